This is an optimization exercise on Yosys and OpenROAD, whose aim is small area, not a production implementation. The RTL was checked by simulation tests, not by an equivalence proof against the original design. The runs stand in the order in which they began. Some may have run side by side, so a run need not build on the results above it, and the first need not be the original design. Some runs may be left out. An edit can pass the tests and still lose a function that they never use.

===== design/flow/config.mk =====
export PLATFORM = sky130hd
export DESIGN_NAME = max7219_top
export DESIGN_NICKNAME = max7219_top
export VERILOG_FILES = /design/flow/design.v
export SDC_FILE = /design/flow/constraint.sdc
export NUM_CORES = 4
export LEC_CHECK = 0
export CAP_MARGIN = 20
export CORE_MARGIN = 2
export CORE_UTILIZATION = 40
export SLEW_MARGIN = 20

===== design/flow/constraint.sdc =====
create_clock -name core_clock -period 10.0 [get_ports {i_clk}]
set_input_delay 2.0000 -clock core_clock [delete_from_list [all_inputs] [get_ports {i_clk}]]
set_output_delay 2.0000 -clock core_clock [all_outputs]
set_load 0.01 [all_outputs]

===== design/flow/design.v =====
`timescale 1ns/1ns
`default_nettype none
package max7219_pkg;
   localparam int C_MATRIX_NB     = 8;
   localparam int C_HALF_PERIOD   = 4;
   localparam int C_LOAD_DURATION = 4;
   localparam logic [7:0] C_REG_DIGIT0     = 8'h01;
   localparam logic [7:0] C_REG_DECODE     = 8'h09;
   localparam logic [7:0] C_REG_INTENSITY  = 8'h0A;
   localparam logic [7:0] C_REG_SCAN_LIMIT = 8'h0B;
   localparam logic [7:0] C_REG_SHUTDOWN   = 8'h0C;
   localparam logic [7:0] C_REG_TEST       = 8'h0F;
   typedef struct packed {
      logic [7:0] addr;
      logic [7:0] data;
   } max7219_word_t;
   typedef struct packed {
      max7219_word_t word;
      logic          last;
   } frame_word_t;
endpackage
`default_nettype wire
`timescale 1ns/1ns
`default_nettype none
package ctrl_pkg;
   localparam int C_RAM_ADDR_W = 8;
   typedef logic [C_RAM_ADDR_W-1:0] ram_addr_t;
   typedef struct packed {
      logic       display_test;
      logic [7:0] decode_mode;
      logic [7:0] intensity;
      logic [7:0] scan_limit;
      logic [7:0] shutdown;
   } cfg_t;
   typedef struct packed {
      logic                       me;
      logic                       we;
      ram_addr_t                  addr;
      logic [15:0]                wdata;
   } ram_req_t;
   typedef struct packed {
      ram_addr_t start_ptr;
      ram_addr_t last_ptr;
      logic      loop;
   } play_cmd_t;
endpackage
`default_nettype wire
`timescale 1ns/1ns
`default_nettype none
module max7219_serializer (
   input  wire                      i_clk,
   input  wire                      i_rst,
   input  wire max7219_pkg::frame_word_t i_word,
   input  wire                      i_req,
   output logic                     o_ack,
   output logic                     o_max7219_clk,
   output logic                     o_max7219_data,
   output logic                     o_max7219_load
);
   typedef logic [$clog2(max7219_pkg::C_HALF_PERIOD + max7219_pkg::C_LOAD_DURATION)-1:0] cnt_t;
   typedef enum logic [1:0] {S_IDLE, S_SHIFT, S_LOAD, S_ACK} state_t;
   state_t      state_q;
   cnt_t        cnt_q;
   logic [3:0]  bit_q;
   logic        sclk_q;
   logic        load_q;
   logic        ack_q;
   logic [15:0] shift_q;
   logic        last_q;
   logic        half_end;
   logic        bit_end;
   assign half_end = (cnt_q == cnt_t'(max7219_pkg::C_HALF_PERIOD - 1));
   assign bit_end  = half_end & sclk_q;
   always_ff @(posedge i_clk) begin
      if (i_rst) begin
         state_q <= S_IDLE;
         cnt_q   <= '0;
         bit_q   <= '0;
         sclk_q  <= 1'b0;
         load_q  <= 1'b0;
         ack_q   <= 1'b0;
      end else begin
         case (state_q)
            S_IDLE: begin
               if (i_req) begin
                  cnt_q   <= '0;
                  bit_q   <= '0;
                  state_q <= S_SHIFT;
               end
            end
            S_SHIFT: begin
               if (half_end) begin
                  cnt_q  <= '0;
                  sclk_q <= ~sclk_q;
                  if (bit_end) begin
                     if (bit_q == 4'd15) begin
                        load_q  <= last_q;
                        ack_q   <= ~last_q;
                        state_q <= last_q ? S_LOAD : S_ACK;
                     end else begin
                        bit_q <= bit_q + 4'd1;
                     end
                  end
               end else begin
                  cnt_q <= cnt_q + cnt_t'(1);
               end
            end
            S_LOAD: begin
               if (cnt_q == cnt_t'(max7219_pkg::C_LOAD_DURATION - 1)) begin
                  cnt_q   <= '0;
                  load_q  <= 1'b0;
                  ack_q   <= 1'b1;
                  state_q <= S_ACK;
               end else begin
                  cnt_q <= cnt_q + cnt_t'(1);
               end
            end
            default: begin
               if (!i_req) begin
                  ack_q   <= 1'b0;
                  state_q <= S_IDLE;
               end
            end
         endcase
      end
   end
   always_ff @(posedge i_clk) begin
      if (state_q == S_IDLE && i_req) begin
         shift_q <= i_word.word;
         last_q  <= i_word.last;
      end else if (state_q == S_SHIFT && bit_end) begin
         shift_q <= {shift_q[14:0], 1'b0};
      end
   end
   assign o_ack          = ack_q;
   assign o_max7219_clk  = sclk_q;
   assign o_max7219_data = (state_q == S_SHIFT) & shift_q[15];
   assign o_max7219_load = load_q;
endmodule
`default_nettype wire
`timescale 1ns/1ns
`default_nettype none
module static_ram (
   input  wire                          i_clk,
   input  wire ctrl_pkg::ram_req_t      i_ram,
   output max7219_pkg::max7219_word_t   o_rdata,
   input  wire ctrl_pkg::ram_addr_t     i_rd_addr,
   output max7219_pkg::max7219_word_t   o_rd_data
);
   logic [15:0] mem [0:2**ctrl_pkg::C_RAM_ADDR_W-1];
   always_ff @(posedge i_clk) begin
      if (i_ram.me) begin
         if (i_ram.we) begin
            mem[i_ram.addr] <= i_ram.wdata;
         end else begin
            o_rdata <= mem[i_ram.addr];
         end
      end
   end
   always_ff @(posedge i_clk) begin
      o_rd_data <= mem[i_rd_addr];
   end
endmodule
`default_nettype wire
`timescale 1ns/1ns
`default_nettype none
module config_sequencer (
   input  wire                      i_clk,
   input  wire                      i_rst,
   input  wire ctrl_pkg::cfg_t      i_cfg,
   input  wire                      i_cfg_req,
   output logic                     o_cfg_ack,
   output max7219_pkg::frame_word_t o_word,
   output logic                     o_req,
   input  wire                      i_ack
);
   typedef logic [$clog2(max7219_pkg::C_MATRIX_NB)-1:0] word_cnt_t;
   typedef enum logic [1:0] {S_IDLE, S_REQ, S_WAIT, S_DONE} state_t;
   state_t        state_q;
   logic [2:0]    reg_idx_q;
   word_cnt_t     word_cnt_q;
   logic          req_q;
   logic          cfg_ack_q;
   ctrl_pkg::cfg_t          cfg_q;
   max7219_pkg::max7219_word_t reg_word;
   logic          frame_end;
   always_comb begin
      case (reg_idx_q)
         3'd0:    reg_word = {max7219_pkg::C_REG_TEST, {7'd0, cfg_q.display_test}};
         3'd1:    reg_word = {max7219_pkg::C_REG_DECODE, cfg_q.decode_mode};
         3'd2:    reg_word = {max7219_pkg::C_REG_INTENSITY, cfg_q.intensity};
         3'd3:    reg_word = {max7219_pkg::C_REG_SCAN_LIMIT, cfg_q.scan_limit};
         default: reg_word = {max7219_pkg::C_REG_SHUTDOWN, cfg_q.shutdown};
      endcase
   end
   assign frame_end = (word_cnt_q == word_cnt_t'(max7219_pkg::C_MATRIX_NB - 1));
   always_ff @(posedge i_clk) begin
      if (i_rst) begin
         state_q    <= S_IDLE;
         reg_idx_q  <= '0;
         word_cnt_q <= '0;
         req_q      <= 1'b0;
         cfg_ack_q  <= 1'b0;
      end else begin
         case (state_q)
            S_IDLE: begin
               if (i_cfg_req) begin
                  reg_idx_q  <= '0;
                  word_cnt_q <= '0;
                  req_q      <= 1'b1;
                  state_q    <= S_REQ;
               end
            end
            S_REQ: begin
               if (i_ack) begin
                  req_q   <= 1'b0;
                  state_q <= S_WAIT;
               end
            end
            S_WAIT: begin
               if (!i_ack) begin
                  if (frame_end && reg_idx_q == 3'd4) begin
                     cfg_ack_q <= 1'b1;
                     state_q   <= S_DONE;
                  end else begin
                     if (frame_end) begin
                        reg_idx_q <= reg_idx_q + 3'd1;
                     end
                     word_cnt_q <= word_cnt_q + word_cnt_t'(1);
                     req_q      <= 1'b1;
                     state_q    <= S_REQ;
                  end
               end
            end
            default: begin
               if (!i_cfg_req) begin
                  cfg_ack_q <= 1'b0;
                  state_q   <= S_IDLE;
               end
            end
         endcase
      end
   end
   always_ff @(posedge i_clk) begin
      if (state_q == S_IDLE && i_cfg_req) begin
         cfg_q <= i_cfg;
      end
   end
   assign o_word    = {reg_word, frame_end};
   assign o_req     = req_q;
   assign o_cfg_ack = cfg_ack_q;
endmodule
`default_nettype wire
`timescale 1ns/1ns
`default_nettype none
module static_player (
   input  wire                        i_clk,
   input  wire                        i_rst,
   input  wire ctrl_pkg::play_cmd_t   i_play,
   input  wire                        i_play_en,
   output logic                       o_busy,
   output ctrl_pkg::ram_addr_t        o_rd_addr,
   input  wire max7219_pkg::max7219_word_t i_rd_data,
   output max7219_pkg::frame_word_t   o_word,
   output logic                       o_req,
   input  wire                        i_ack
);
   typedef logic [$clog2(max7219_pkg::C_MATRIX_NB)-1:0] frm_cnt_t;
   typedef enum logic [2:0] {S_IDLE, S_FETCH, S_CAPT, S_REQ, S_WAIT} state_t;
   state_t        state_q;
   logic          en_q;
   logic          busy_q;
   logic          req_q;
   ctrl_pkg::ram_addr_t     addr_q;
   frm_cnt_t      frm_cnt_q;
   ctrl_pkg::play_cmd_t     cmd_q;
   max7219_pkg::max7219_word_t word_q;
   logic          last_q;
   logic          start;
   logic          at_last;
   logic          stop;
   assign start   = (state_q == S_IDLE) & i_play_en & ~en_q;
   assign at_last = (addr_q == cmd_q.last_ptr);
   assign stop    = (at_last & ~cmd_q.loop) | (last_q & cmd_q.loop & ~i_play_en);
   always_ff @(posedge i_clk) begin
      if (i_rst) begin
         state_q   <= S_IDLE;
         en_q      <= 1'b0;
         busy_q    <= 1'b0;
         req_q     <= 1'b0;
         addr_q    <= '0;
         frm_cnt_q <= '0;
      end else begin
         en_q <= i_play_en;
         case (state_q)
            S_IDLE: begin
               if (start) begin
                  addr_q    <= i_play.start_ptr;
                  frm_cnt_q <= '0;
                  busy_q    <= 1'b1;
                  state_q   <= S_FETCH;
               end
            end
            S_FETCH: state_q <= S_CAPT;
            S_CAPT: begin
               req_q   <= 1'b1;
               state_q <= S_REQ;
            end
            S_REQ: begin
               if (i_ack) begin
                  req_q   <= 1'b0;
                  state_q <= S_WAIT;
               end
            end
            default: begin
               if (!i_ack) begin
                  if (stop) begin
                     busy_q  <= 1'b0;
                     state_q <= S_IDLE;
                  end else begin
                     addr_q    <= at_last ? cmd_q.start_ptr : addr_q + ctrl_pkg::ram_addr_t'(1);
                     frm_cnt_q <= last_q ? '0 : frm_cnt_q + frm_cnt_t'(1);
                     state_q   <= S_FETCH;
                  end
               end
            end
         endcase
      end
   end
   always_ff @(posedge i_clk) begin
      if (start) begin
         cmd_q <= i_play;
      end
      if (state_q == S_CAPT) begin
         word_q <= i_rd_data;
         last_q <= at_last | (frm_cnt_q == frm_cnt_t'(max7219_pkg::C_MATRIX_NB - 1));
      end
   end
   assign o_busy    = busy_q;
   assign o_rd_addr = addr_q;
   assign o_word    = {word_q, last_q};
   assign o_req     = req_q;
endmodule
`default_nettype wire
`timescale 1ns/1ns
`default_nettype none
module frame_arbiter (
   input  wire                           i_clk,
   input  wire                           i_rst,
   input  wire max7219_pkg::frame_word_t i_cfg_word,
   input  wire                           i_cfg_req,
   output logic                          o_cfg_ack,
   input  wire max7219_pkg::frame_word_t i_play_word,
   input  wire                           i_play_req,
   output logic                          o_play_ack,
   output max7219_pkg::frame_word_t      o_word,
   output logic                          o_req,
   input  wire                           i_ack
);
   logic grant_q;
   logic sel_play_q;
   logic done_q;
   always_ff @(posedge i_clk) begin
      if (i_rst) begin
         grant_q    <= 1'b0;
         sel_play_q <= 1'b0;
         done_q     <= 1'b0;
      end else if (!grant_q) begin
         if (i_cfg_req) begin
            grant_q    <= 1'b1;
            sel_play_q <= 1'b0;
         end else if (i_play_req) begin
            grant_q    <= 1'b1;
            sel_play_q <= 1'b1;
         end
      end else if (done_q) begin
         if (!i_ack) begin
            grant_q <= 1'b0;
            done_q  <= 1'b0;
         end
      end else if (o_req && i_ack && o_word.last) begin
         done_q <= 1'b1;
      end
   end
   assign o_word     = sel_play_q ? i_play_word : i_cfg_word;
   assign o_req      = grant_q & (sel_play_q ? i_play_req : i_cfg_req);
   assign o_cfg_ack  = grant_q & ~sel_play_q & i_ack;
   assign o_play_ack = grant_q & sel_play_q & i_ack;
endmodule
`default_nettype wire
`timescale 1ns/1ns
`default_nettype none
module max7219_display_controller (
   input  wire                        i_clk,
   input  wire                        i_rst,
   input  wire ctrl_pkg::cfg_t        i_cfg,
   input  wire                        i_cfg_req,
   output logic                       o_cfg_ack,
   input  wire ctrl_pkg::ram_req_t    i_ram,
   output max7219_pkg::max7219_word_t o_rdata,
   input  wire ctrl_pkg::play_cmd_t   i_play,
   input  wire                        i_play_en,
   output logic                       o_busy,
   output logic                       o_max7219_clk,
   output logic                       o_max7219_data,
   output logic                       o_max7219_load
);
   max7219_pkg::frame_word_t   cfg_word;
   logic          cfg_req;
   logic          cfg_ack;
   max7219_pkg::frame_word_t   play_word;
   logic          play_req;
   logic          play_ack;
   max7219_pkg::frame_word_t   ser_word;
   logic          ser_req;
   logic          ser_ack;
   ctrl_pkg::ram_addr_t     rd_addr;
   max7219_pkg::max7219_word_t rd_data;
   config_sequencer config_sequencer_inst (
      .i_clk     (i_clk),
      .i_rst     (i_rst),
      .i_cfg     (i_cfg),
      .i_cfg_req (i_cfg_req),
      .o_cfg_ack (o_cfg_ack),
      .o_word    (cfg_word),
      .o_req     (cfg_req),
      .i_ack     (cfg_ack)
   );
   static_ram static_ram_inst (
      .i_clk     (i_clk),
      .i_ram     (i_ram),
      .o_rdata   (o_rdata),
      .i_rd_addr (rd_addr),
      .o_rd_data (rd_data)
   );
   static_player static_player_inst (
      .i_clk     (i_clk),
      .i_rst     (i_rst),
      .i_play    (i_play),
      .i_play_en (i_play_en),
      .o_busy    (o_busy),
      .o_rd_addr (rd_addr),
      .i_rd_data (rd_data),
      .o_word    (play_word),
      .o_req     (play_req),
      .i_ack     (play_ack)
   );
   frame_arbiter frame_arbiter_inst (
      .i_clk       (i_clk),
      .i_rst       (i_rst),
      .i_cfg_word  (cfg_word),
      .i_cfg_req   (cfg_req),
      .o_cfg_ack   (cfg_ack),
      .i_play_word (play_word),
      .i_play_req  (play_req),
      .o_play_ack  (play_ack),
      .o_word      (ser_word),
      .o_req       (ser_req),
      .i_ack       (ser_ack)
   );
   max7219_serializer max7219_serializer_inst (
      .i_clk          (i_clk),
      .i_rst          (i_rst),
      .i_word         (ser_word),
      .i_req          (ser_req),
      .o_ack          (ser_ack),
      .o_max7219_clk  (o_max7219_clk),
      .o_max7219_data (o_max7219_data),
      .o_max7219_load (o_max7219_load)
   );
endmodule
`default_nettype wire
`timescale 1ns/1ns
`default_nettype none
module max7219_top (
   input  wire        i_clk,
   input  wire        i_rst,
   input  wire [32:0] i_cfg,
   input  wire        i_cfg_req,
   output wire        o_cfg_ack,
   input  wire        i_ram_me,
   input  wire        i_ram_we,
   input  wire [7:0]  i_ram_addr,
   input  wire [15:0] i_ram_wdata,
   output wire [15:0] o_rdata,
   input  wire [7:0]  i_play_start,
   input  wire [7:0]  i_play_last,
   input  wire        i_play_loop,
   input  wire        i_play_en,
   output wire        o_busy,
   output wire        o_max7219_clk,
   output wire        o_max7219_data,
   output wire        o_max7219_load
);
   max7219_display_controller u_ctrl (
      .i_clk          (i_clk),
      .i_rst          (i_rst),
      .i_cfg          (i_cfg),
      .i_cfg_req      (i_cfg_req),
      .o_cfg_ack      (o_cfg_ack),
      .i_ram          ({i_ram_me, i_ram_we, i_ram_addr, i_ram_wdata}),
      .o_rdata        (o_rdata),
      .i_play         ({i_play_start, i_play_last, i_play_loop}),
      .i_play_en      (i_play_en),
      .o_busy         (o_busy),
      .o_max7219_clk  (o_max7219_clk),
      .o_max7219_data (o_max7219_data),
      .o_max7219_load (o_max7219_load)
   );
endmodule
`default_nettype wire

===== design/flow/run.sh =====
#!/bin/bash
# synth_recipe.tcl (not shown) runs the flow's synth.tcl, then flattens the netlist and writes it again
# the make line also repeats each setting of config.mk as NAME=value (left out here)
make -C /OpenROAD-flow-scripts/flow DESIGN_CONFIG=/design/flow/config.mk WORK_HOME=/design/flow/orfs CLKGATE_MAP_FILE= SYNTH_SCRIPT=/design/flow/synth_recipe.tcl finish

==> notes.md, run 1 <==
Status
The run finished with no timing, DRC or antenna violations.

Floorplanning
In this run the core area contains 257 standard-cell rows. The number of top-level design ports is 101. In this run the standard cell core region covers 489000 um^2. Once the floorplan was initialized, standard cells occupied 40.1% of the core. In this run the horizontal extent of the chip is 704 um.

The die is 704 um tall. The die covers 496000 um^2.

Logic synthesis
The compound-cell area share of the yosys netlist is 3.24%. The main combinational cell family by area after synthesis is multiplexers. The commonest register cell after synthesis is sky130_fd_sc_hd__edfxtp_1. The average cell area after synthesis is 20.5 um^2. The fraction of synthesis flops using an asynchronous set or reset pin is 0%. The synthesized design contains 4196 enable-type register cells. Synthesis produced a netlist whose cell count is 9558. The XOR/XNOR share of the synthesized area is 0.0670%. In the synthesized netlist, mux cells make up 27.8% of the area. The post-synthesis sequential element count is 4254. After synthesis, the netlist uses 78 different library cells.

The count of synthesis-stage warnings from yosys is 5. The adder and majority gate portion of the synthesized area is 0.134%. Of the total synthesized cell area, the portion taken by AND, OR, NAND and NOR gates is 1.88%.

Sequential cells were found to cover 64.8% of the synthesized design area. The post-synth design cell area is 196000 um^2.

CTS
For this design, the CTS-stage hold fixing added 0 buffers. The number of gates given a new drive strength after cts is 0. The clock latency of the later-clocked register in the worst-skew pair is 1.09 ns.

Clock-pin slew was measured on the worst setup and hold paths at 0.06 ns. Clock tree synthesis inserted a total of 448 buffers. The number of setup buffers added after CTS is 0. The CTS root buffer is sky130_fd_sc_hd__clkbuf_16. The TritonCTS clock tree is done. The number of clock sinks is 4254.

No sink is reached through more buffers than the 4 on the longest clock path. CTS built an H-tree with a depth of 5.

Timing
For the pin with the worst max-slew slack, the measured transition is 1.38 ns. The maximum clock frequency is 0.162 GHz. The part of the cycle the worst path needs is 61.8%.

Adding up every negative setup slack in the final design gives 0 ns. The max-slew violation total from the final report is 0. The worst pin sits at a relative slew slack of 8.07%. On the final layout, the worst clock skew is 0.0784 ns. The smallest clock period supported by the final layout is computed as 6.18 ns. The final number of hold-violating endpoints was 0.

Setup violations remaining at the end of the flow were counted as 0. Setup repair after global routing left no endpoint under its margin.

Routing
The per-cell via count in the routed design is 6.92. After detailed routing, the total wire length is 742 mm. In this run the remaining antenna-violating nets after routing total 0. After detailed routing, the number of remaining DRC violations is 0. For this run, the detailed router's first-pass iteration total came to 9.

The detailed-route via count is 115723. The first routing iteration left 19376 violations. The per-cell routed wire length is 44.4 um.

Finish
The relative area change from synthesis to final layout is 13.1%. After the flow finishes, the layout carries non-filler instances totaling 16718. After the last flow step, the layout net total stands at 9927. Leaving out fill and tap cells, the most frequent cells in the layout are 4196 x sky130_fd_sc_hd__edfxtp_1, 2179 x sky130_fd_sc_hd__mux4_2, 518 x sky130_fd_sc_hd__mux2i_1, 454 x sky130_fd_sc_hd__clkbuf_16, 438 x sky130_fd_sc_hd__buf_4.

Fill cells in the final layout number 40667. Leaving out fill and tap cells, the most frequent cell in the layout is sky130_fd_sc_hd__edfxtp_1. The share of final-layout standard cells stronger than drive strength 1 is 36.3%.

Placement
In this run, placement finished with an instance count of 15840. Routability-driven placement finished with a final weighted congestion of 0.989. Port buffering added 100 buffers.

The post-detailed-placement half-perimeter wirelength is 465 mm.

GRT
The first-pass GRT wire length is 996 mm. The combined global-route utilization of all metal layers is 29.4%. The initial antenna violation count is 83. The number of global-route vias before repair came to 113255.

The maximum number of pins on one net before global-route repair is 151. For this run the aggregate overflow at the end of global routing stands at 0.

Critical path
STA puts the critical path data required time at 10.78 ns. The length in cells of the worst reg-to-reg path is 9. The largest driver fanout on the critical path is 115. The count of buffering cells on the critical path with inverters included is 3. The slowest stage of the critical path is the sky130_fd_sc_hd__a221oi_1 cell. In this run the register-to-register setup slack is 3.96 ns. The arrival time at the worst endpoint is 6.95 ns. The worst setup path is captured at a register.

Traced cell by cell, the critical path runs through buf_8, buf_12, buf_12, mux4_2, mux4_2, a22o_1, a221oi_1, and3_1, o2111ai_1. The family with the most delay on the worst path is compound AO/OA/AOI/OAI gates. The category of the worst setup path launch point is an input port. The largest single stage delay on the critical path is 1.06 ns. The type of the worst setup path is in2reg. The critical path runs through a total of 9 cells.

Worst hold path
Counting instances, the worst hold path has a depth of 0. The worst hold path class is reg2reg.

Flow run
The count of max-cap constraint violations is 0.
-- through the flow --
step                setup slack, ns  util [%]  instance area, um^2  hold slack [ns]
finish                         3.82      45.3               222000            0.402
global route                   3.81      45.3               222000            0.406
CTS                            4.05      45.3               221000            0.405
detailed placement             2.92      42.3               207000            0.390
global placement               2.88      42.2               207000            0.391
floorplan                      4.99         -               196000            0.386
-- flip-flops by register name, indices dropped and copies added (netlist names), 2 cells and up --
signal                                   flops
u_ctrl.config_sequencer_inst.word_cnt_q      3
u_ctrl.static_player_inst.frm_cnt_q          3
u_ctrl.static_ram_inst.o_rdata              16
u_ctrl.static_player_inst.state_q            3
u_ctrl.static_player_inst.word_q            16
u_ctrl.max7219_serializer_inst.shift_q      16
u_ctrl.config_sequencer_inst.reg_idx_q       3
u_ctrl.config_sequencer_inst.cfg_q          33
u_ctrl.max7219_serializer_inst.state_q       2
u_ctrl.static_ram_inst.mem                4096
u_ctrl.config_sequencer_inst.state_q         2
u_ctrl.static_player_inst.cmd_q             17
u_ctrl.max7219_serializer_inst.cnt_q         3
u_ctrl.max7219_serializer_inst.bit_q         4
u_ctrl.static_ram_inst.o_rd_data            16
u_ctrl.static_player_inst.addr_q             8
-- synth_stat cells, drive strengths merged (23+ instances only) --
master  instances  area share (%)
inv            23           0.044
nand4          24           0.077
dfxtp          58            0.59
o32ai          29            0.13
a211oi         40            0.15
o21ai         132            0.34
a21oi         197            0.50
mux2i         522             2.7
o221ai         40            0.18
buf           455             1.4
nor2          369            0.71
nor2b          30           0.096
edfxtp       4196              64
a221oi         92            0.41
mux4         2179              25
o22ai          57            0.18
a22oi         155            0.59
o211ai         24           0.092
nand3          49            0.13
nand2         244            0.47
nor3           40            0.10
clkbuf        311            0.60
-- worst register-to-register path, stage by stage (launching register included) --
cell and delay, ns:
sky130_fd_sc_hd__dfxtp_4 0.52, sky130_fd_sc_hd__buf_4 0.44, sky130_fd_sc_hd__inv_8 0.67, sky130_fd_sc_hd__buf_4 0.78, sky130_fd_sc_hd__buf_4 0.69, sky130_fd_sc_hd__mux2i_1 0.23
sky130_fd_sc_hd__o2111ai_1 0.59, sky130_fd_sc_hd__o21ai_0 0.58, sky130_fd_sc_hd__o211ai_1 0.58, sky130_fd_sc_hd__a32o_1 0.77
-- worst paths after layout --
kind                                                         start                                       endpoint
hold / removal         u_ctrl.static_ram_inst.o_rd_data[0]$_DFF_P_  u_ctrl.static_player_inst.word_q[0]$_DFFE_PN_
hold reg to reg        u_ctrl.static_ram_inst.o_rd_data[0]$_DFF_P_  u_ctrl.static_player_inst.word_q[0]$_DFFE_PN_
setup reg to reg  u_ctrl.static_player_inst.addr_q[2]$_SDFFE_PP0P_   u_ctrl.static_ram_inst.o_rd_data[12]$_DFF_P_
setup / recovery                                     i_ram_addr[1]    u_ctrl.static_ram_inst.o_rdata[4]$_DFFE_PP_
-- kinds of logic after synthesis --
logic type	after synthesis
flops	4254
mux	2719
compound gates	915
simple gates	843
buf+inv	791
fa+ha+maj	21
xor+xnor	15
-- layout make-up --
cell class                 instances  area (um^2)  share of cell area, %
clock inverter                   280         2970                   1.34
sequential                      4254       127000                   57.4
inverter                          25          116                 0.0525
multi-input combinational       4513        66300                   29.9
antenna                           47          118                 0.0530
clock buffer                     540        11700                   5.29
tap                             6475         8100                   3.65
timing repair buffer             584         5210                   2.35
-- metal layers --
layer  GRT usage [%]  part of all wire [%]  vias to the layer above
met3            11.6                    14                     1721
li1                -                     -                    42471
met1            37.5                    35                    62845
met5           0.336                 0.058                        -
met2            42.8                    44                     8650
met4            16.5                   6.8                       36
Power of run 1 is not shown: the default activity estimate is doubtful for this run.
==> run 2, diff against run 1 <==
==> design/flow/design.v (replaced) <==
`timescale 1ns/1ns
`default_nettype none
package max7219_pkg;
   localparam int C_MATRIX_NB     = 8;
   localparam int C_HALF_PERIOD   = 4;
   localparam int C_LOAD_DURATION = 4;
   localparam logic [7:0] C_REG_DIGIT0     = 8'h01;
   localparam logic [7:0] C_REG_DECODE     = 8'h09;
   localparam logic [7:0] C_REG_INTENSITY  = 8'h0A;
   localparam logic [7:0] C_REG_SCAN_LIMIT = 8'h0B;
   localparam logic [7:0] C_REG_SHUTDOWN   = 8'h0C;
   localparam logic [7:0] C_REG_TEST       = 8'h0F;
   typedef struct packed {
      logic [7:0] addr;
      logic [7:0] data;
   } max7219_word_t;
   typedef struct packed {
      max7219_word_t word;
      logic          last;
   } frame_word_t;
endpackage
`default_nettype wire
`timescale 1ns/1ns
`default_nettype none
package ctrl_pkg;
   localparam int C_RAM_ADDR_W = 8;
   typedef logic [C_RAM_ADDR_W-1:0] ram_addr_t;
   typedef struct packed {
      logic       display_test;
      logic [7:0] decode_mode;
      logic [7:0] intensity;
      logic [7:0] scan_limit;
      logic [7:0] shutdown;
   } cfg_t;
   typedef struct packed {
      logic                       me;
      logic                       we;
      ram_addr_t                  addr;
      logic [15:0]                wdata;
   } ram_req_t;
   typedef struct packed {
      ram_addr_t start_ptr;
      ram_addr_t last_ptr;
      logic      loop;
   } play_cmd_t;
endpackage
`default_nettype wire
`timescale 1ns/1ns
`default_nettype none
module max7219_serializer (
   input  wire        i_clk,
   input  wire        i_rst,
   input  wire        i_cfg_pend,
   input  wire        i_play_pend,
   input  wire        i_last_word,
   input  wire        i_fetch_ok,
   input  wire        i_bit,
   output logic       o_src_play,
   output logic [3:0] o_bit_idx,
   output logic       o_word_end,
   output logic       o_frame_end,
   output logic       o_max7219_clk,
   output logic       o_max7219_data,
   output logic       o_max7219_load
);
   typedef enum logic [1:0] {S_IDLE, S_SHIFT, S_LOAD} state_t;
   state_t     state_q;
   logic [2:0] word_q;
   logic [3:0] bit_q;
   logic [2:0] cyc_q;
   logic       data_q;
   logic       shift;
   logic       bit_end;
   logic       frm_last;
   assign shift    = (state_q == S_SHIFT);
   assign bit_end  = (bit_q == 4'd15) & (cyc_q == 3'd7);
   assign frm_last = (word_q == 3'd7) | i_last_word;
   always_ff @(posedge i_clk) begin
      if (i_rst) begin
         state_q <= S_IDLE;
      end else begin
         case (state_q)
            S_IDLE: begin
               if (i_cfg_pend | i_play_pend) begin
                  state_q <= S_SHIFT;
               end
            end
            S_SHIFT: begin
               if (bit_end & frm_last) begin
                  state_q <= S_LOAD;
               end
            end
            default: begin
               if (cyc_q[1:0] == 2'd3) begin
                  state_q <= S_IDLE;
               end
            end
         endcase
      end
   end
   always_ff @(posedge i_clk) begin
      if (state_q == S_IDLE) begin
         {word_q, bit_q, cyc_q} <= '0;
         o_src_play <= ~i_cfg_pend;
      end else begin
         {word_q, bit_q, cyc_q} <= {word_q, bit_q, cyc_q} + 10'd1;
      end
   end
   always_ff @(posedge i_clk) begin
      if (shift & ~cyc_q[2] & ~(cyc_q[1] & cyc_q[0]) & i_fetch_ok) begin
         data_q <= i_bit;
      end
   end
   assign o_bit_idx      = ~bit_q;
   assign o_frame_end    = (state_q == S_LOAD) & (cyc_q[1:0] == 2'd3);
   assign o_word_end     = (shift & bit_end & ~frm_last) | o_frame_end;
   assign o_max7219_clk  = shift & cyc_q[2];
   assign o_max7219_data = data_q;
   assign o_max7219_load = (state_q == S_LOAD);
endmodule
`default_nettype wire
`timescale 1ns/1ns
`default_nettype none
module static_ram (
   input  wire                          i_clk,
   input  wire ctrl_pkg::ram_req_t      i_ram,
   output max7219_pkg::max7219_word_t   o_rdata,
   input  wire ctrl_pkg::ram_addr_t     i_rd_addr,
   output logic [15:0]                  o_rd_word
);
   localparam int N = 2**ctrl_pkg::C_RAM_ADDR_W;
   logic [15:0]         mem [0:N-1];
   logic                wr;
   logic                pend_q;
   ctrl_pkg::ram_addr_t pend_addr_q;
   logic [15:0]         pend_data_q;
   logic                set_en;
   ctrl_pkg::ram_addr_t rd_addr;
   logic [15:0]         rd_mem;
   assign wr = i_ram.me & i_ram.we;
   always_ff @(posedge i_clk) begin
      pend_q      <= wr;
      pend_addr_q <= i_ram.addr;
      pend_data_q <= i_ram.wdata;
   end
   assign set_en = pend_q & ~(wr & (i_ram.addr == pend_addr_q));
   for (genvar k = 0; k < N; k++) begin : g_word
      logic clr;
      logic set;
      assign clr = wr & (i_ram.addr == ctrl_pkg::ram_addr_t'(k));
      assign set = set_en & (pend_addr_q == ctrl_pkg::ram_addr_t'(k));
      always_ff @(posedge i_clk) begin
         mem[k] <= (mem[k] & {16{~clr}}) | (pend_data_q & {16{set}});
      end
   end
   assign rd_addr = i_ram.me ? i_ram.addr : i_rd_addr;
   always_comb begin
      rd_mem = '0;
      for (int k = 0; k < N; k++) begin
         rd_mem |= mem[k] & {16{rd_addr == ctrl_pkg::ram_addr_t'(k)}};
      end
   end
   assign o_rd_word = rd_mem | (pend_data_q & {16{pend_q & (rd_addr == pend_addr_q)}});
   always_ff @(posedge i_clk) begin
      if (i_ram.me & ~i_ram.we) begin
         o_rdata <= o_rd_word;
      end
   end
endmodule
`default_nettype wire
`timescale 1ns/1ns
`default_nettype none
module config_sequencer (
   input  wire                      i_clk,
   input  wire                      i_rst,
   input  wire ctrl_pkg::cfg_t      i_cfg,
   input  wire                      i_cfg_req,
   input  wire                      i_done,
   output logic                     o_pend,
   output logic                     o_cfg_ack,
   output logic [15:0]              o_word
);
   logic [2:0] idx_q;
   always_ff @(posedge i_clk) begin
      if (i_rst | ~i_cfg_req) begin
         idx_q <= '0;
      end else if (i_done) begin
         idx_q <= idx_q + 3'd1;
      end
   end
   always_comb begin
      case (idx_q)
         3'd0:    o_word = {max7219_pkg::C_REG_TEST, {7'd0, i_cfg.display_test}};
         3'd1:    o_word = {max7219_pkg::C_REG_DECODE, i_cfg.decode_mode};
         3'd2:    o_word = {max7219_pkg::C_REG_INTENSITY, i_cfg.intensity};
         3'd3:    o_word = {max7219_pkg::C_REG_SCAN_LIMIT, i_cfg.scan_limit};
         default: o_word = {max7219_pkg::C_REG_SHUTDOWN, i_cfg.shutdown};
      endcase
   end
   assign o_cfg_ack = (idx_q == 3'd5);
   assign o_pend    = i_cfg_req & ~o_cfg_ack;
endmodule
`default_nettype wire
`timescale 1ns/1ns
`default_nettype none
module static_player (
   input  wire                        i_clk,
   input  wire                        i_rst,
   input  wire ctrl_pkg::play_cmd_t   i_play,
   input  wire                        i_play_en,
   input  wire                        i_word_end,
   input  wire                        i_frame_end,
   output logic                       o_busy,
   output ctrl_pkg::ram_addr_t        o_ptr,
   output logic                       o_at_last
);
   logic en_q;
   logic stop;
   assign o_at_last = (o_ptr == i_play.last_ptr);
   assign stop      = i_play.loop ? ~i_play_en : o_at_last;
   always_ff @(posedge i_clk) begin
      en_q <= i_play_en;
      if (i_rst) begin
         o_busy <= 1'b0;
      end else if (~o_busy) begin
         if (i_play_en & ~en_q) begin
            o_busy <= 1'b1;
         end
      end else if (i_frame_end & stop) begin
         o_busy <= 1'b0;
      end
   end
   always_ff @(posedge i_clk) begin
      if (~o_busy) begin
         o_ptr <= i_play.start_ptr;
      end else if (i_word_end) begin
         o_ptr <= o_at_last ? i_play.start_ptr : o_ptr + ctrl_pkg::ram_addr_t'(1);
      end
   end
endmodule
`default_nettype wire
`timescale 1ns/1ns
`default_nettype none
module max7219_display_controller (
   input  wire                        i_clk,
   input  wire                        i_rst,
   input  wire ctrl_pkg::cfg_t        i_cfg,
   input  wire                        i_cfg_req,
   output logic                       o_cfg_ack,
   input  wire ctrl_pkg::ram_req_t    i_ram,
   output max7219_pkg::max7219_word_t o_rdata,
   input  wire ctrl_pkg::play_cmd_t   i_play,
   input  wire                        i_play_en,
   output logic                       o_busy,
   output logic                       o_max7219_clk,
   output logic                       o_max7219_data,
   output logic                       o_max7219_load
);
   ctrl_pkg::ram_addr_t ptr_q;
   logic [15:0]         rd_word;
   logic [15:0]         cfg_word;
   logic [2:0]          cfg_idx_q;
   logic                src_play_q;
   logic [3:0]          bit_idx;
   logic                ser_bit;
   logic                fetch_ok;
   logic                word_end;
   logic                frame_end;
   logic                last_word;
   logic                at_last;
   logic                cfg_pend;
   logic                busy_q;
   static_ram static_ram_inst (
      .i_clk     (i_clk),
      .i_ram     (i_ram),
      .o_rdata   (o_rdata),
      .i_rd_addr (ptr_q),
      .o_rd_word (rd_word)
   );
   config_sequencer config_sequencer_inst (
      .i_clk     (i_clk),
      .i_rst     (i_rst),
      .i_cfg     (i_cfg),
      .i_cfg_req (i_cfg_req),
      .i_done    (frame_end & ~src_play_q),
      .o_pend    (cfg_pend),
      .o_cfg_ack (o_cfg_ack),
      .o_word    (cfg_word)
   );
   static_player static_player_inst (
      .i_clk      (i_clk),
      .i_rst      (i_rst),
      .i_play     (i_play),
      .i_play_en  (i_play_en),
      .i_word_end (word_end & src_play_q),
      .i_frame_end(frame_end & src_play_q),
      .o_busy     (busy_q),
      .o_ptr      (ptr_q),
      .o_at_last  (at_last)
   );
   assign last_word = src_play_q ? at_last : 1'b0;
   assign ser_bit   = src_play_q ? rd_word[bit_idx] : cfg_word[bit_idx];
   assign fetch_ok  = ~src_play_q | ~i_ram.me;
   max7219_serializer max7219_serializer_inst (
      .i_clk       (i_clk),
      .i_rst       (i_rst),
      .i_cfg_pend  (cfg_pend),
      .i_play_pend (busy_q),
      .i_last_word (last_word),
      .i_fetch_ok  (fetch_ok),
      .i_bit       (ser_bit),
      .o_src_play  (src_play_q),
      .o_bit_idx   (bit_idx),
      .o_word_end  (word_end),
      .o_frame_end (frame_end),
      .o_max7219_clk  (o_max7219_clk),
      .o_max7219_data (o_max7219_data),
      .o_max7219_load (o_max7219_load)
   );
   assign o_busy = busy_q;
endmodule
`default_nettype wire
`timescale 1ns/1ns
`default_nettype none
module max7219_top (
   input  wire        i_clk,
   input  wire        i_rst,
   input  wire [32:0] i_cfg,
   input  wire        i_cfg_req,
   output wire        o_cfg_ack,
   input  wire        i_ram_me,
   input  wire        i_ram_we,
   input  wire [7:0]  i_ram_addr,
   input  wire [15:0] i_ram_wdata,
   output wire [15:0] o_rdata,
   input  wire [7:0]  i_play_start,
   input  wire [7:0]  i_play_last,
   input  wire        i_play_loop,
   input  wire        i_play_en,
   output wire        o_busy,
   output wire        o_max7219_clk,
   output wire        o_max7219_data,
   output wire        o_max7219_load
);
   max7219_display_controller u_ctrl (
      .i_clk          (i_clk),
      .i_rst          (i_rst),
      .i_cfg          (i_cfg),
      .i_cfg_req      (i_cfg_req),
      .o_cfg_ack      (o_cfg_ack),
      .i_ram          ({i_ram_me, i_ram_we, i_ram_addr, i_ram_wdata}),
      .o_rdata        (o_rdata),
      .i_play         ({i_play_start, i_play_last, i_play_loop}),
      .i_play_en      (i_play_en),
      .o_busy         (o_busy),
      .o_max7219_clk  (o_max7219_clk),
      .o_max7219_data (o_max7219_data),
      .o_max7219_load (o_max7219_load)
   );
endmodule
`default_nettype wire
==> run 2 against run 1 <==
  * The flow now stops in global routing
  * Synthesized area fell by 21%
  * Synthesized cell count up 51%
==> notes.md, run 2 <==
Floorplanning
The die extent in y is 627 um (-11%). The floorplan die width is 627 um (-11%). The site row count is 228 (-11%). The initial core utilization was 40.2% (+0.14 points).

The number of top-level design ports came to 101 (unchanged).

CTS
The CTS root buffer is sky130_fd_sc_hd__clkbuf_16. The hold buffer count at CTS is 0 (unchanged). The maximum level of the CTS H-tree is 5 (unchanged). The number of buffers created by CTS is 448 (unchanged). The number of setup buffers added after CTS was 0 (unchanged).

The number of gates given a new drive strength after cts was 0 (unchanged). The number of clock sinks is 4164 (-2.1%). The maximum clock insertion buffer count is 4 (unchanged).

Placement
The port buffer count is 100 (unchanged). The final weighted congestion of routability-driven global placement is 1.59 (+61%). The post-detailed-placement half-perimeter wirelength is 1330 mm (+180%). The placed cell area is 174000 um^2 (-16%).

Logic synthesis
Yosys instantiated no cell more often than sky130_fd_sc_hd__a22o_1. The count of flip-flops with a built-in enable after synthesis is 26 (-99%). The share of the synthesized area in the top cell type is 53.3% (-11 points). The biggest area contributor in the post-synthesis netlist is sky130_fd_sc_hd__dfxtp_1. Counting instances in the post-synthesis netlist gives the leading cell types as 4291 x sky130_fd_sc_hd__a22o_1, 4138 x sky130_fd_sc_hd__dfxtp_1, 1371 x sky130_fd_sc_hd__clkbuf_1. The commonest register cell after synthesis is sky130_fd_sc_hd__dfxtp_1.

The post-synth design cell area came to 155000 um^2 (-21%). The count of unique library cells instantiated by Yosys was 80 (+2.6%). The average cell area after synthesis is 10.8 um^2 (-48%). The part of the Yosys area used for sequential elements is 53.8% (-11 points). The post-synthesis sequential element count is 4164 (-2.1%).

The fraction of synthesis flops using an asynchronous set or reset pin was 0% (unchanged). By area the synthesized netlist is led by sky130_fd_sc_hd__dfxtp_1 53%, sky130_fd_sc_hd__a22o_1 24%, sky130_fd_sc_hd__a22oi_1 5.7%. The count of synthesis-stage warnings from yosys was 5 (unchanged). The synthesized netlist cell count is 14450 (+51%).

GRT
The number of global-route vias before repair came to 207790. The combined global-route utilization of all metal layers is 101%. For this run the aggregate overflow at the end of global routing stands at 23439. The first global-routing pass estimated 2660 mm of wire. Entering global routing, the biggest net connects 124 pins.

Status
It got as far as global routing and failed there. The run stopped with a tool error. The first error in the log reads "[ERROR GRT-0116] Global routing finished with congestion. Check the congestion regions in the DRC Viewer".
run 2: worst max path at each step:
stage	startpoint	to	slack (ns)	cells past startpoint
after floorplan	i_ram_addr[0]	u_ctrl.max7219_serializer_inst.data_q$_DFFE_PP_	4.56	13
after global placement	i_ram_addr[4]	u_ctrl.max7219_serializer_inst.data_q$_DFFE_PP_	-0.27	13
after detailed placement	i_ram_addr[1]	u_ctrl.max7219_serializer_inst.data_q$_DFFE_PP_	0.47	13
after CTS	i_ram_addr[1]	u_ctrl.max7219_serializer_inst.data_q$_DFFE_PP_	1.53	13
run 2: stage by stage:
stage | setup slack (ns) | std cells | setup TNS [ns]
after CTS | 1.53 | 20669 | 0
after global placement | -0.269 | 19778 | -0.269
after floorplan | 4.56 | 14450 | 0
after detailed placement | 0.466 | 19833 | 0
run 2: cells by family after synthesis:
kind of cell | after synthesis | share of synthesized area, %
flip-flops | 4164 | 53.8
multiplexers | 12 | 0.0781
XOR/XNOR | 38 | 0.214
adder cells (fa/ha/maj) | 8 | 0.0644
buffers and inverters | 1502 | 3.78
AO/OA/AOI/OAI | 6096 | 33.4
AND/OR/NAND/NOR | 2630 | 8.64
run 2: layer usage:
| layer | overflow | global-route usage (%) |
|---|---|---|
| met2 | 11062 | 109 |
| met1 | 4122 | 99.1 |
| met3 | 3666 | 97.7 |
| met5 | 422 | 91.1 |
| met4 | 4167 | 99.7 |
==> run 3, diff against run 2 <==
--- a/design/flow/config.mk
+++ b/design/flow/config.mk
@@ -7,5 +7,5 @@
 export LEC_CHECK = 0
 export CAP_MARGIN = 20
 export CORE_MARGIN = 2
-export CORE_UTILIZATION = 40
+export CORE_UTILIZATION = 30
 export SLEW_MARGIN = 20
==> run 3 against run 2 <==
  * The flow again stops in global routing
  * Synthesized cell count unchanged
  * Synthesized area is the same
==> notes.md, run 3 <==
CTS
The maximum level of the CTS H-tree came to 5 (unchanged). The maximum clock insertion buffer count came to 4 (unchanged). The hold buffer count at CTS is 0 (unchanged). The number of clock sinks was 4164 (unchanged). The number of buffers created by CTS was 454 (+1.3%).

The CTS root buffer is sky130_fd_sc_hd__clkbuf_16.

Placement
The final weighted congestion of routability-driven global placement is 1.85 (+16%). The post-detailed-placement half-perimeter wirelength is 1810 mm (+37%). The port buffer count came to 100 (unchanged). The placed cell area was 187000 um^2 (+7.0%). The pre-CTS setup slack is -2.15 ns (-2.61 ns).

Logic synthesis
In the synthesized netlist the dominant register cell turns out to be sky130_fd_sc_hd__dfxtp_1. The count of unique library cells instantiated by Yosys is 80 (unchanged). Among all cell types in the netlist, the one instantiated most often is sky130_fd_sc_hd__a22o_1.

The count of synthesis-stage warnings from yosys is 5 (unchanged). The post-synth design cell area is 155000 um^2 (unchanged). The average cell area after synthesis is 10.8 um^2 (unchanged). The cell type contributing the most total cell area after synthesis is sky130_fd_sc_hd__dfxtp_1. The part of the Yosys area used for sequential elements came to 53.8% (unchanged).

Counting instances in the post-synthesis netlist gives the leading cell types as 4291 x sky130_fd_sc_hd__a22o_1, 4138 x sky130_fd_sc_hd__dfxtp_1, 1371 x sky130_fd_sc_hd__clkbuf_1. By area the synthesized netlist is led by sky130_fd_sc_hd__dfxtp_1 53%, sky130_fd_sc_hd__a22o_1 24%, sky130_fd_sc_hd__a22oi_1 5.7%. The post-synthesis sequential element count came to 4164 (unchanged). The synthesized netlist cell count is 14450 (unchanged). The fraction of synthesis flops using an asynchronous set or reset pin came to 0% (unchanged).

The count of flip-flops with a built-in enable after synthesis is 26 (unchanged). The share of the synthesized area in the top cell type is 53.3% (unchanged).

Status
The first error in the log reads "[ERROR GRT-0116] Global routing finished with congestion. Check the congestion regions in the DRC Viewer". The run stopped with a tool error. The failing step is global routing.

GRT
The combined global-route utilization of all metal layers is 104%. The maximum number of pins on one net before global-route repair is 100. The first-pass GRT wire length is 3670 mm.

The number of global-route vias before repair is 274977. For this run the aggregate overflow at the end of global routing stands at 56312.

Floorplanning
The number of top-level design ports is 101 (unchanged). The site row count came to 264 (+16%). The floorplan die width was 724 um (+15%). The die extent in y is 724 um (+15%). The initial core utilization is 30.1% (-10 points).
-- run 3: cell families after synthesis --
group | count (synthesis) | share of synthesized area (%)
AO/OA/AOI/OAI | 6096 | 33.4
flip-flops | 4164 | 53.8
AND/OR/NAND/NOR | 2630 | 8.64
buffers and inverters | 1502 | 3.78
XOR/XNOR | 38 | 0.214
multiplexers | 12 | 0.0781
adder cells (fa/ha/maj) | 8 | 0.0644
-- run 3: how the worst max path moves through the flow --
stage / to / slack, ns
after floorplan: u_ctrl.max7219_serializer_inst.data_q$_DFFE_PP_ / 4.56
after global placement: u_ctrl.max7219_serializer_inst.data_q$_DFFE_PP_ / -5.00
after detailed placement: u_ctrl.max7219_serializer_inst.data_q$_DFFE_PP_ / -2.15
after CTS: u_ctrl.max7219_serializer_inst.data_q$_DFFE_PP_ / 0.0008
-- run 3: routing by layer --
layer	global-route usage [%]	overflow
met3	95.3	6781
met1	99.1	10887
met4	100	8458
met2	121	29333
met5	88.0	853
-- run 3: metrics by stage --
step	std cells	util, %	TNS (ns)	hold WS, ns
2_1_floorplan	14450	-	0	0.418
3_3_place_gp	22663	35.9	-19.08	0.460
3_5_place_dp	22709	36.1	-2.74	0.461
4_1_cts	23559	39.3	0	0.475
-- run 3: timing repair --
item / CTS
resized for setup: 22
pin swaps: 7
setup buffers: 8
setup endpoints to repair: 1
==> run 4, diff against run 3 <==
--- a/design/flow/design.v
+++ b/design/flow/design.v
@@ -154,12 +154,7 @@
       end
    end
    assign rd_addr = i_ram.me ? i_ram.addr : i_rd_addr;
-   always_comb begin
-      rd_mem = '0;
-      for (int k = 0; k < N; k++) begin
-         rd_mem |= mem[k] & {16{rd_addr == ctrl_pkg::ram_addr_t'(k)}};
-      end
-   end
+   assign rd_mem = mem[rd_addr];
    assign o_rd_word = rd_mem | (pend_data_q & {16{pend_q & (rd_addr == pend_addr_q)}});
    always_ff @(posedge i_clk) begin
       if (i_ram.me & ~i_ram.we) begin
--- a/design/flow/config.mk
+++ b/design/flow/config.mk
@@ -7,5 +7,5 @@
 export LEC_CHECK = 0
 export CAP_MARGIN = 20
 export CORE_MARGIN = 2
-export CORE_UTILIZATION = 30
+export CORE_UTILIZATION = 40
 export SLEW_MARGIN = 20
==> run 4 against run 3 <==
  * The flow again stops in global routing
  * Synthesized area is 0.43% lower
  * Synthesized cell count shrank 0.73%
==> notes.md, run 4 <==
Logic synthesis
The post-synth design cell area came to 155000 um^2 (-0.43%). The part of the Yosys area used for sequential elements is 54.0% (+0.23 points). The count of flip-flops with a built-in enable after synthesis came to 26 (unchanged). The compound-cell area share of the yosys netlist is 34.5% (+1.0 points). The adder and majority gate portion of the synthesized area is 0.0647% (+0.00028 points). The biggest area contributor in the post-synthesis netlist is sky130_fd_sc_hd__dfxtp_1. The main combinational cell family by area after synthesis is compound AO/OA/AOI/OAI gates. The share of the synthesized area in the top cell type is 53.5% (+0.23 points). The multiplexer fraction of the synthesized cell area is 0.0938% (+0.016 points). The cell with the most instances after synthesis is sky130_fd_sc_hd__a22o_1. Ranked by instance count, the synthesized netlist is headed by 4266 x sky130_fd_sc_hd__a22o_1, 4138 x sky130_fd_sc_hd__dfxtp_1, 1461 x sky130_fd_sc_hd__a22oi_1.

The count of unique library cells instantiated by Yosys is 81 (+1.3%). The fraction of synthesis flops using an asynchronous set or reset pin is 0% (unchanged). The average cell area after synthesis was 10.8 um^2 (+0.30%).

The synthesized netlist cell count is 14344 (-0.73%). The XOR/XNOR share of the synthesized area is 0.209% (-0.0047 points). By area the synthesized netlist is led by sky130_fd_sc_hd__dfxtp_1 54%, sky130_fd_sc_hd__a22o_1 24%, sky130_fd_sc_hd__a22oi_1 7.1%. The most used flip-flop cell after synthesis is sky130_fd_sc_hd__dfxtp_1. The simple-gate share of the synthesized area is 7.49% (-1.1 points).

The post-synthesis sequential element count is 4164 (unchanged). The count of synthesis-stage warnings from yosys is 5 (unchanged).

Placement
The final weighted congestion of routability-driven global placement was 1.55 (-16%). The count of placed standard cells including taps was 19778 (-13%). The placed cell area is 174000 um^2 (-6.8%).

The port buffer count is 100 (unchanged). The post-detailed-placement half-perimeter wirelength is 1330 mm (-27%).

Floorplanning
The initial core utilization is 40.2% (+10 points). The site row count was 228 (-14%). The number of top-level design ports is 101 (unchanged). The die extent in y was 626 um (-14%). The floorplan die width is 626 um (-14%).

Status
The failing step is global routing. The tool reported: "[ERROR GRT-0116] Global routing finished with congestion. Check the congestion regions in the DRC Viewer". The run stopped with a tool error.

CTS
The number of gates given a new drive strength after cts is 0 (-100%). The hold buffer count at CTS was 0 (unchanged). The number of setup buffers added after CTS is 0 (-8). The maximum level of the CTS H-tree is 5 (unchanged).

The number of clock sinks is 4164 (unchanged). The number of buffers created by CTS is 447 (-1.5%). The cell sitting at the root of the clock tree is a sky130_fd_sc_hd__clkbuf_16. The maximum clock insertion buffer count is 4 (unchanged).

GRT
The total grt overflow is 24140. The maximum number of pins on one net before global-route repair is 120. The number of global-route vias before repair came to 205965. The first-pass GRT wire length is 2660 mm.

The combined global-route utilization of all metal layers is 102%.
-- run 4: changes by cell type after synthesis, sizes merged, moves of 25 or more --
cell	previous run	this run
nand2	546	582
a22o	4291	4266
a22oi	1181	1461
clkbuf	1374	1335
nor4	81	108
a222oi	48	22
nor2	542	589
nor3	165	103
a2111oi	119	73
nand3	416	323
and3	393	223
-- run 4: kinds of logic after synthesis --
| family | count (synthesis) |
|---|---|
| compound gates | 6311 |
| flops | 4164 |
| simple gates | 2355 |
| buf+inv | 1455 |
| fa+ha+maj | 8 |
| xor+xnor | 37 |
| mux | 14 |
-- run 4: metrics by stage --
step | setup TNS [ns] | setup slack [ns]
after detailed placement | 0 | 0.505
after floorplan | 0 | 4.60
after CTS | 0 | 1.53
after global placement | -5.88 | -3.13
-- run 4: layer usage --
layer	overflow	global-route usage, %
met1	4163	99.2
met2	11919	110
met3	3309	97.4
met4	4419	99.7
met5	330	90.0
-- run 4: how the worst max path moves through the flow --
stage / endpoint / depth (start not counted)
4_1_cts: u_ctrl.max7219_serializer_inst.data_q$_DFFE_PP_ / 16
3_3_place_gp: u_ctrl.max7219_serializer_inst.data_q$_DFFE_PP_ / 19
2_1_floorplan: u_ctrl.max7219_serializer_inst.data_q$_DFFE_PP_ / 16
3_5_place_dp: u_ctrl.max7219_serializer_inst.data_q$_DFFE_PP_ / 16
==> run 5, diff against run 4 <==
--- a/design/flow/design.v
+++ b/design/flow/design.v
@@ -121,6 +121,52 @@
 `default_nettype wire
 `timescale 1ns/1ns
 `default_nettype none
+module ram_word (
+   input  wire        i_clk,
+   input  wire        i_clr_h,
+   input  wire        i_clr_l,
+   input  wire        i_set_h,
+   input  wire        i_set_l,
+   input  wire [15:0] i_data,
+   output logic [15:0] o_q
+);
+   logic keep;
+   logic set;
+   assign keep = ~(i_clr_h & i_clr_l);
+   assign set  = i_set_h & i_set_l;
+   always_ff @(posedge i_clk) begin
+      o_q <= (o_q & {16{keep}}) | (i_data & {16{set}});
+   end
+endmodule
+module ram_group (
+   input  wire        i_clk,
+   input  wire        i_clr_h,
+   input  wire [15:0] i_clr_l,
+   input  wire        i_set_h,
+   input  wire [15:0] i_set_l,
+   input  wire [15:0] i_data,
+   input  wire [15:0] i_rd_sel,
+   output logic [15:0] o_rd
+);
+   logic [15:0] q [0:15];
+   for (genvar j = 0; j < 16; j++) begin : g_word
+      ram_word u_word (
+         .i_clk   (i_clk),
+         .i_clr_h (i_clr_h),
+         .i_clr_l (i_clr_l[j]),
+         .i_set_h (i_set_h),
+         .i_set_l (i_set_l[j]),
+         .i_data  (i_data),
+         .o_q     (q[j])
+      );
+   end
+   always_comb begin
+      o_rd = '0;
+      for (int j = 0; j < 16; j++) begin
+         o_rd |= q[j] & {16{i_rd_sel[j]}};
+      end
+   end
+endmodule
 module static_ram (
    input  wire                          i_clk,
    input  wire ctrl_pkg::ram_req_t      i_ram,
@@ -128,14 +174,15 @@
    input  wire ctrl_pkg::ram_addr_t     i_rd_addr,
    output logic [15:0]                  o_rd_word
 );
-   localparam int N = 2**ctrl_pkg::C_RAM_ADDR_W;
-   logic [15:0]         mem [0:N-1];
    logic                wr;
    logic                pend_q;
    ctrl_pkg::ram_addr_t pend_addr_q;
    logic [15:0]         pend_data_q;
    logic                set_en;
    ctrl_pkg::ram_addr_t rd_addr;
+   logic [15:0]         clr_h, clr_l, set_h, set_l, rd_h, rd_l;
+   logic [15:0]         grp_rd [0:15];
+   logic [15:0]         rd_sel [0:15];
    logic [15:0]         rd_mem;
    assign wr = i_ram.me & i_ram.we;
    always_ff @(posedge i_clk) begin
@@ -144,17 +191,40 @@
       pend_data_q <= i_ram.wdata;
    end
    assign set_en = pend_q & ~(wr & (i_ram.addr == pend_addr_q));
-   for (genvar k = 0; k < N; k++) begin : g_word
-      logic clr;
-      logic set;
-      assign clr = wr & (i_ram.addr == ctrl_pkg::ram_addr_t'(k));
-      assign set = set_en & (pend_addr_q == ctrl_pkg::ram_addr_t'(k));
-      always_ff @(posedge i_clk) begin
-         mem[k] <= (mem[k] & {16{~clr}}) | (pend_data_q & {16{set}});
+   assign rd_addr = i_ram.me ? i_ram.addr : i_rd_addr;
+   always_comb begin
+      for (int i = 0; i < 16; i++) begin
+         clr_h[i] = wr & (i_ram.addr[7:4] == 4'(i));
+         clr_l[i] = (i_ram.addr[3:0] == 4'(i));
+         set_h[i] = set_en & (pend_addr_q[7:4] == 4'(i));
+         set_l[i] = (pend_addr_q[3:0] == 4'(i));
+         rd_h[i]  = (rd_addr[7:4] == 4'(i));
+         rd_l[i]  = (rd_addr[3:0] == 4'(i));
+      end
+      for (int i = 0; i < 16; i++) begin
+         for (int j = 0; j < 16; j++) begin
+            rd_sel[i][j] = rd_h[i] & rd_l[j];
+         end
+      end
+   end
+   for (genvar i = 0; i < 16; i++) begin : g_group
+      ram_group u_group (
+         .i_clk   (i_clk),
+         .i_clr_h (clr_h[i]),
+         .i_clr_l (clr_l),
+         .i_set_h (set_h[i]),
+         .i_set_l (set_l),
+         .i_data  (pend_data_q),
+         .i_rd_sel(rd_sel[i]),
+         .o_rd    (grp_rd[i])
+      );
+   end
+   always_comb begin
+      rd_mem = '0;
+      for (int i = 0; i < 16; i++) begin
+         rd_mem |= grp_rd[i];
       end
    end
-   assign rd_addr = i_ram.me ? i_ram.addr : i_rd_addr;
-   assign rd_mem = mem[rd_addr];
    assign o_rd_word = rd_mem | (pend_data_q & {16{pend_q & (rd_addr == pend_addr_q)}});
    always_ff @(posedge i_clk) begin
       if (i_ram.me & ~i_ram.we) begin
--- a/design/flow/config.mk
+++ b/design/flow/config.mk
@@ -9,3 +9,4 @@
 export CORE_MARGIN = 2
 export CORE_UTILIZATION = 40
 export SLEW_MARGIN = 20
+export SYNTH_HIERARCHICAL = 1
==> run 5 against run 4 <==
  * The run now finishes clean
  * Synthesized area up 2.0%
  * Synthesized cell count decreased by 8.2%
==> notes.md, run 5 <==
Status
The run finished with no timing, DRC or antenna violations.

CTS
The CTS root buffer is sky130_fd_sc_hd__clkbuf_16. The clock-pin slew on the worst setup and hold paths is 0.06 ns. For the worst-skew pair, the clock arrives at the later sink with an insertion delay of 1.01 ns. TritonCTS built the clock tree. The number of buffers created by CTS is 428 (-4.3%).

The number of gates given a new drive strength after cts is 0 (unchanged). The maximum clock insertion buffer count is 4 (unchanged). The maximum level of the CTS H-tree is 5 (unchanged). The number of setup buffers added after CTS is 0 (unchanged). The number of clock sinks came to 4164 (unchanged).

The hold buffer count at CTS is 0 (unchanged).

Routing
The per-cell via count in the routed design is 6.80. The per-cell routed wire length is 33.4 um. The post-route DRC violation count is 0. The detailed-router iteration count before antenna repair is 8. In this run, the number of DRC markers left after iteration 0 of detailed routing was 17923. Once detail routing completed, the nets flagged for antenna violations numbered 0. Summed over all layers, the routed wires come to 616 mm.

For this block, the via count after detailed routing is 125408.

Floorplanning
The area of the placeable core is 393000 um^2. The floorplan die width is 632 um (+1.0%). The die extent in y is 632 um (+1.0%). The number of top-level design ports is 101 (unchanged). The site row count was 230 (+0.88%). The die covers 400000 um^2. The initial core utilization is 40.2% (+0.049 points).

Logic synthesis
The part of the Yosys area used for sequential elements was 53.0% (-1.1 points). The fraction of synthesis flops using an asynchronous set or reset pin is 0% (unchanged). The count of unique library cells instantiated by Yosys is 65 (-20%). The count of flip-flops with a built-in enable after synthesis is 26 (unchanged). The synthesized design spends more area on one cell type than any other, namely sky130_fd_sc_hd__dfxtp_1. The count of synthesis-stage warnings from yosys is 16 (+11). After synthesis, the cell types taking the most area are sky130_fd_sc_hd__dfxtp_1 52%, sky130_fd_sc_hd__a22o_1 28%, sky130_fd_sc_hd__a221oi_1 5.6%. For this run, the leading register cell type out of synthesis is sky130_fd_sc_hd__dfxtp_1. The post-synth design cell area is 158000 um^2 (+2.0%). The synthesized netlist cell count is 13169 (-8.2%).

The share of the synthesized area in the top cell type is 52.5% (-1.1 points). By count the netlist is led by 5130 x sky130_fd_sc_hd__a22o_1, 4138 x sky130_fd_sc_hd__dfxtp_1, 1008 x sky130_fd_sc_hd__a221oi_1. The post-synthesis sequential element count is 4164 (unchanged). In the post-synthesis netlist, the cell with the most instances is sky130_fd_sc_hd__a22o_1. The average cell area after synthesis is 12.0 um^2 (+11%).

Worst hold path
In this run the most critical hold path is launched from u_ctrl.max7219_serializer_inst.cyc_q[0]$_SDFF_PN0_. The instance count along the most critical hold path is 1. The path with the worst hold slack has its endpoint at u_ctrl.max7219_serializer_inst.cyc_q[0]$_SDFF_PN0_. The worst hold path class is reg2reg.

Placement
The post-detailed-placement half-perimeter wirelength is 385 mm (-71%). The count of placed standard cells including taps is 17577 (-11%). The port buffer count came to 100 (unchanged). The final weighted congestion of routability-driven global placement was 0.961 (-38%).

Finish
The final layout contains 12876 nets. The most common cell after layout, fill and taps aside is sky130_fd_sc_hd__a22o_1. The top cell types in the final layout, fill and taps aside, are 5130 x sky130_fd_sc_hd__a22o_1, 4122 x sky130_fd_sc_hd__dfxtp_1, 1008 x sky130_fd_sc_hd__a221oi_1, 433 x sky130_fd_sc_hd__clkbuf_16, 418 x sky130_fd_sc_hd__buf_4.

The largest registers in the layout are u_ctrl.static_ram_inst.g_group.u_group.g_word.u_word.o_q: 4096 flops, u_ctrl.static_ram_inst.o_rdata: 16 flops, u_ctrl.static_ram_inst.pend_data_q: 16 flops. The number of fill cells in the layout is 36005. The flip-flop count of the largest register after layout is 4096. In the final layout, the share of cells above drive strength 1 is 12.2%. The relative area change from synthesis to final layout is 9.50%. u_ctrl.static_ram_inst.g_group.u_group.g_word.u_word.o_q holds more flip-flops than any other register.

The final non-filler cell total is 18444.

Critical path
The arrival time at the worst endpoint is 8.63 ns. The kind of cell with the highest combined delay along the critical path is simple AND/OR/NAND/NOR gates. The largest driver fanout on the critical path is 12. The length in cells of the worst reg-to-reg path is 17. The largest single stage delay on the critical path is 1.01 ns. The type of the worst setup path is in2reg. The worst register-to-register path ends at u_ctrl.max7219_serializer_inst.data_q$_DFFE_PP_. Traced cell by cell, the critical path runs through clkdlybuf4s50_1, nand2b_1, o22ai_2, nand2_2, nor2_1, buf_4, a22o_1, a221oi_1, nand4_1, nor4_1, and4_1, o31ai_1, mux2i_1, a22oi_1, nand4b_1, a21oi_1, a311o_1. The category of the worst setup path launch point is an input port.

The worst setup path is captured at a register. The worst endpoint required time is 10.76 ns. The largest individual stage delay along the critical path comes from the cell sky130_fd_sc_hd__nor4_1. Setup slack on the worst reg-to-reg path comes out at 3.42 ns. The count of buffering cells on the critical path with inverters included is 2. The launch point of the worst reg-to-reg path is u_ctrl.static_player_inst.o_ptr[2]$_DFFE_PP_.

GRT
The initial antenna violation count came to 58. Entering global routing, the biggest net connects 128 pins. The first-pass GRT wire length is 870 mm. The total grt overflow is 0. Across every metal layer, demand over resource in global routing totals 29.2%. The number of global-route vias before repair is 113755.

Flow run
The count of max-cap constraint violations is 0.

Timing
After routing, the total negative slack on setup checks comes to 0 ns. Setup violations remaining at the end of the flow were counted as 0. The relative slew slack is 12.8%. The final critical delay including setup and external delays is 7.87 ns. Clock skew on the completed layout was measured at 0.0516 ns.

The final number of hold-violating endpoints was 0. The max-slew violation total from the final report came to 0. The final critical path takes up 78.7% of the cycle. At the pin with the least slew margin, the transition time is 1.30 ns. Setup repair after global routing left no endpoint under its margin.

Derived from the worst setup path, the maximum achievable clock frequency is 0.127 GHz.
-- run 5: how the worst max path moves through the flow --
stage          slack, ns  cells past startpoint                                               to                                           from
2_1_floorplan       4.41                      7  u_ctrl.max7219_serializer_inst.data_q$_DFFE_PP_  u_ctrl.static_ram_inst.pend_data_q[5]$_DFF_P_
3_3_place_gp        1.15                     16  u_ctrl.max7219_serializer_inst.data_q$_DFFE_PP_                                  i_ram_addr[1]
3_5_place_dp        1.53                     17  u_ctrl.max7219_serializer_inst.data_q$_DFFE_PP_                                  i_ram_addr[2]
4_1_cts             2.59                     17  u_ctrl.max7219_serializer_inst.data_q$_DFFE_PP_                                  i_ram_addr[2]
5_1_grt             2.35                     17  u_ctrl.max7219_serializer_inst.data_q$_DFFE_PP_                                  i_ram_addr[2]
6_report            2.13                     17  u_ctrl.max7219_serializer_inst.data_q$_DFFE_PP_                                  i_ram_addr[3]
-- run 5: routing by layer --
layer | track usage, % | wire, um | vias up
li1 | - | - | 52545
met1 | 40.0 | 253000 | 63168
met2 | 41.1 | 255000 | 8176
met3 | 7.51 | 66800 | 1485
met4 | 17.6 | 40100 | 34
met5 | 0 | 219 | -
-- run 5: layout make-up --
cell class	instances	area [um^2]	share of cell area (%)
Inverter	33	124	0.0716
Antenna cell	82	205	0.119
Timing Repair Buffer	530	4370	2.52
Tap cell	5220	6530	3.78
Sequential cell	4164	83700	48.4
Multi-Input combinational cell	7631	63500	36.7
Clock inverter	157	1810	1.05
Clock buffer	627	12700	7.33
-- run 5: logic make-up (layout without fill, tap and decap cells) --
logic type | count (synthesis) | in the layout | share of synthesized area, %
flip-flops | 4164 | 4164 | 53.0
AND/OR/NAND/NOR | 1326 | 1326 | 4.70
AO/OA/AOI/OAI | 6225 | 6225 | 34.6
buffers and inverters | 1377 | 1347 | 7.27
multiplexers | 35 | 35 | 0.227
adder cells (fa/ha/maj) | 8 | 8 | 0.0634
other | 2 | 87 | 0.00476
XOR/XNOR | 32 | 32 | 0.177
-- run 5: per-stage QoR --
stage | area (um^2) | utilization, % | setup WS [ns] | hold slack [ns]
2_1_floorplan | 158000 | - | 4.41 | 0.430
3_3_place_gp | 158000 | 40.2 | 1.15 | 0.446
3_5_place_dp | 158000 | 40.3 | 1.53 | 0.453
4_1_cts | 173000 | 44.0 | 2.59 | 0.468
5_1_grt | 173000 | 44.0 | 2.35 | 0.482
6_report | 173000 | 44.0 | 2.13 | 0.464
-- run 5: modules after synthesis, one instance, submodules excluded, a selection --
module,area (um^2),flops+latches,copies in the design
static_ram,4090,41,1
static_player,618,10,1
ram_word,500,16,256
max7219_display_controller,362,0,1
ram_group,1480,0,16
config_sequencer,495,3,1
max7219_serializer,633,14,1
Power of run 5 is not shown: the default activity estimate is doubtful for this run.
==> run 6, diff against run 5 <==
--- a/design/flow/design.v
+++ b/design/flow/design.v
@@ -138,6 +138,15 @@
       o_q <= (o_q & {16{keep}}) | (i_data & {16{set}});
    end
 endmodule
+module ram_rd3 (
+   input  wire [15:0] i_q0,
+   input  wire [15:0] i_q1,
+   input  wire [15:0] i_q2,
+   input  wire [2:0]  i_sel,
+   output logic [15:0] o_n
+);
+   assign o_n = ~((i_q0 & {16{i_sel[0]}}) | (i_q1 & {16{i_sel[1]}}) | (i_q2 & {16{i_sel[2]}}));
+endmodule
 module ram_group (
    input  wire        i_clk,
    input  wire        i_clr_h,
@@ -160,10 +169,21 @@
          .o_q     (q[j])
       );
    end
+   logic [15:0] part_n [0:5];
+   for (genvar p = 0; p < 5; p++) begin : g_part
+      ram_rd3 u_rd3 (
+         .i_q0  (q[3*p]),
+         .i_q1  (q[3*p+1]),
+         .i_q2  (q[3*p+2]),
+         .i_sel (i_rd_sel[3*p+2:3*p]),
+         .o_n   (part_n[p])
+      );
+   end
+   assign part_n[5] = ~(q[15] & {16{i_rd_sel[15]}});
    always_comb begin
       o_rd = '0;
-      for (int j = 0; j < 16; j++) begin
-         o_rd |= q[j] & {16{i_rd_sel[j]}};
+      for (int p = 0; p < 6; p++) begin
+         o_rd |= ~part_n[p];
       end
    end
 endmodule
--- a/design/flow/config.mk
+++ b/design/flow/config.mk
@@ -8,5 +8,7 @@
 export CAP_MARGIN = 20
 export CORE_MARGIN = 2
 export CORE_UTILIZATION = 40
+export CTS_CLUSTER_DIAMETER = 100
+export CTS_CLUSTER_SIZE = 25
 export SLEW_MARGIN = 20
 export SYNTH_HIERARCHICAL = 1
==> run 6 against run 5 <==
  * Still clean
  * Non-clock buffer count shrank 23
  * Routed wire length shrank 4.8%
  * Core utilization fell by 2.0 points
  * Sequential share of layout area rose by 3.6 points
  * Synthesized cell count fell by 3.8%
  * First-iteration DRC count up 31%
  * Critical path depth decreased by 1
  * Critical path type unchanged
  * Highest routed layer unchanged
==> notes.md, run 6 <==
CTS
The number of setup buffers added after CTS is 0 (unchanged). The TritonCTS clock tree is done. The number of buffers created by CTS is 191 (-55%). The maximum level of the CTS H-tree was 4 (-1). The clock-pin slew on the worst setup and hold paths is 0.11 ns (+0.05 ns). The maximum clock insertion buffer count is 4 (unchanged). The clock latency of the later-clocked register in the worst-skew pair was 1.03 ns (+0.02 ns). The number of clock sinks came to 4164 (unchanged). The CTS root buffer is sky130_fd_sc_hd__clkbuf_16.

The number of gates given a new drive strength after cts was 0 (unchanged). The hold buffer count at CTS is 0 (unchanged).

Logic synthesis
The count of synthesis-stage warnings from yosys is 18 (+2). The count of unique library cells instantiated by Yosys is 64 (-1.5%). The part of the Yosys area used for sequential elements is 54.2% (+1.3 points). The fraction of synthesis flops using an asynchronous set or reset pin is 0% (unchanged).

The post-synth design cell area was 154000 um^2 (-2.4%). The synthesized netlist cell count is 12673 (-3.8%). The share of the synthesized area in the top cell type is 53.7% (+1.3 points). The count of flip-flops with a built-in enable after synthesis is 26 (unchanged). The commonest cells after synthesis are 4138 x sky130_fd_sc_hd__dfxtp_1, 4106 x sky130_fd_sc_hd__a22o_1, 1281 x sky130_fd_sc_hd__a222oi_1. The cell with the most instances after synthesis is sky130_fd_sc_hd__dfxtp_1. Of all cell types, the one taking the most synthesized area is sky130_fd_sc_hd__dfxtp_1.

After synthesis, the cell types taking the most area are sky130_fd_sc_hd__dfxtp_1 54%, sky130_fd_sc_hd__a22o_1 23%, sky130_fd_sc_hd__a222oi_1 8.3%. The commonest register cell after synthesis is sky130_fd_sc_hd__dfxtp_1. The average cell area after synthesis is 12.2 um^2 (+1.5%). The post-synthesis sequential element count was 4164 (unchanged).

Critical path
The largest driver fanout on the critical path is 16 (+4). The most critical setup path has its endpoint at u_ctrl.max7219_serializer_inst.data_q$_DFFE_PP_. The worst endpoint required time is 10.78 ns (+0.02 ns). The critical path goes through clkdlybuf4s50_1, inv_2, o22ai_2, nand2_4, nor2_2, a222oi_1, and3_1, nand4_1, nor4_4, and4_1, o31ai_1, mux2i_1, a22oi_1, nand3_1, nand2_1, a311o_1. In this run the critical register-to-register path is captured at u_ctrl.max7219_serializer_inst.data_q$_DFFE_PP_.

The category of the worst setup path launch point is an input port. The cell count along the critical path is 16 (-1). The kind of cell with the highest combined delay along the critical path is simple AND/OR/NAND/NOR gates.

The critical path is of the in2reg type. The count of buffering cells on the critical path with inverters included is 2 (unchanged). The start point of the critical path is i_ram_me. The arrival time at the worst endpoint is 8.54 ns (-0.09 ns). The slowest cell on the critical path is sky130_fd_sc_hd__clkdlybuf4s50_1.

The largest stage delay on the critical path is 0.95 ns (-0.06 ns). The worst register-to-register path begins at u_ctrl.static_player_inst.o_ptr[0]$_DFFE_PP_. The slack of the worst reg-to-reg path came to 3.54 ns (+0.12 ns). STA classifies the critical path endpoint as a register. The length in cells of the worst reg-to-reg path was 15 (-2).

Finish
The flip-flop count of the largest register after layout is 4096 (unchanged). The largest register by flop count is u_ctrl.static_ram_inst.g_group.u_group.g_word.u_word.o_q. The net count of the finished layout was 12360 (-4.0%). The library cells used most frequently in the layout, excluding fill and tap cells, are 4122 x sky130_fd_sc_hd__dfxtp_1, 4106 x sky130_fd_sc_hd__a22o_1, 1281 x sky130_fd_sc_hd__a222oi_1, 472 x sky130_fd_sc_hd__nand2_1, 396 x sky130_fd_sc_hd__buf_4.

The largest registers in the layout are u_ctrl.static_ram_inst.g_group.u_group.g_word.u_word.o_q: 4096 flops, u_ctrl.static_ram_inst.o_rdata: 16 flops, u_ctrl.static_ram_inst.pend_data_q: 16 flops. The relative area change from synthesis to final layout is 4.37%. The share of final-layout standard cells stronger than drive strength 1 is 9.61% (-2.6 points).

The number of fill cells in the layout was 35494 (-1.4%). The final non-filler cell total is 17381 (-5.8%). The final core area utilization is 42.0% (-2.0 points). The post-route standard cell area excluding fillers is 161000 um^2 (-6.9%). The most common cell after layout, fill and taps aside is sky130_fd_sc_hd__dfxtp_1.

Timing
The final count of negative-setup-slack endpoints is 0 (unchanged). The part of the cycle the worst path needs is 77.6% (-1.1 points). The post-route clock skew is 0.0625 ns (+0.0109 ns). The final number of hold-violating endpoints came to 0 (unchanged).

The maximum clock frequency was 0.129 GHz (+1.4%). The final critical delay including setup and external delays is 7.76 ns (-0.106 ns). Setup repair after global routing left no endpoint under its margin.

The final-layout setup total negative slack is 0 ns (unchanged). The relative slew slack came to 17.5% (+4.7 points). The slew at the pin closest to its max-slew limit is 1.23 ns (-0.0642 ns). The max-slew violation total from the final report is 0 (unchanged).

Floorplanning
The site row count is 227 (-1.3%). The full die area is 390000 um^2 (-2.3%). The number of top-level design ports is 101 (unchanged).

The area of the placeable core is 383000 um^2 (-2.5%). The die extent in y is 625 um (-1.2%). The floorplan die width is 625 um (-1.2%).

The initial core utilization came to 40.2% (+0.043 points).

Routing
The detailed-router iteration count before antenna repair is 11 (+3). The per-cell routed wire length was 33.7 um (+0.97%). The sum of routed wire length over all layers is 586 mm (-4.8%).

The number of DRC violations after detailed-routing iteration 0 is 23556 (+31%). The detailed-route via count is 120951 (-3.6%). The post-route DRC violation count is 0 (unchanged). The per-cell via count in the routed design is 6.96 (+2.3%). The count of antenna-violating nets left after detailed routing came to 0 (unchanged).

Flow run
The count of max-cap constraint violations is 0 (unchanged).

Placement
The placed cell area is 155000 um^2 (-1.7%). The final weighted congestion of routability-driven global placement is 0.949 (-1.3%). The port buffer count is 100 (unchanged). The count of placed standard cells including taps came to 17116 (-2.6%). The post-detailed-placement half-perimeter wirelength is 360 mm (-6.5%).

GRT
The first-pass GRT wire length is 828 mm (-4.9%). The maximum number of pins on one net before global-route repair came to 128 (unchanged). The number of global-route vias before repair is 109787 (-3.5%). The combined global-route utilization of all metal layers is 28.4% (-0.88 points). The total grt overflow came to 0 (unchanged). The initial antenna violation count was 50 (-14%).

Worst hold path
The startpoint of the lowest-slack hold path is u_ctrl.max7219_serializer_inst.cyc_q[0]$_SDFF_PN0_. In this run the worst hold path is classified as reg2reg.

Status
The flow ran to the end and the layout has no timing, DRC or antenna violations.
==> run 6: cell types whose count changed after synthesis, moves of 48 or more <==
cell                       previous run  this run
sky130_fd_sc_hd__a221oi_1          1008         0
sky130_fd_sc_hd__a222oi_1             1      1281
sky130_fd_sc_hd__a22o_1            5130      4106
sky130_fd_sc_hd__and3_1               0       256
sky130_fd_sc_hd__buf_2              419       355
sky130_fd_sc_hd__buf_6              741       693
sky130_fd_sc_hd__clkbuf_1           158        30
sky130_fd_sc_hd__nand2_1            314       490
sky130_fd_sc_hd__nand2_2              0        80
==> run 6: cell families after synthesis <==
logic type               after synthesis  share of synthesized area (%)
AO/OA/AOI/OAI                       5457                           32.1
flip-flops                          4164                           54.2
AND/OR/NAND/NOR                     1838                           6.60
buffers and inverters               1137                           6.63
multiplexers                          35                          0.233
XOR/XNOR                              32                          0.182
adder cells (fa/ha/maj)                8                         0.0649
other                                  2                        0.00487
==> run 6: Yosys stat by module (local to each module, per instance), a selection <==
| module | flops+latches | times used |
|---|---|---|
| config_sequencer | 3 | 1 |
| max7219_serializer | 14 | 1 |
| max7219_display_controller | 0 | 1 |
| ram_group | 0 | 16 |
| ram_word | 16 | 256 |
| static_ram | 41 | 1 |
| ram_rd3 | 0 | 80 |
==> run 6: worst min path at each step <==
stage | to | slack (ns) | cells past startpoint
3_5_place_dp | register | 0.45 | 1
4_1_cts | register | 0.48 | 1
6_report | u_ctrl.max7219_serializer_inst.cyc_q[0]$_SDFF_PN0_ | 0.48 | 1
2_1_floorplan | u_ctrl.max7219_serializer_inst.cyc_q[0]$_SDFF_PN0_ | 0.43 | 1
5_1_grt | register | 0.49 | 1
3_3_place_gp | u_ctrl.max7219_serializer_inst.cyc_q[0]$_SDFF_PN0_ | 0.45 | 1
==> run 6: per-layer routing <==
metal / wire [um] / share of wire [%] / track usage [%]
met2: 239000 / 41 / 39.1
met1: 243000 / 42 / 40.1
met4: 34500 / 5.9 / 15.2
met3: 68600 / 12 / 7.22
met5: 321 / 0.055 / 0.370
==> run 6: metrics by stage <==
step | hold slack (ns) | setup WS [ns]
detailed placement | 0.454 | 1.24
global placement | 0.450 | 0.659
floorplan | 0.430 | 4.41
global route | 0.490 | 2.23
finish | 0.476 | 2.24
CTS | 0.483 | 2.27
==> run 6: area by class of cell <==
type / instances / area (um^2) / share of cell area, %
multi-input cells: 7375 / 61300 / 38.1
clock buffers: 206 / 5000 / 3.11
well taps: 5038 / 6300 / 3.92
inverters: 33 / 124 / 0.0770
flip-flops and latches: 4164 / 83700 / 52.0
clock inverters: 15 / 275 / 0.171
repair buffers: 507 / 4180 / 2.60
diodes: 43 / 108 / 0.0669
Power of run 6 is not shown: the default activity estimate is doubtful for this run.
==> run 7, diff against run 6 <==
--- a/design/flow/design.v
+++ b/design/flow/design.v
@@ -121,6 +121,17 @@
 `default_nettype wire
 `timescale 1ns/1ns
 `default_nettype none
+module ram_wsel (
+   input  wire  i_clr_h,
+   input  wire  i_clr_l,
+   input  wire  i_set_h,
+   input  wire  i_set_l,
+   output logic o_keep,
+   output logic o_set
+);
+   assign o_keep = ~(i_clr_h & i_clr_l);
+   assign o_set  = i_set_h & i_set_l;
+endmodule
 module ram_word (
    input  wire        i_clk,
    input  wire        i_clr_h,
@@ -132,12 +143,25 @@
 );
    logic keep;
    logic set;
-   assign keep = ~(i_clr_h & i_clr_l);
-   assign set  = i_set_h & i_set_l;
+   ram_wsel u_wsel (
+      .i_clr_h (i_clr_h),
+      .i_clr_l (i_clr_l),
+      .i_set_h (i_set_h),
+      .i_set_l (i_set_l),
+      .o_keep  (keep),
+      .o_set   (set)
+   );
    always_ff @(posedge i_clk) begin
       o_q <= (o_q & {16{keep}}) | (i_data & {16{set}});
    end
 endmodule
+module ram_rsel (
+   input  wire  i_h,
+   input  wire  i_l,
+   output logic o_sel
+);
+   assign o_sel = i_h & i_l;
+endmodule
 module ram_rd3 (
    input  wire [15:0] i_q0,
    input  wire [15:0] i_q1,
@@ -154,10 +178,19 @@
    input  wire        i_set_h,
    input  wire [15:0] i_set_l,
    input  wire [15:0] i_data,
-   input  wire [15:0] i_rd_sel,
+   input  wire        i_rd_h,
+   input  wire [15:0] i_rd_l,
    output logic [15:0] o_rd
 );
    logic [15:0] q [0:15];
+   logic [15:0] rd_sel;
+   for (genvar j = 0; j < 16; j++) begin : g_rsel
+      ram_rsel u_rsel (
+         .i_h (i_rd_h),
+         .i_l (i_rd_l[j]),
+         .o_sel (rd_sel[j])
+      );
+   end
    for (genvar j = 0; j < 16; j++) begin : g_word
       ram_word u_word (
          .i_clk   (i_clk),
@@ -175,11 +208,11 @@
          .i_q0  (q[3*p]),
          .i_q1  (q[3*p+1]),
          .i_q2  (q[3*p+2]),
-         .i_sel (i_rd_sel[3*p+2:3*p]),
+         .i_sel (rd_sel[3*p+2:3*p]),
          .o_n   (part_n[p])
       );
    end
-   assign part_n[5] = ~(q[15] & {16{i_rd_sel[15]}});
+   assign part_n[5] = ~(q[15] & {16{rd_sel[15]}});
    always_comb begin
       o_rd = '0;
       for (int p = 0; p < 6; p++) begin
@@ -202,7 +235,6 @@
    ctrl_pkg::ram_addr_t rd_addr;
    logic [15:0]         clr_h, clr_l, set_h, set_l, rd_h, rd_l;
    logic [15:0]         grp_rd [0:15];
-   logic [15:0]         rd_sel [0:15];
    logic [15:0]         rd_mem;
    assign wr = i_ram.me & i_ram.we;
    always_ff @(posedge i_clk) begin
@@ -221,11 +253,6 @@
          rd_h[i]  = (rd_addr[7:4] == 4'(i));
          rd_l[i]  = (rd_addr[3:0] == 4'(i));
       end
-      for (int i = 0; i < 16; i++) begin
-         for (int j = 0; j < 16; j++) begin
-            rd_sel[i][j] = rd_h[i] & rd_l[j];
-         end
-      end
    end
    for (genvar i = 0; i < 16; i++) begin : g_group
       ram_group u_group (
@@ -235,7 +262,8 @@
          .i_set_h (set_h[i]),
          .i_set_l (set_l),
          .i_data  (pend_data_q),
-         .i_rd_sel(rd_sel[i]),
+         .i_rd_h  (rd_h[i]),
+         .i_rd_l  (rd_l),
          .o_rd    (grp_rd[i])
       );
    end
==> run 7 against run 6 <==
  * Now fails the layout checks on antenna rules
  * Highest routed layer unchanged
  * Synthesized cell count up 1.7%
  * Clock skew is essentially flat
  * Die area grew 2.7%
  * Worst setup slack lost 0.54 ns
  * Sequential share of layout area rose by 0.44 points
  * Largest cell class unchanged
  * Critical path type unchanged
  * Critical endpoint unchanged
  * Register-to-register slack worse by 0.13 ns
  * First-iteration DRC count decreased by 4.3%
==> notes.md, run 7 <==
Status
The flow ran to the end, but the layout failed its checks. The layout checks failed on antenna rules.

Finish
The flip-flop count of the largest register after layout is 4096 (unchanged). The multi-input combinational cell area is 60800 um^2 (-0.71%). The register area is 83700 um^2 (unchanged). The top cell types in the final layout, fill and taps aside, are 4122 x sky130_fd_sc_hd__dfxtp_1, 4103 x sky130_fd_sc_hd__a22o_1, 1281 x sky130_fd_sc_hd__a222oi_1, 516 x sky130_fd_sc_hd__and2_1, 461 x sky130_fd_sc_hd__nand2_1.

The net count of the finished layout is 12166 (-1.6%). The most common cell after layout, fill and taps aside is sky130_fd_sc_hd__dfxtp_1. The relative area change from synthesis to final layout is 0.737%.

The number of fill cells in the layout was 37418 (+5.4%). The share of final-layout standard cells stronger than drive strength 1 is 5.43% (-4.2 points). In the final layout, the registers with the most flip-flops are u_ctrl.static_ram_inst.g_group.u_group.g_word.u_word.o_q: 4096 flops, u_ctrl.static_ram_inst.o_rdata: 16 flops, u_ctrl.static_ram_inst.pend_data_q: 16 flops. u_ctrl.static_ram_inst.g_group.u_group.g_word.u_word.o_q holds more flip-flops than any other register.

Routing
The number of DRC violations after detailed-routing iteration 0 came to 22543 (-4.3%). The per-cell routed wire length is 33.5 um (-0.58%). The sum of routed wire length over all layers is 588 mm (+0.33%). The detailed-router iteration count before antenna repair is 14 (+3). The count of antenna-violating nets left after detailed routing is 1 (+1). The post-route DRC violation count is 0 (unchanged). The per-cell via count in the routed design was 6.90 (-0.82%).

The detailed-route via count was 121051 (+0.083%).

Critical path
Following the worst setup path forward leads to its endpoint at u_ctrl.max7219_serializer_inst.data_q$_DFFE_PP_. The capture instance of the worst register-to-register path is u_ctrl.max7219_serializer_inst.data_q$_DFFE_PP_. The slowest cell on the critical path is sky130_fd_sc_hd__nor4_2. The slack of the worst reg-to-reg path is 3.41 ns (-0.13 ns).

The signal on the critical path passes through clkdlybuf4s50_1, clkinv_1, a2bb2oi_1, nor2_4, buf_4, and2_1, a222oi_1, and3_1, nand4_1, nor4_2, and4_1, o31ai_1, mux2i_1, a22oi_1, nand3_1, nand2_1, a311o_1. The largest stage delay on the critical path is 0.93 ns (-0.02 ns). The arrival time at the worst endpoint was 9.02 ns (+0.48 ns).

The worst setup path is launched from an input port. The worst setup path is captured at a register. The worst endpoint required time came to 10.71 ns (-0.07 ns). The critical path is of the in2reg type. The start point of the critical path is i_ram_me. The largest driver fanout on the critical path is 24 (+8). The launch point of the worst reg-to-reg path is u_ctrl.static_player_inst.o_ptr[1]$_DFFE_PP_. The length in cells of the worst reg-to-reg path is 15 (unchanged).

Placement
The final weighted congestion of routability-driven global placement is 0.940 (-0.96%). The port buffer count came to 100 (unchanged). The post-detailed-placement half-perimeter wirelength came to 366 mm (+1.6%).

Logic synthesis
The fraction of synthesis flops using an asynchronous set or reset pin is 0% (unchanged). The average cell area after synthesis came to 12.3 um^2 (+1.0%). The count of unique library cells instantiated by Yosys came to 65 (+1.6%). Ranked by instance count, the synthesized netlist is headed by 4138 x sky130_fd_sc_hd__dfxtp_1, 4103 x sky130_fd_sc_hd__a22o_1, 1281 x sky130_fd_sc_hd__a222oi_1. Sorting the synthesized cells by area gives the leading types as sky130_fd_sc_hd__dfxtp_1 52%, sky130_fd_sc_hd__a22o_1 23%, sky130_fd_sc_hd__buf_6 8.6%.

The synthesized netlist cell count came to 12888 (+1.7%). The post-synth design cell area was 158000 um^2 (+2.7%). The part of the Yosys area used for sequential elements is 52.8% (-1.4 points). The count of synthesis-stage warnings from yosys is 16 (-2). The commonest register cell after synthesis is sky130_fd_sc_hd__dfxtp_1. The share of the synthesized area in the top cell type is 52.3% (-1.4 points).

The count of flip-flops with a built-in enable after synthesis is 26 (unchanged). The cell with the most instances after synthesis is sky130_fd_sc_hd__dfxtp_1. The cell type contributing the most total cell area after synthesis is sky130_fd_sc_hd__dfxtp_1. The post-synthesis sequential element count is 4164 (unchanged).

Timing
The relative slew slack is 9.58% (-7.9 points). The final-layout setup total negative slack is 0 ns (unchanged). The maximum clock frequency is 0.120 GHz (-6.5%). Setup repair after global routing left no endpoint under its margin. The post-route clock skew is 0.0621 ns (-0.000466 ns). The final count of negative-setup-slack endpoints is 0 (unchanged).

The final number of hold-violating endpoints is 0 (unchanged). The part of the cycle the worst path needs is 83.0% (+5.4 points). The final critical delay including setup and external delays came to 8.30 ns (+0.542 ns). The slew at the pin closest to its max-slew limit came to 1.35 ns (+0.112 ns). The max-slew violation total from the final report is 0 (unchanged).

CTS
The clock latency of the later-clocked register in the worst-skew pair was 0.96 ns (-0.07 ns). The number of gates given a new drive strength after cts is 0 (unchanged). The CTS root buffer is sky130_fd_sc_hd__clkbuf_16. The number of setup buffers added after CTS is 0 (unchanged). The maximum clock insertion buffer count was 4 (unchanged).

The TritonCTS clock tree is done. The number of buffers created by CTS was 192 (+0.52%). The hold buffer count at CTS came to 0 (unchanged). The number of clock sinks is 4164 (unchanged).

The clock-pin slew on the worst setup and hold paths is 0.10 ns (about the same). The maximum level of the CTS H-tree is 4 (unchanged).

GRT
The global routing stage identified its most utilized layer as met2. The initial antenna violation count came to 93 (+86%). The maximum number of pins on one net before global-route repair was 131 (+2.3%). The combined global-route utilization of all metal layers is 27.6% (-0.72 points).

The first-pass GRT wire length is 827 mm (-0.11%). The global routing usage on met1 is 38.2% (-1.9 points). The number of global-route vias before repair came to 109266 (-0.47%). The total grt overflow was 0 (unchanged). The met2 demand-to-capacity share in global routing is 40.3% (+1.1 points). The global-route track usage on met3 was 5.73% (-1.5 points).

Floorplanning
The initial core utilization is 40.1% (-0.15 points). The floorplan die width is 633 um (+1.4%). The number of top-level design ports is 101 (unchanged). The full die area is 401000 um^2 (+2.7%). The die extent in y is 633 um (+1.4%). The area of the placeable core is 395000 um^2 (+3.1%). The site row count is 231 (+1.8%).

Flow run
The count of max-cap constraint violations is 0 (unchanged).

Worst hold path
The worst hold path belongs to the class reg2reg.
==> run 7: cell types whose count changed after synthesis, sizes merged, moves of 4 or more <==
cell	change
nor4	-5
nand2b	-7
nand2	-29
clkbuf	-21
o22ai	-7
nor3	-9
and2	+255
o311ai	+4
buf	+238
nor2	-208
==> run 7: logic make-up (layout without fill, tap and decap cells) <==
logic type / Yosys count / after routing / share of synthesized area [%]
AO/OA/AOI/OAI: 5451 / 5451 / 31.1
XOR/XNOR: 32 / 32 / 0.177
adder cells (fa/ha/maj): 8 / 8 / 0.0632
buffers and inverters: 1354 / 573 / 9.17
flip-flops: 4164 / 4164 / 52.8
multiplexers: 37 / 37 / 0.247
other: 2 / 192 / 0.00474
AND/OR/NAND/NOR: 1840 / 1840 / 6.41
==> run 7: critical path: cells and delay by family <==
kind,cells,cell delay (ns)
and+or+nand+nor,8,2.91
AOI/OAI and AO/OA,5,2.04
muxes,1,0.17
buffers and inverters,3,1.76
==> run 7: final cells by class <==
type / instances / share of cell area [%]
multi-input cells: 7373 / 38.1
inverters: 33 / 0.0776
repair buffers: 314 / 1.70
clock inverters: 18 / 0.162
flip-flops and latches: 4164 / 52.4
well taps: 5242 / 4.11
diodes: 187 / 0.293
clock buffers: 208 / 3.11
==> run 7: worst min-delay path by stage <==
stage / cells after the start / start / endpoint / slack [ns]
6_report: 1 / u_ctrl.max7219_serializer_inst.cyc_q[0]$_SDFF_PN0_ / u_ctrl.max7219_serializer_inst.cyc_q[0]$_SDFF_PN0_ / 0.46
5_1_grt: 1 / u_ctrl.max7219_serializer_inst.cyc_q[0]$_SDFF_PN0_ / u_ctrl.max7219_serializer_inst.cyc_q[0]$_SDFF_PN0_ / 0.47
4_1_cts: 1 / u_ctrl.max7219_serializer_inst.cyc_q[0]$_SDFF_PN0_ / u_ctrl.max7219_serializer_inst.cyc_q[0]$_SDFF_PN0_ / 0.46
3_5_place_dp: 1 / u_ctrl.max7219_serializer_inst.cyc_q[0]$_SDFF_PN0_ / u_ctrl.max7219_serializer_inst.cyc_q[0]$_SDFF_PN0_ / 0.44
3_3_place_gp: 1 / u_ctrl.max7219_serializer_inst.cyc_q[0]$_SDFF_PN0_ / u_ctrl.max7219_serializer_inst.cyc_q[0]$_SDFF_PN0_ / 0.43
2_1_floorplan: 1 / u_ctrl.max7219_serializer_inst.cyc_q[0]$_SDFF_PN0_ / u_ctrl.max7219_serializer_inst.cyc_q[0]$_SDFF_PN0_ / 0.42
==> run 7: per-module statistics from Yosys, one instance, submodules excluded, excerpt <==
| module | flops+latches | cells | copies in the design |
|---|---|---|---|
| max7219_display_controller | 0 | 46 | 1 |
| static_ram | 41 | 354 | 1 |
| config_sequencer | 3 | 57 | 1 |
| static_player | 10 | 54 | 1 |
| ram_rsel | 0 | 1 | 256 |
| ram_word | 16 | 36 | 256 |
==> run 7: metrics by stage <==
stage	util, %	cells	worst slack [ns]	cell area, um^2	hold slack [ns]
floorplan	-	12891	4.14	158000	0.418
global placement	38.9	17123	0.980	154000	0.429
CTS	40.3	17351	2.11	159000	0.457
finish	40.4	17539	1.70	160000	0.456
detailed placement	38.9	17125	1.07	154000	0.443
global route	40.3	17399	1.89	159000	0.469
==> run 7: metal layers <==
metal	vias up	routed length, um
met4	32	30900
met2	7842	251000
met1	61063	241000
li1	50905	-
met3	1209	64200
met5	-	201
Power of run 7 is not shown: the default activity estimate is doubtful for this run.
==> run 8, diff against run 7 <==
--- a/design/flow/config.mk
+++ b/design/flow/config.mk
@@ -5,10 +5,10 @@
 export SDC_FILE = /design/flow/constraint.sdc
 export NUM_CORES = 4
 export LEC_CHECK = 0
-export CAP_MARGIN = 20
+export CAP_MARGIN = 35
 export CORE_MARGIN = 2
 export CORE_UTILIZATION = 40
 export CTS_CLUSTER_DIAMETER = 100
 export CTS_CLUSTER_SIZE = 25
-export SLEW_MARGIN = 20
+export SLEW_MARGIN = 30
 export SYNTH_HIERARCHICAL = 1
==> run 8 against run 7 <==
  * The run now finishes clean
  * Via count fell by 0.32%
  * Core utilization about the same
  * Clock-buffer cell count decreased by 1
  * Highest routed layer unchanged
  * First-iteration DRC count decreased by 3.2%
  * Clock skew grew 0.010 ns
  * Critical endpoint unchanged
  * Sequential share of layout area decreased by 0.063 points
  * Worst setup slack improved by 0.29 ns
  * Die area unchanged
==> notes.md, run 8 <==
Placement
The port buffer count is 100 (unchanged). The final weighted congestion of routability-driven global placement is 0.940 (unchanged). The post-detailed-placement half-perimeter wirelength is 368 mm (+0.43%).

Floorplanning
The number of top-level design ports came to 101 (unchanged). The area of the placeable core is 395000 um^2 (unchanged). The die extent in y is 633 um (unchanged). The full die area was 401000 um^2 (unchanged).

The floorplan die width is 633 um (unchanged). The site row count was 231 (unchanged). The initial core utilization is 40.1% (unchanged).

Critical path
The largest stage delay on the critical path is 1.05 ns (+0.12 ns). The category of the worst setup path launch point is an input port. The arrival time at the worst endpoint was 8.75 ns (-0.27 ns). The type of the worst setup path is in2reg. The cell with the most instances on the worst path is sky130_fd_sc_hd__buf_4. Traced cell by cell, the critical path runs through clkdlybuf4s50_1, clkinv_1, nand2_1, o22a_1, nor2_4, buf_4, and2_1, a222oi_1, and3_1, nand4_1, nor4_1, buf_4, and4_1, o31ai_2, mux2i_1, a22oi_1, a311o_1. The worst endpoint required time is 10.73 ns (+0.02 ns). The slowest cell on the critical path is sky130_fd_sc_hd__clkdlybuf4s50_1. The largest driver fanout on the critical path is 16 (-33%). STA classifies the critical path endpoint as a register.

CTS
The number of setup buffers added after CTS is 0 (unchanged). The number of clock sinks is 4164 (unchanged). TritonCTS built the clock tree. The number of buffers created by CTS came to 191 (-0.52%). The number of gates given a new drive strength after cts is 0 (unchanged).

The hold buffer count at CTS came to 0 (unchanged). The tree is rooted in a sky130_fd_sc_hd__clkbuf_16. The clock latency of the later-clocked register in the worst-skew pair is 0.97 ns (about the same). The clock-pin slew on the worst setup and hold paths is 0.11 ns (about the same). The maximum clock insertion buffer count is 4 (unchanged).

The maximum level of the CTS H-tree is 4 (unchanged).

Logic synthesis
The cell type contributing the most total cell area after synthesis is sky130_fd_sc_hd__dfxtp_1. The post-synthesis sequential element count is 4164 (unchanged). The simple-gate share of the synthesized area came to 6.41% (unchanged). The count of unique library cells instantiated by Yosys is 65 (unchanged). The commonest register cell after synthesis is sky130_fd_sc_hd__dfxtp_1. The count of synthesis-stage warnings from yosys is 16 (unchanged). The share of the synthesized area in the top cell type is 52.3% (unchanged). The count of flip-flops with a built-in enable after synthesis was 26 (unchanged). The XOR/XNOR share of the synthesized area was 0.177% (unchanged). The post-synth design cell area is 158000 um^2 (unchanged). The synthesized netlist cell count is 12888 (unchanged). By area, the combinational part of the netlist is dominated by compound AO/OA/AOI/OAI gates. The cell with the most instances after synthesis is sky130_fd_sc_hd__dfxtp_1. The multiplexer fraction of the synthesized cell area is 0.247% (unchanged). The fraction of synthesis flops using an asynchronous set or reset pin is 0% (unchanged). The average cell area after synthesis came to 12.3 um^2 (unchanged). The part of the Yosys area used for sequential elements is 52.8% (unchanged). By count the netlist is led by 4138 x sky130_fd_sc_hd__dfxtp_1, 4103 x sky130_fd_sc_hd__a22o_1, 1281 x sky130_fd_sc_hd__a222oi_1. By area the synthesized netlist is led by sky130_fd_sc_hd__dfxtp_1 52%, sky130_fd_sc_hd__a22o_1 23%, sky130_fd_sc_hd__buf_6 8.6%. The adder and majority gate portion of the synthesized area is 0.0632% (unchanged). The compound-cell area share of the yosys netlist came to 31.1% (unchanged).

GRT
The global-route track usage on met3 is 6.42% (+0.69 points). The number of global-route vias before repair is 109629 (+0.33%). The maximum number of pins on one net before global-route repair is 131 (unchanged). The initial antenna violation count is 85 (-8.6%). The global routing usage on met1 is 37.9% (-0.30 points). The total grt overflow was 0 (unchanged).

The combined global-route utilization of all metal layers is 27.7% (+0.065 points). The first-pass GRT wire length is 830 mm (+0.31%). met2 is the most crowded layer.

The met2 demand-to-capacity share in global routing came to 40.1% (-0.13 points).

Routing
The detailed-route via count is 120665 (-0.32%). The detailed-router iteration count before antenna repair was 14 (unchanged). The number of DRC violations after detailed-routing iteration 0 is 21811 (-3.2%). The per-cell routed wire length was 33.6 um (+0.37%). The post-route DRC violation count is 0 (unchanged). The per-cell via count in the routed design is 6.90 (about the same). The sum of routed wire length over all layers is 588 mm (+0.11%). The count of antenna-violating nets left after detailed routing is 0 (-1).

Timing
The worst hold slack after final layout was 0.458 ns (+0.00197 ns). The final-layout setup total negative slack is 0 ns (unchanged). The final critical delay including setup and external delays is 8.02 ns (-0.287 ns). Setup repair after global routing left no endpoint under its margin. The post-route clock skew is 0.0724 ns (+0.0104 ns).

The maximum clock frequency is 0.125 GHz (+3.6%). The final number of hold-violating endpoints was 0 (unchanged). The final count of negative-setup-slack endpoints was 0 (unchanged). The max-slew violation total from the final report is 0 (unchanged).

The relative slew slack came to 15.1% (+5.5 points). The part of the cycle the worst path needs came to 80.2% (-2.9 points). The slew at the pin closest to its max-slew limit came to 1.27 ns (-0.0709 ns).

Finish
The relative area change from synthesis to final layout is 0.857%. The net count of the finished layout came to 12189 (+0.19%). The largest registers in the layout are u_ctrl.static_ram_inst.g_group.u_group.g_word.u_word.o_q: 4096 flops, u_ctrl.static_ram_inst.o_rdata: 16 flops, u_ctrl.static_ram_inst.pend_data_q: 16 flops. The largest register by flop count is u_ctrl.static_ram_inst.g_group.u_group.g_word.u_word.o_q.

The library cells used most frequently in the layout, excluding fill and tap cells, are 4122 x sky130_fd_sc_hd__dfxtp_1, 4103 x sky130_fd_sc_hd__a22o_1, 1281 x sky130_fd_sc_hd__a222oi_1, 516 x sky130_fd_sc_hd__and2_1, 461 x sky130_fd_sc_hd__nand2_1. The share of final-layout standard cells stronger than drive strength 1 is 5.57% (+0.15 points). The flip-flop count of the largest register after layout is 4096 (unchanged).

Leaving out fill and tap cells, the most frequent cell in the layout is sky130_fd_sc_hd__dfxtp_1.

Worst hold path
The min-delay analysis places its worst path in the category reg2reg.

Flow run
The count of max-cap constraint violations came to 0 (unchanged).

Status
The flow ran to the end and the layout has no timing, DRC or antenna violations.
[run 8: modules after synthesis (local to each module, per instance), a selection]
module / cells / flip-flops and latches
static_ram: 354 / 41
ram_rsel: 1 / 0
ram_wsel: 2 / 0
ram_word: 36 / 16
static_player: 54 / 10
ram_rd3: 19 / 0
[run 8: area by class of cell]
cell class              instances  area (um^2)
clock buffers                 207         4920
repair buffers                338         3110
fillers                     37265       235000
multi-input cells            7373        60900
flip-flops and latches       4164        83700
inverters                      33          124
well taps                    5242         6560
diodes                        126          315
clock inverters                11          188
[run 8: logic make-up after synthesis]
kind of cell | Yosys count
multiplexers | 37
other | 2
AO/OA/AOI/OAI | 5451
AND/OR/NAND/NOR | 1840
flip-flops | 4164
adder cells (fa/ha/maj) | 8
buffers and inverters | 1354
XOR/XNOR | 32
[run 8: metrics by stage]
stage / util [%] / instance area (um^2) / std cells / worst slack (ns)
2_1_floorplan: - / 158000 / 12891 / 4.14
3_3_place_gp: 38.9 / 154000 / 17123 / 0.980
3_5_place_dp: 39.1 / 154000 / 17145 / 1.33
4_1_cts: 40.3 / 159000 / 17363 / 2.34
5_1_grt: 40.4 / 160000 / 17416 / 2.03
6_report: 40.4 / 160000 / 17494 / 1.98
[run 8: path summary, 6_finish.rpt]
check / from / to / slack, ns / cells past startpoint
setup reg to reg: u_ctrl.static_player_inst.o_ptr[1]$_DFFE_PP_ / u_ctrl.max7219_serializer_inst.data_q$_DFFE_PP_ / 3.69 / 16
hold / removal: u_ctrl.max7219_serializer_inst.cyc_q[0]$_SDFF_PN0_ / u_ctrl.max7219_serializer_inst.cyc_q[0]$_SDFF_PN0_ / 0.46 / 1
setup / recovery: i_ram_me / u_ctrl.max7219_serializer_inst.data_q$_DFFE_PP_ / 1.98 / 17
hold reg to reg: u_ctrl.max7219_serializer_inst.cyc_q[0]$_SDFF_PN0_ / u_ctrl.max7219_serializer_inst.cyc_q[0]$_SDFF_PN0_ / 0.46 / 1
[run 8: worst max-delay path: cells and delay by family]
family	cells	cell delay [ns]
AND/OR/NAND/NOR	7	2.44
buffers and inverters	4	2.20
AO/OA/AOI/OAI	5	1.82
multiplexers	1	0.19
[run 8: routing by layer]
layer  vias up  part of all wire (%)
met4        42                   5.6
met1     60603                    41
li1      50862                     -
met3      1299                    11
met5         -                 0.046
met2      7859                    42
Power of run 8 is not shown: the default activity estimate is doubtful for this run.
==> run 9, diff against run 8 <==
--- a/design/flow/config.mk
+++ b/design/flow/config.mk
@@ -7,8 +7,9 @@
 export LEC_CHECK = 0
 export CAP_MARGIN = 35
 export CORE_MARGIN = 2
-export CORE_UTILIZATION = 40
+export CORE_UTILIZATION = 55
 export CTS_CLUSTER_DIAMETER = 100
 export CTS_CLUSTER_SIZE = 25
+export PLACE_DENSITY = 0.7
 export SLEW_MARGIN = 30
 export SYNTH_HIERARCHICAL = 1
==> run 9 against run 8 <==
  * The layout now fails its checks (antenna rules)
  * First-iteration DRC count rose by 16%
  * Clock skew barely moved
  * Critical path type unchanged
  * Routed wire length fell by 1.6%
  * Core utilization rose by 15 points
  * Die area fell by 27%
  * Fmax rose by 2.5%
  * Global-route usage rose by 9.6 points
  * Clock-buffer cell count fell by 2
  * Final cell count fell by 8.0%
  * Largest cell class unchanged
  * Synthesized area did not move
  * Synthesized cell count did not move
==> notes.md, run 9 <==
Status
The run finished, with violations left. The layout checks failed on antenna rules.

Critical path
Walking the worst path, the cells encountered are clkdlybuf4s50_1, buf_4, clkinv_1, a31oi_1, nor2_1, buf_4, and2_1, a222oi_1, and3_1, nand4_1, nor4_1, buf_4, and4_1, o31ai_1, mux2i_1, a22oi_1, nand4b_1, a21oi_1, a311o_1. The worst endpoint required time is 10.68 ns (-0.05 ns). The slowest cell on the critical path is sky130_fd_sc_hd__a31oi_1. The critical path endpoint category is a register.

The arrival time at the worst endpoint was 8.51 ns (-0.24 ns). The largest stage delay on the critical path is 0.82 ns (-0.23 ns). The category of the worst setup path launch point is an input port. The cell with the most instances on the worst path is sky130_fd_sc_hd__buf_4.

The largest driver fanout on the critical path is 17 (+1). The setup path with the least slack is of type in2reg.

Routing
The detailed-router iteration count before antenna repair is 15 (+1). The number of DRC violations after detailed-routing iteration 0 came to 25368 (+16%). The count of antenna-violating nets left after detailed routing is 3 (+3). The detailed-route via count was 125469 (+4.0%). The per-cell via count in the routed design was 7.80 (+13%).

The per-cell routed wire length is 36.0 um (+6.9%). The sum of routed wire length over all layers is 579 mm (-1.6%). The post-route DRC violation count is 0 (unchanged).

CTS
The maximum clock insertion buffer count is 4 (unchanged). The CTS root buffer is sky130_fd_sc_hd__clkbuf_16. The maximum level of the CTS H-tree is 4 (unchanged). The hold buffer count at CTS came to 0 (unchanged).

The number of buffers created by CTS is 193 (+1.0%). The number of setup buffers added after CTS was 0 (unchanged). The clock-pin slew on the worst setup and hold paths was 0.11 ns (about the same). The TritonCTS clock tree is done. The number of clock sinks was 4164 (unchanged). The clock latency of the later-clocked register in the worst-skew pair is 0.96 ns (about the same). The number of gates given a new drive strength after cts was 0 (unchanged).

Finish
The number of fill cells in the layout is 23832 (-36%). The final core area utilization was 54.9% (+15 points). The most common cell after layout, fill and taps aside is sky130_fd_sc_hd__dfxtp_1. Ranked by flip-flop count, first place goes to u_ctrl.static_ram_inst.g_group.u_group.g_word.u_word.o_q. The final non-filler cell total was 16091 (-8.0%). The flip-flop count of the largest register after layout came to 4096 (unchanged). In the final layout, the registers with the most flip-flops are u_ctrl.static_ram_inst.g_group.u_group.g_word.u_word.o_q: 4096 flops, u_ctrl.static_ram_inst.o_rdata: 16 flops, u_ctrl.static_ram_inst.pend_data_q: 16 flops. The share of final-layout standard cells stronger than drive strength 1 is 5.37% (-0.20 points). The net count of the finished layout is 12182 (-0.057%). The multi-input combinational cell area came to 60800 um^2 (-0.12%). The library cells used most frequently in the layout, excluding fill and tap cells, are 4122 x sky130_fd_sc_hd__dfxtp_1, 4103 x sky130_fd_sc_hd__a22o_1, 1281 x sky130_fd_sc_hd__a222oi_1, 515 x sky130_fd_sc_hd__and2_1, 461 x sky130_fd_sc_hd__nand2_1. Relative to the synthesized area, the layout overhead comes to -0.328%. The register area is 83700 um^2 (unchanged).

GRT
The maximum number of pins on one net before global-route repair was 140 (+6.9%). The number of global-route vias before repair is 115168 (+5.1%). The first-pass GRT wire length is 822 mm (-0.94%). The initial antenna violation count is 80 (-5.9%).

The combined global-route utilization of all metal layers is 37.4% (+9.6 points). The total grt overflow is 0 (unchanged).

Worst hold path
The worst hold path class is reg2reg.

Timing
The slew at the pin closest to its max-slew limit is 1.11 ns (-0.160 ns). The final critical delay including setup and external delays is 7.83 ns (-0.192 ns). The max-slew violation total from the final report is 0 (unchanged). The final number of hold-violating endpoints came to 0 (unchanged).

The part of the cycle the worst path needs is 78.3% (-1.9 points). The final count of negative-setup-slack endpoints is 0 (unchanged). The maximum clock frequency came to 0.128 GHz (+2.5%). The relative slew slack is 25.5% (+10 points). The post-route clock skew is 0.0720 ns (-0.000441 ns). The final-layout setup total negative slack is 0 ns (unchanged). Setup repair after global routing left no endpoint under its margin.

Placement
The post-detailed-placement half-perimeter wirelength was 359 mm (-2.3%). The final weighted congestion of routability-driven global placement came to 1.02 (+8.7%). The port buffer count is 100 (unchanged). The count of placed standard cells including taps came to 15664 (-8.6%).

Logic synthesis
The post-synth design cell area is 158000 um^2 (unchanged). The share of the synthesized area in the top cell type is 52.3% (unchanged). The count of unique library cells instantiated by Yosys is 65 (unchanged). The part of the Yosys area used for sequential elements came to 52.8% (unchanged). The average cell area after synthesis was 12.3 um^2 (unchanged). The post-synthesis sequential element count came to 4164 (unchanged). The synthesized design spends more area on one cell type than any other, namely sky130_fd_sc_hd__dfxtp_1.

The count of synthesis-stage warnings from yosys was 16 (unchanged). The synthesized netlist cell count came to 12888 (unchanged). The fraction of synthesis flops using an asynchronous set or reset pin is 0% (unchanged). The cell with the most instances after synthesis is sky130_fd_sc_hd__dfxtp_1. The most used flip-flop cell after synthesis is sky130_fd_sc_hd__dfxtp_1.

The count of flip-flops with a built-in enable after synthesis is 26 (unchanged). By area the synthesized netlist is led by sky130_fd_sc_hd__dfxtp_1 52%, sky130_fd_sc_hd__a22o_1 23%, sky130_fd_sc_hd__buf_6 8.6%. In the synthesized netlist, the cells that appear most often are 4138 x sky130_fd_sc_hd__dfxtp_1, 4103 x sky130_fd_sc_hd__a22o_1, 1281 x sky130_fd_sc_hd__a222oi_1.

Floorplanning
The site row count is 197 (-15%). The number of top-level design ports is 101 (unchanged). The area of the placeable core is 287000 um^2 (-27%).

The initial core utilization is 55.1% (+15 points). The full die area was 292000 um^2 (-27%). The floorplan die width is 541 um (-15%).

The die extent in y is 541 um (-15%).

Flow run
The count of max-cap constraint violations was 0 (unchanged).
[run 9: kinds of logic (layout without fill, tap and decap cells)]
group	after synthesis	in the layout	synth area share, %
AOI/OAI and AO/OA	5451	5451	31.1
buffers and inverters	1354	576	9.17
xor gates and xnor gates	32	32	0.177
DFF	4164	4164	52.8
and+or+nand+nor	1840	1840	6.41
adders and majority gates	8	8	0.0632
other	2	202	0.00474
muxes	37	37	0.247
[run 9: worst paths after layout]
check / from / to / slack [ns] / depth (start not counted)
hold reg to reg: u_ctrl.max7219_serializer_inst.cyc_q[0]$_SDFF_PN0_ / u_ctrl.max7219_serializer_inst.cyc_q[0]$_SDFF_PN0_ / 0.47 / 1
hold / removal: u_ctrl.max7219_serializer_inst.cyc_q[0]$_SDFF_PN0_ / u_ctrl.max7219_serializer_inst.cyc_q[0]$_SDFF_PN0_ / 0.47 / 1
setup reg to reg: u_ctrl.static_player_inst.o_ptr[0]$_DFFE_PP_ / u_ctrl.max7219_serializer_inst.data_q$_DFFE_PP_ / 3.39 / 17
setup / recovery: i_ram_me / u_ctrl.max7219_serializer_inst.data_q$_DFFE_PP_ / 2.17 / 19
[run 9: cell type report]
cell class,count,share of cell area [%]
clock buffer,205,3.13
inverter,33,0.0784
clock inverter,9,0.0658
antenna,197,0.312
multi-input combinational,7373,38.5
tap,3781,3.00
timing repair buffer,329,1.91
sequential,4164,53.0
[run 9: stage by stage]
stage,worst slack (ns),hold WS [ns],cell area (um^2)
floorplan,4.14,0.418,158000
global placement,0.711,0.430,152000
detailed placement,1.08,0.460,152000
CTS,2.04,0.475,157000
global route,2.37,0.500,158000
finish,2.17,0.472,158000
[run 9: critical path, delay by kind of cell]
| family | cells | cell delay (ns) |
|---|---|---|
| simple gates | 7 | 2.36 |
| compound gates | 6 | 2.08 |
| mux | 1 | 0.23 |
| buf+inv | 5 | 1.74 |
[run 9: layer usage]
metal  vias to the layer above  global-route usage [%]  routed length (um)
met5                         -                       0                 230
met4                        32                    27.1               45800
met3                      1865                    10.5               75000
met2                     10054                    52.7              242000
met1                     62598                    48.8              216000
li1                      50920                       -                   -
[run 9: per-module statistics from Yosys, one instance, submodules excluded, excerpt]
module | cells | cell area [um^2]
config_sequencer | 57 | 495
max7219_display_controller | 46 | 362
max7219_serializer | 73 | 656
ram_group | 50 | 304
ram_rd3 | 19 | 188
ram_rsel | 1 | 6.26
ram_word | 36 | 505
ram_wsel | 2 | 10.0
static_player | 54 | 618
static_ram | 354 | 2850
Power of run 9 is not shown: the default activity estimate is doubtful for this run.

[afterwards: timing with drivers on the ports]
In the flow no input, the clock included, has a driving cell. The finished layouts below were timed again as built, in two steps.
Step 1, drivers: a clkbuf_16 drives i_clk and a buf_2 each remaining input, both assumed.
Step 2 times the ports against the registers' clock, not the clock port: input delays grow and output delays shrink by t, the midpoint of the rising clock arrivals with the driver on.
Slacks: no drivers / after step 1 / after step 2; pairs: no drivers / after step 1.
run	t, ns	setup slack, ns	worst slew at a driven data input, ns
run 1	1.175	3.823 / 3.886 / 2.711	0.16
run 5	1.111	2.132 / 2.035 / 0.924	0.26
run 6	1.092	2.238 / 2.290 / 1.197	0.27
run 7	1.039	1.696 / 1.777 / 0.737	0.17
run 8	1.046	1.983 / 2.070 / 1.024	0.16
run 9	1.015	2.175 / 2.219 / 1.204	0.21
The setup slack of run 5, which loses most, moves by -0.097 ns with the drivers and by -1.208 ns with both steps.
